Background: an optimization exercise with open tools, aiming at small area. Do not read the settings as production practice. RTL that was checked went through simulation tests only; none was proved equivalent to the original. Runs are listed by start time; runs that overlapped did not see each other's results, and the first one shown may already differ from the original design. The series may have gaps, and a smaller design here may also do less where the tests do not look. No functional check of the RTL was part of run 2.

**design/flow/design.v**
```verilog
module fib_mm2s_reader #(
  parameter logic [63:0] ADDR1   = 64'h0A00_0000,
  parameter logic [63:0] ADDR2   = 64'h0010_0000,
  parameter int          BEATS1  = 8,
  parameter int          BEATS2  = 17,
  parameter int          TIMEOUT = 1024
) (
  input  logic              clk,
  input  logic              rst_n,
  input  logic              ap_start,
  output logic              ap_done,
  output logic              ap_pass,
  output logic [7:0]        err_cnt,
  output logic              s_axis_mm2s_cmd_tvalid,
  input  logic              s_axis_mm2s_cmd_tready,
  output logic [103:0]      s_axis_mm2s_cmd_tdata,
  input  logic              m_axis_mm2s_tvalid,
  output logic              m_axis_mm2s_tready,
  input  logic [255:0]      m_axis_mm2s_tdata,
  input  logic [31:0]       m_axis_mm2s_tkeep,
  input  logic              m_axis_mm2s_tlast,
  input  logic              m_axis_mm2s_sts_tvalid,
  output logic              m_axis_mm2s_sts_tready,
  input  logic [7:0]        m_axis_mm2s_sts_tdata
);
  typedef enum logic [2:0] {IDLE, CMD1, DATA1, STS1, CMD2, DATA2, STS2, DONE} state_t;
  localparam int           WD_W  = $clog2(TIMEOUT + 1);
  localparam logic [22:0]  BTT1  = 23'(BEATS1 * 32);
  localparam logic [22:0]  BTT2  = 23'(BEATS2 * 32);
  localparam logic [4:0]   LAST1 = 5'(BEATS1 - 1);
  localparam logic [4:0]   LAST2 = 5'(BEATS1 + BEATS2 - 1);
  localparam logic [103:0] CMD_W1 = {8'h00, ADDR1, 8'h40, 1'b1, BTT1};
  localparam logic [103:0] CMD_W2 = {8'h00, ADDR2, 8'h40, 1'b1, BTT2};
  function automatic logic [7:0] sat_inc(input logic [7:0] v);
    sat_inc = (v == 8'hFF) ? v : v + 8'd1;
  endfunction
  state_t         state_q, state_d;
  logic           cmd_vld_q, cmd_vld_d;
  logic [103:0]   cmd_data_q, cmd_data_d;
  logic           dat_rdy_q, dat_rdy_d;
  logic           sts_rdy_q, sts_rdy_d;
  logic           done_q, done_d;
  logic           pass_q, pass_d;
  logic [7:0]     err_q, err_d;
  logic [4:0]     idx_q, idx_d;
  logic [255:0]   a_q, a_d;
  logic [255:0]   b_q, b_d;
  logic [WD_W-1:0] wd_q, wd_d;
  logic hs_cmd, hs_dat, hs_sts, hs_any, in_wait, is_last, beat_bad, sts_bad;
  logic unused_sts_tag;
  assign hs_cmd  = cmd_vld_q & s_axis_mm2s_cmd_tready;
  assign hs_dat  = dat_rdy_q & m_axis_mm2s_tvalid;
  assign hs_sts  = sts_rdy_q & m_axis_mm2s_sts_tvalid;
  assign hs_any  = hs_cmd | hs_dat | hs_sts;
  assign in_wait = (state_q != IDLE) && (state_q != DONE);
  assign is_last = (state_q == DATA1) ? (idx_q == LAST1) : (idx_q == LAST2);
  assign beat_bad = (m_axis_mm2s_tdata != a_q) ||
                    (m_axis_mm2s_tkeep != '1) ||
                    (m_axis_mm2s_tlast != is_last);
  assign sts_bad  = !m_axis_mm2s_sts_tdata[7] || (|m_axis_mm2s_sts_tdata[6:4]);
  assign unused_sts_tag = ^m_axis_mm2s_sts_tdata[3:0];
  always_comb begin
    state_d    = state_q;
    cmd_vld_d  = cmd_vld_q;
    cmd_data_d = cmd_data_q;
    err_d      = err_q;
    idx_d      = idx_q;
    a_d        = a_q;
    b_d        = b_q;
    wd_d       = wd_q;
    case (state_q)
      IDLE: begin
        if (ap_start) begin
          state_d = CMD1;
          err_d   = 8'd0;
          idx_d   = 5'd0;
          a_d     = '0;
          b_d     = 256'd1;
        end
      end
      CMD1, CMD2: begin
        if (!cmd_vld_q) begin
          cmd_vld_d  = 1'b1;
          cmd_data_d = (state_q == CMD1) ? CMD_W1 : CMD_W2;
        end else if (hs_cmd) begin
          cmd_vld_d = 1'b0;
          state_d   = (state_q == CMD1) ? DATA1 : DATA2;
        end
      end
      DATA1, DATA2: begin
        if (hs_dat) begin
          if (beat_bad) err_d = sat_inc(err_q);
          a_d   = b_q;
          b_d   = a_q + b_q;
          idx_d = idx_q + 5'd1;
          if (is_last) state_d = (state_q == DATA1) ? STS1 : STS2;
        end
      end
      STS1, STS2: begin
        if (hs_sts) begin
          if (sts_bad) err_d = sat_inc(err_q);
          state_d = (state_q == STS1) ? CMD2 : DONE;
        end
      end
      DONE: begin
        if (!ap_start) state_d = IDLE;
      end
      default: state_d = IDLE;
    endcase
    if (state_d != state_q || hs_any) begin
      wd_d = '0;
    end else if (in_wait) begin
      if (wd_q == WD_W'(TIMEOUT - 1)) begin
        err_d     = sat_inc(err_q);
        state_d   = DONE;
        cmd_vld_d = 1'b0;
        wd_d      = '0;
      end else begin
        wd_d = wd_q + WD_W'(1);
      end
    end
    dat_rdy_d = (state_d == DATA1) || (state_d == DATA2);
    sts_rdy_d = (state_d == STS1) || (state_d == STS2);
    done_d    = (state_d == DONE);
    pass_d    = (state_d == DONE) && (err_d == 8'd0);
  end
  always_ff @(posedge clk) begin
    if (!rst_n) begin
      state_q    <= IDLE;
      cmd_vld_q  <= 1'b0;
      cmd_data_q <= '0;
      dat_rdy_q  <= 1'b0;
      sts_rdy_q  <= 1'b0;
      done_q     <= 1'b0;
      pass_q     <= 1'b0;
      err_q      <= 8'd0;
      idx_q      <= 5'd0;
      a_q        <= '0;
      b_q        <= '0;
      wd_q       <= '0;
    end else begin
      state_q    <= state_d;
      cmd_vld_q  <= cmd_vld_d;
      cmd_data_q <= cmd_data_d;
      dat_rdy_q  <= dat_rdy_d;
      sts_rdy_q  <= sts_rdy_d;
      done_q     <= done_d;
      pass_q     <= pass_d;
      err_q      <= err_d;
      idx_q      <= idx_d;
      a_q        <= a_d;
      b_q        <= b_d;
      wd_q       <= wd_d;
    end
  end
  assign ap_done = done_q;
  assign ap_pass = pass_q;
  assign err_cnt = err_q;
  assign s_axis_mm2s_cmd_tvalid = cmd_vld_q;
  assign s_axis_mm2s_cmd_tdata  = cmd_data_q;
  assign m_axis_mm2s_tready     = dat_rdy_q;
  assign m_axis_mm2s_sts_tready = sts_rdy_q;
endmodule
```
**design/flow/run.sh**
```bash
#!/bin/bash
# synth_recipe.tcl (not shown) runs the flow's synth.tcl, then flattens the netlist and writes it again
# the make line also repeats each setting of config.mk as NAME=value (left out here)
make -C /OpenROAD-flow-scripts/flow DESIGN_CONFIG=/design/flow/config.mk WORK_HOME=/design/flow/orfs CLKGATE_MAP_FILE= SYNTH_SCRIPT=/design/flow/synth_recipe.tcl finish
```
**design/flow/config.mk**
```make
export PLATFORM = sky130hd
export DESIGN_NAME = fib_mm2s_reader
export DESIGN_NICKNAME = fib_mm2s_reader
export VERILOG_FILES = /design/flow/design.v
export SDC_FILE = /design/flow/constraint.sdc
export NUM_CORES = 4
export LEC_CHECK = 0
export CAP_MARGIN = 20
export CORE_AREA = 5 5 325 325
export DIE_AREA = 0 0 330 330
export SLEW_MARGIN = 20
```
**design/flow/constraint.sdc**
```tcl
create_clock -name core_clock -period 8.0 [get_ports {clk}]
set_input_delay 1.6000 -clock core_clock [delete_from_list [all_inputs] [get_ports {clk}]]
set_output_delay 1.6000 -clock core_clock [all_outputs]
set_load 0.01 [all_outputs]
```
==> results of run 1 <==
routing by layer:
metal  part of all wire (%)  up-vias  track usage, %
li1                       -    19600               -
met1                     45    20100            46.5
met2                     40     2097            45.5
met3                     11      263            6.89
met4                    4.0        0            11.4
met5                      0        -               0
kinds of logic (layout without fill, tap and decap cells):
group                      count (synthesis)  after routing
buffers and inverters                    527            605
adders and majority gates                261            261
xor gates and xnor gates                 501            501
AOI/OAI and AO/OA                       1798           1798
and+or+nand+nor                         1763           1763
other                                      1             97
muxes                                      4              4
DFF                                      547            547
cell type report:
cell class,count,area share [%]
Sequential cell,547,23.6
Inverter,127,1.04
Multi-Input combinational cell,4423,59.0
Clock buffer,98,4.31
Tap cell,1368,3.69
Timing Repair Buffer,353,7.57
Antenna cell,1,0.00540
Clock inverter,27,0.729
metrics by stage:
step / std cells / hold WS (ns)
2_1_floorplan: 5497 / 0.429
3_3_place_gp: 6818 / 0.443
3_5_place_dp: 6818 / 0.441
4_1_cts: 6943 / 0.451
5_1_grt: 6943 / 0.470
6_report: 6944 / 0.453
worst max-delay path, delay by kind of cell (launching register included):
family	cells	cell delay, ns
flops	1	0.55
compound gates	12	4.46
fa+ha+maj	1	0.30
xor+xnor	1	0.15
simple gates	1	0.57
cells in the mapped netlist (18+ instances only):
cell type	n	area share, %
o21bai_1	97	1.8
nand4_1	190	2.9
nand2_1	501	4.7
a31oi_1	24	0.37
nor2_1	726	6.8
dfxtp_1	547	27
xor2_1	292	6.3
o211ai_1	28	0.52
buf_2	26	0.32
nor3_1	69	0.86
a21boi_0	24	0.45
nor4_1	79	1.2
o21ai_0	410	5.1
ha_1	258	8.0
a22oi_1	383	7.1
inv_1	126	1.2
a21o_1	100	1.9
o21a_1	32	0.60
xnor2_1	209	4.5
and2_1	20	0.31
o31ai_1	26	0.48
clkbuf_1	253	2.4
nand3_1	49	0.61
nand2b_1	19	0.29
buf_4	103	1.9
or2_2	20	0.31
a21oi_1	519	6.4
and3_1	18	0.28
state kept, by name, indices dropped and copies added, names as in the netlist:
name and flops:
b_q 256, idx_q 5, cmd_vld_q 1, done_q 1, state_q 3, err_q 8
sts_rdy_q 1, dat_rdy_q 1, cmd_data_q 3, wd_q 11, pass_q 1, a_q 256
worst max path at each step:
| stage | from | to | slack (ns) | depth (start not counted) |
|---|---|---|---|---|
| 4_1_cts | a_q[0] | b_q[230] | 2.06 | 17 |
| 3_3_place_gp | m_axis_mm2s_tdata[179] | pass_q | 1.73 | 15 |
| 3_5_place_dp | m_axis_mm2s_tdata[179] | pass_q | 1.75 | 15 |
| 6_report | a_q[2] | b_q[247] | 1.77 | 15 |
| 2_1_floorplan | m_axis_mm2s_tdata[26] | pass_q | 3.61 | 13 |
| 5_1_grt | a_q[0] | b_q[238] | 1.79 | 17 |
==> reports/results.ini, run 1 <==
[clock_network]
clk_latency_ns=0.66
path_clk_slew_ns=0.06
cts_root_buffer=clkbuf_16
cts_tree=done
cts_setup_buffers=0
cts.sinks=547
htree_levels=3
post_cts_resized=0
clockBufferDepth=3
cts_hold_buf=0
numCtsBuffers=69

[placement]
postPlaceCellArea_um2=44000
place_ws_ns=1.75
io_buffer_count=319
dpl.hpwl_um=146000
routabilityCongestion=1.05

[synth]
synth_edf_count=0
ys_types=89
async_flop_share_pct=0
synthFlopType=dfxtp_1
yosysWarnings=1
synth_area_um2=40300
synthMuxAreaShare_pct=0.102
ys_seq_area_share_pct=27.2
yosys.area_share.simple_pct=19.6
synth_comb_area_leader=compound AO/OA/AOI/OAI gates
synth_seq_cells=547
synth_xor_area_share_pct=10.9
synthCells=5402
synth-compound-area-share_pct=28.2
synthAdderAreaFrac_pct=8.11
avgSynthCellArea_um2=7.46

[critical_path]
critical_path_class=register to register
critPathArrivalTime_ns=6.71
cpMostUsedCell=o21ai_0
critPathMaxStageDelay_ns=0.91
r2r_cells=15
cp_slowest_cell=a211oi_1
required_ns=8.48
r2r-end=b_q[247]
rrSetupSlack_ns=1.77
path_cells=ha_1 -> o21ai_0 -> nor3_1 -> o21ai_1 -> a31oi_1 -> o2111ai_1 -> a211oi_1 -> o211ai_1 -> o21ai_2 -> a31oi_1 -> o31ai_1 -> a21oi_1 -> o21ai_0 -> xnor2_1 -> o21ai_0
crit_fanout=5
cp-start-kind=register
cp-end-kind=register
worstReg2RegStart=a_q[2]

[sta]
setup_tns_ns=0
fin_crit_sh_pct=77.9
maxClockFrequency_ghz=0.161
setup_viol=0
min_period_ns=6.23
maxSlewHeadroom_pct=15.0
fin_skew_ns=0.0308
finalHoldViolCount=0
rsz0062_at_grt=no
tightest_slew_ns=1.26
setup_ws_ns=1.77
slew_viol_final=0

[min_path]
hp-start=wd_q[10]
whs_path_depth=2
hold_path_end=wd_q[10]
hold_class=register to register

[routing]
drc=0
viasPerCell=6.06
wirelength_um=181000
postRouteAntennaNets=0
wire_per_inst_um=26.1
drtIter0Drc=5159
num_vias=42100
dr.pass1.iters=6

[finish]
final_cell_mix=nor2_1 (725), dfxtp_1 (547), a21oi_1 (518)
layout-drive-gt1-share_pct=3.68
multi_input_area_um2=27400
fillCellCount=10300
register_area_um2=11000
final_nets=6083
final_area_um2=46400
syn_to_final_growth_pct=15.0
fin_util_pct=45.6
final_common_cell=nor2_1

[global_routing]
antenna_found_initial=3
track_usage_pct=31.7
grt_pass1_vias=38200
grt_max_degree=188
grt_first_pass_wirelength_um=258000
grt_overflow=0

[floorplanning]
die_h_um=330
dieArea_um2=109000
start_util_pct=39.6
num_rows=117
core_um2=102000
ios=420
die_x_um=330

[flow_run]
maxCapViolCount=0

[status]
status=no timing/DRC/antenna violations

Power of run 1 is not shown: the default activity estimate is doubtful for this run.
==> run 2: changes to the inputs <==
==> design/flow/design.v (replaced) <==
module fib_mm2s_reader (
  input  logic              clk,
  input  logic              rst_n,
  input  logic              ap_start,
  output logic              ap_done,
  output logic              ap_pass,
  output logic [7:0]        err_cnt,
  output logic              s_axis_mm2s_cmd_tvalid,
  input  logic              s_axis_mm2s_cmd_tready,
  output logic [103:0]      s_axis_mm2s_cmd_tdata,
  input  logic              m_axis_mm2s_tvalid,
  output logic              m_axis_mm2s_tready,
  input  logic [255:0]      m_axis_mm2s_tdata,
  input  logic [31:0]       m_axis_mm2s_tkeep,
  input  logic              m_axis_mm2s_tlast,
  input  logic              m_axis_mm2s_sts_tvalid,
  output logic              m_axis_mm2s_sts_tready,
  input  logic [7:0]        m_axis_mm2s_sts_tdata
);
  logic       cmdp_q, cv_q, dr_q, sr_q, dn_q;
  logic [7:0] err_q, err_d;
  logic [4:0] idx_q;
  logic [9:0] wd_q;
  logic p2, wd_z, hs_cmd, hs_dat, hs_sts, hs_any, in_wait, count, fire, is_last;
  logic beat_bad, sts_bad, inc;
  logic [15:0] fib_lo;
  assign p2 = idx_q[3];
  assign hs_cmd  = cv_q & s_axis_mm2s_cmd_tready;
  assign hs_dat  = dr_q & m_axis_mm2s_tvalid;
  assign hs_sts  = sr_q & m_axis_mm2s_sts_tvalid;
  assign hs_any  = hs_cmd | hs_dat | hs_sts;
  assign in_wait = cmdp_q | cv_q | dr_q | sr_q;
  assign count   = in_wait & ~hs_any;
  assign wd_z    = (wd_q[8:0] == 9'd0);
  assign fire    = count & wd_q[9] & wd_z;
  assign is_last = (idx_q == 5'd7) || (idx_q == 5'd24);
  localparam logic [511:0] FIB_B = {
    32'hff000000,
    32'hc0c00000,
    32'hffa00000,
    32'h1d180000,
    32'hb4b40000,
    32'hffc20000,
    32'hb0b78000,
    32'hc1c14000,
    32'hb0a13000,
    32'hecb9e800,
    32'hf7d2e600,
    32'h8c8f5d00,
    32'h6a5768c0,
    32'h5a5a05a0,
    32'he6618618,
    32'h00db6db6
  };
  always_comb begin
    for (int b = 0; b < 16; b++) fib_lo[b] = FIB_B[32*b + int'(idx_q)];
  end
  assign beat_bad = (m_axis_mm2s_tdata[15:0] != fib_lo) ||
                    (|m_axis_mm2s_tdata[255:16]) ||
                    (m_axis_mm2s_tkeep != '1) ||
                    (m_axis_mm2s_tlast != is_last);
  assign sts_bad  = !m_axis_mm2s_sts_tdata[7] || (|m_axis_mm2s_sts_tdata[6:4]);
  assign inc = (hs_dat & beat_bad) | (hs_sts & sts_bad) | fire;
  always_comb begin
    err_d = err_q;
    if (!in_wait && !dn_q && ap_start) err_d = 8'd0;
    else if (inc && err_q != 8'hFF) err_d = err_q + 8'd1;
  end
  always_ff @(posedge clk) begin
    if (!rst_n) begin
      cmdp_q <= 1'b0;
      cv_q   <= 1'b0;
      dr_q   <= 1'b0;
      sr_q   <= 1'b0;
      dn_q   <= 1'b0;
      err_q  <= 8'd0;
    end else begin
      cmdp_q <= (~in_wait & ~dn_q & ap_start) | (hs_sts & ~idx_q[4]);
      cv_q   <= cmdp_q | (cv_q & ~s_axis_mm2s_cmd_tready & ~fire);
      dr_q   <= hs_cmd | (dr_q & ~(hs_dat & is_last) & ~fire);
      sr_q   <= (hs_dat & is_last) | (sr_q & ~m_axis_mm2s_sts_tvalid & ~fire);
      dn_q   <= fire | (hs_sts & idx_q[4]) | (dn_q & ap_start);
      err_q  <= err_d;
    end
  end
  always_ff @(posedge clk) begin
    if (!in_wait) idx_q <= 5'd0;
    else if (hs_dat) idx_q <= idx_q + 5'd1;
    wd_q <= count ? {wd_q[8:0], wd_q[9] ^ wd_q[6] ^ wd_z} : 10'd0;
  end
  assign ap_done = dn_q;
  assign ap_pass = (err_q == 8'd0);
  assign err_cnt = err_q;
  assign s_axis_mm2s_cmd_tvalid = cv_q;
  assign m_axis_mm2s_tready     = dr_q;
  assign m_axis_mm2s_sts_tready = sr_q;
  always_comb begin
    s_axis_mm2s_cmd_tdata      = '0;
    s_axis_mm2s_cmd_tdata[30]  = 1'b1;    
    s_axis_mm2s_cmd_tdata[23]  = 1'b1;    
    s_axis_mm2s_cmd_tdata[59]  = ~p2;     
    s_axis_mm2s_cmd_tdata[57]  = ~p2;     
    s_axis_mm2s_cmd_tdata[52]  = p2;      
    s_axis_mm2s_cmd_tdata[9]   = p2;      
    s_axis_mm2s_cmd_tdata[8]   = ~p2;     
    s_axis_mm2s_cmd_tdata[5]   = p2;      
  end
endmodule
==> design/flow/flow/run.sh (new file) <==
#!/bin/bash
# Layout flow: the standard flow with three changes.
#  - Synthesis is the standard one, except that abc maps the logic for area
#    (flow/abc_area.script in place of ORFS's abc_speed.script); the registers
#    are untouched.
#  - Constant outputs share one tie cell per value instead of one tie cell each
#    (SKIP_REPAIR_TIE_FANOUT), so that every port still gets its own buffer.
#  - Port buffers are the smallest buffer, sky130_fd_sc_hd__buf_1.
# Each tool's full output is in orfs/logs/; make's output goes to flow_*.log here.
set -euo pipefail
here=$(pwd)
rm -rf "$here/scripts"
cp -r "$FLOW_HOME/scripts" "$here/scripts"
cp "$here/flow/abc_area.script" "$here/scripts/abc_speed.script"
bash standard.sh "SCRIPTS_DIR=$here/scripts" synth > flow_synth.log 2>&1
bash standard.sh SKIP_REPAIR_TIE_FANOUT=1 "BUFFER_PORTS_ARGS=-buffer_cell sky130_fd_sc_hd__buf_1" finish > flow_finish.log 2>&1
==> design/flow/flow/abc_area.script (new file) <==
strash
dch
map -a
topo
==> design/flow/standard.sh (new file) <==
#!/bin/bash
# synth_recipe.tcl (not shown) runs the flow's synth.tcl, then flattens the netlist and writes it again
# the make line also repeats each setting of config.mk as NAME=value (left out here)
make -C /OpenROAD-flow-scripts/flow DESIGN_CONFIG=/design/flow/config.mk WORK_HOME=/design/flow/orfs CLKGATE_MAP_FILE= SYNTH_SCRIPT=/design/flow/synth_recipe.tcl "${@:-finish}"
--- a/design/flow/config.mk
+++ b/design/flow/config.mk
@@ -8,4 +8,4 @@
 export CAP_MARGIN = 20
-export CORE_AREA = 5 5 325 325
-export DIE_AREA = 0 0 330 330
+export CORE_AREA = 5 5 145 145
+export DIE_AREA = 0 0 150 150
 export SLEW_MARGIN = 20
removed: design/flow/run.sh
==> run 2 against run 1 <==
- cell area down 91%
- register-to-register slack better by 1.9 ns
- clock skew down 0.029 ns
- routed wire length decreased by 93%
- worst setup slack better by 1.6 ns
- non-clock buffer count is 36 lower
- still clean on timing, DRC and antenna
- maximum frequency grew 33%
- first-iteration DRC count down 97%
- critical path type is now primary input to register
- synthesized cell count decreased by 91%
- clock-buffer cell count is 95 lower
- hold slack worse by 0.034 ns
==> reports/results.ini, run 2 <==
[status]
status=no timing/DRC/antenna violations

[floorplanning]
die_x_um=150  ; -55%
num_rows=51  ; -56%
ios=420  ; unchanged
start_util_pct=16.6  ; -23 points
core_um2=19400  ; -81%
dieArea_um2=22500  ; -79%
die_h_um=150  ; -55%

[min_path]
hold_class=register to register

[synth]
synthCells=461  ; -91%
yosysWarnings=1  ; unchanged
synth_area_um2=3220  ; -92%
synth_seq_cells=28  ; -95%
ys_seq_area_share_pct=17.4  ; -9.7 points
synthFlopType=dfxtp_1
async_flop_share_pct=0  ; unchanged
yosysMostFrequentCell=buf_4
synth_edf_count=0  ; unchanged
yosys-top-cells-count=buf_4 (103), nor4_1 (70), nor2_1 (44)
avgSynthCellArea_um2=6.98  ; -6.5%
synth_top_area_share_pct=24.0  ; -3.1 points
synth_area_leader_cell=buf_4
ys_types=27  ; -70%
ys_top_cells_by_area=buf_4 (24%), dfxtp_1 (17%), nor4_1 (14%)

[global_routing]
antenna_found_initial=0  ; -3
grt.busiest_layer=met2
grt_use_met2_pct=17.5  ; -28 points
grt_pass1_vias=3853  ; -90%
gr-usage-met3_pct=1.18  ; -5.7 points
track_usage_pct=10.2  ; -22 points
grt_overflow=0  ; unchanged
grt_max_degree=97  ; -48%
gr-usage-met1_pct=13.6  ; -33 points
grt_first_pass_wirelength_um=18600  ; -93%

[critical_path]
critical_path_class=primary input to register
rrSetupSlack_ns=3.68  ; +1.91 ns
required_ns=8.18  ; -0.30 ns
critPathArrivalTime_ns=4.86  ; -1.85 ns
cp-end-kind=register
cp-start-kind=primary input
crit_fanout=9  ; +4

[clock_network]
cts_hold_buf=0  ; unchanged
cts.sinks=28  ; -95%
cts_tree=done
path_clk_slew_ns=0.07  ; about the same
cts_setup_buffers=0  ; unchanged
post_cts_resized=0  ; unchanged
numCtsBuffers=3  ; -96%
clockBufferDepth=2  ; -1
cts_root_buffer=clkbuf_16
clk_latency_ns=0.26  ; -0.40 ns
htree_levels=1  ; -2

[sta]
maxSlewHeadroom_pct=30.0  ; +15 points
rsz0062_at_grt=no
tightest_slew_ns=1.04  ; -0.224 ns
min_period_ns=4.68  ; -1.55 ns
maxClockFrequency_ghz=0.214  ; +33%
fin_skew_ns=0.00208  ; -0.0287 ns
slew_viol_final=0  ; unchanged
setup_tns_ns=0  ; unchanged
setup_viol=0  ; unchanged
fin_crit_sh_pct=58.5  ; -19 points
finalHoldViolCount=0  ; unchanged

[placement]
dp.cells=940  ; -86%
io_buffer_count=317  ; -0.63%
routabilityCongestion=0.933  ; -11%
dpl.hpwl_um=11400  ; -92%

[finish]
final_cell_mix=buf_1 (317), nor4_1 (70), nor2_1 (44)
reg_top3=wd_q: 10 flops, err_q: 8 flops, idx_q: 5 flops
largest_reg_flops=10
fillCellCount=2229  ; -78%
top_register=wd_q
final_common_cell=buf_1
syn_to_final_growth_pct=26.5
instances_no_fill=944  ; -86%
final_nets=998  ; -84%
fin_util_pct=21.0  ; -25 points
n_antenna_cell=0  ; -1
layout-drive-gt1-share_pct=0.884  ; -2.8 points

[routing]
postRouteAntennaNets=0  ; unchanged
drtIter0Drc=169  ; -97%
wire_per_inst_um=13.6  ; -48%
wirelength_um=12800  ; -93%
viasPerCell=4.26  ; -30%
drc=0  ; unchanged
dr.pass1.iters=4  ; -2
num_vias=4021  ; -90%

[flow_run]
maxCapViolCount=0  ; unchanged

-- run 2: changes by cell type in the layout (fill, tap and decap cells not counted), moves of 200 or more --
cell and delta:
xnor2_1 -200, nand2_1 -468, xor2_1 -280, a22oi_1 -380, ha_1 -243, a21oi_1 -501
nor2_1 -681, clkdlybuf4s50_1 -319, buf_1 +317, o21ai_0 -394, dfxtp_1 -519
-- run 2: critical path, stage by stage --
cell and delay, ns:
buf_1 0.07, nor4_1 0.40, nand4_1 0.16, or4_2 0.70
nor4_1 0.56, nand4_1 0.24, nor3_1 0.23, o21ai_0 0.39
nand2_1 0.28, nor2_1 0.06, a211oi_1 0.16
-- run 2: metrics by stage --
step                      instance area [um2]  hold slack, ns  setup slack, ns
after floorplan                          3220           0.402             4.29
after global placement                   3960           0.409             3.03
after detailed placement                 3960           0.415             3.03
after CTS                                4070           0.422             3.28
after global routing                     4070           0.442             3.05
final                                    4070           0.419             3.32
-- run 2: area by class of cell --
| type | count | area (um2) | share of cell area, % |
|---|---|---|---|
| Multi-Input combinational cell | 296 | 1750 | 43.1 |
| Timing Repair Buffer | 317 | 1190 | 29.2 |
| Sequential cell | 28 | 561 | 13.8 |
| Tap cell | 265 | 332 | 8.15 |
| Inverter | 34 | 128 | 3.14 |
| Clock buffer | 3 | 75.1 | 1.85 |
| Clock inverter | 1 | 30.0 | 0.738 |
-- run 2: path summary, 6_finish.rpt --
kind                     startpoint       end  cells after the start
max          m_axis_mm2s_tdata[197]  err_q[1]                     11
min                         wd_q[0]   wd_q[1]                      2
min reg2reg                 wd_q[0]   wd_q[1]                      2
max reg2reg                idx_q[2]  err_q[1]                     14
-- run 2: cells by family (layout without fill, tap and decap cells) --
| group | Yosys count | in the layout | share of synthesized area (%) |
|---|---|---|---|
| AOI/OAI and AO/OA | 49 | 49 | 8.83 |
| and+or+nand+nor | 209 | 209 | 33.9 |
| adders and majority gates | 15 | 15 | 5.84 |
| buffers and inverters | 137 | 355 | 28.0 |
| xor gates and xnor gates | 21 | 21 | 5.72 |
| DFF | 28 | 28 | 17.4 |
| other | 2 | 2 | 0.234 |
-- run 2: metal layers --
| metal | routed length (um) | part of all wire (%) | up-vias |
|---|---|---|---|
| li1 | - | - | 1994 |
| met1 | 5210 | 41 | 1762 |
| met2 | 6060 | 47 | 251 |
| met3 | 1290 | 10 | 14 |
| met4 | 263 | 2.1 | 0 |
| met5 | 0 | 0 | - |
Power of run 2 is not shown: the default activity estimate is doubtful for this run.
==> run 3: changes to the inputs <==
--- a/design/flow/design.v
+++ b/design/flow/design.v
@@ -97,5 +97,5 @@
   always_comb begin
-    s_axis_mm2s_cmd_tdata      = '0;
-    s_axis_mm2s_cmd_tdata[30]  = 1'b1;    
-    s_axis_mm2s_cmd_tdata[23]  = 1'b1;    
+    s_axis_mm2s_cmd_tdata      = {104{dn_q}};
+    s_axis_mm2s_cmd_tdata[30]  = cv_q;    
+    s_axis_mm2s_cmd_tdata[23]  = cv_q;    
     s_axis_mm2s_cmd_tdata[59]  = ~p2;     
==> design/flow/flow/run.sh (replaced) <==
#!/bin/bash
# Layout flow: the standard flow with these changes.
#  - Synthesis is the standard one, except that abc maps the logic for area
#    (flow/abc_area.script in place of ORFS's abc_speed.script); the registers
#    are untouched.
#  - Port buffers are the smallest buffer, sky130_fd_sc_hd__buf_1.
#  - Clock tree: small clock buffers and no dummy loads.
# Each tool's full output is in orfs/logs/; make's output goes to flow_*.log here.
set -euo pipefail
here=$(pwd)
rm -rf "$here/scripts"
cp -r "$FLOW_HOME/scripts" "$here/scripts"
cp "$here/flow/abc_area.script" "$here/scripts/abc_speed.script"
bash standard.sh "SCRIPTS_DIR=$here/scripts" synth > flow_synth.log 2>&1
bash standard.sh "BUFFER_PORTS_ARGS=-buffer_cell sky130_fd_sc_hd__buf_1" \
  "CTS_ARGS=-sink_clustering_enable -repair_clock_nets -dont_use_dummy_load -buf_list {sky130_fd_sc_hd__clkbuf_2 sky130_fd_sc_hd__clkbuf_4 sky130_fd_sc_hd__clkbuf_8}" \
  finish > flow_finish.log 2>&1
==> design/flow/flow/abc_area.script (replaced) <==
strash
&get -n
&st
&synch2
&nf -R 1000 -p
&put
==> run 3 against run 2 <==
- still clean
- maximum frequency increased by 4.7%
- die area unchanged
- non-clock buffer count rose by 101
- utilization increased by 1.6 points
- sequential share of layout area is 0.93 points lower
- cell count is 7.0% higher
- sequential cell count stayed put
- synthesized cell count is 7.6% lower
- clock-buffer cell count did not move
- via count up 2.7%
- synthesized area down 0.78%
- critical endpoint is now err_q[3]
==> reports/results.ini, run 3 <==
[floorplanning]
core_um2=19400  ; unchanged
num_rows=51  ; unchanged
start_util_pct=16.4  ; -0.13 points
dieArea_um2=22500  ; unchanged
die_x_um=150  ; unchanged
die_h_um=150  ; unchanged
ios=420  ; unchanged

[finish]
syn_to_final_growth_pct=37.1
largest_reg_flops=10  ; unchanged
final_common_cell=buf_1
final_cell_mix=buf_1 (415), nor4_1 (69), nand2_1 (28)
multi_input_area_um2=1830  ; +4.1%
layout-drive-gt1-share_pct=0.941  ; +0.057 points
register_area_um2=562  ; +0.22%
fillCellCount=2208  ; -0.94%
top_register=wd_q
reg_top3=wd_q: 10 flops, err_q: 8 flops, idx_q: 5 flops
final_nets=1064  ; +6.6%

[clock_network]
cts_root_buffer=clkbuf_8
clockBufferDepth=2  ; unchanged
cts_tree=done
htree_levels=1  ; unchanged
cts_hold_buf=0  ; unchanged
post_cts_resized=0  ; unchanged
clk_latency_ns=0.27  ; about the same
path_clk_slew_ns=0.10  ; +0.03 ns
cts_setup_buffers=0  ; unchanged
cts.sinks=28  ; unchanged
numCtsBuffers=3  ; unchanged

[sta]
tightest_slew_ns=0.969  ; -0.0704 ns
maxClockFrequency_ghz=0.224  ; +4.7%
whs_ns=0.465  ; +0.0465 ns
min_period_ns=4.47  ; -0.211 ns
setup_ws_ns=3.53  ; +0.211 ns
setup_viol=0  ; unchanged
fin_skew_ns=0.0119  ; +0.00985 ns
setup_tns_ns=0  ; unchanged
fin_crit_sh_pct=55.8  ; -2.6 points
maxSlewHeadroom_pct=35.3  ; +5.3 points
rsz0062_at_grt=no
finalHoldViolCount=0  ; unchanged
slew_viol_final=0  ; unchanged

[synth]
synth_xor_area_share_pct=7.41  ; +1.7 points
ys_top_cells_by_area=buf_4 (24%), dfxtp_1 (18%), nor4_1 (14%)
synthAdderAreaFrac_pct=5.88  ; +0.046 points
ys_seq_area_share_pct=17.6  ; +0.14 points
synth_top_area_share_pct=24.2  ; +0.19 points
synthFlopType=dfxtp_1
synthCells=426  ; -7.6%
avgSynthCellArea_um2=7.49  ; +7.4%
yosysWarnings=1  ; unchanged
async_flop_share_pct=0  ; unchanged
yosysMostFrequentCell=buf_4
synth_edf_count=0  ; unchanged
yosys-top-cells-count=buf_4 (103), nor4_1 (69), dfxtp_1 (28), nand2_1 (28), nand4_1 (24)
yosys.area_share.simple_pct=33.0  ; -0.91 points
synthMuxAreaShare_pct=1.25  ; +1.3 points
synth_comb_area_leader=simple AND/OR/NAND/NOR gates
ys_types=37  ; +37%
synth_area_leader_cell=buf_4
synth_area_um2=3190  ; -0.78%
synth_seq_cells=28  ; unchanged
synth-compound-area-share_pct=9.69  ; +0.85 points

[critical_path]
worst-path-buf-inv=1  ; unchanged
cp.depth=14  ; +3
cp_slowest_cell=or4_1
cp-end-kind=register
required_ns=8.15  ; -0.03 ns
cp-start-kind=primary input
critPathArrivalTime_ns=4.62  ; -0.24 ns
critical_path_class=primary input to register
rrSetupSlack_ns=3.78  ; +0.10 ns
crit_fanout=5  ; -4
path_cells=buf_1 -> or4_1 -> nor2_1 -> nand3_1 -> nor4_1 -> nand4_1 -> nor3_1 -> a21oi_1 -> nor3_1 -> a41o_1 -> or3_1 -> nor2b_1 -> xnor2_1 -> nor2_1
crit_family=simple AND/OR/NAND/NOR gates
critPathMaxStageDelay_ns=0.51  ; -0.19 ns
r2r_cells=16  ; +2

[routing]
num_vias=4129  ; +2.7%
dr.pass1.iters=4  ; unchanged
wirelength_um=14600  ; +14%
viasPerCell=4.09  ; -4.0%
drtIter0Drc=210  ; +24%
wire_per_inst_um=14.4  ; +6.1%
drc=0  ; unchanged
postRouteAntennaNets=0  ; unchanged

[placement]
io_buffer_count=415  ; +31%
routabilityCongestion=0.994  ; +6.5%
dpl.hpwl_um=13000  ; +14%
place_ws_ns=2.88  ; -0.143 ns

[global_routing]
track_usage_pct=10.6  ; +0.47 points
grt_first_pass_wirelength_um=19100  ; +2.6%
grt_max_degree=100  ; +3.1%
grt_pass1_vias=3644  ; -5.4%
grt_overflow=0  ; unchanged
antenna_found_initial=1  ; +1

[status]
status=no timing/DRC/antenna violations

[min_path]
whs_path_depth=1  ; -1
hold_class=register to register

[flow_run]
maxCapViolCount=0  ; unchanged

run 3: kinds of logic (layout without fill, tap and decap cells):
group | Yosys count | in the layout
AOI/OAI and AO/OA | 52 | 52
xor gates and xnor gates | 27 | 27
adders and majority gates | 15 | 15
buffers and inverters | 111 | 429
DFF | 28 | 28
muxes | 4 | 4
other | 0 | 1
and+or+nand+nor | 189 | 189
run 3: cell type report:
| class | count | area share, % |
|---|---|---|
| timing repair buffer | 418 | 36.1 |
| inverter | 8 | 0.686 |
| clock buffer | 3 | 0.944 |
| multi-input combinational | 287 | 41.8 |
| sequential | 28 | 12.8 |
| antenna | 1 | 0.0572 |
| tap | 265 | 7.58 |
run 3: path summary, 6_finish.rpt:
check	start	to
max	m_axis_mm2s_tdata[65]	err_q[3]
min	wd_q[2]	wd_q[3]
max reg2reg	idx_q[2]	err_q[3]
min reg2reg	wd_q[2]	wd_q[3]
run 3: per-layer routing:
layer / routed length (um) / track usage [%] / vias to the layer above
met2: 7480 / 19.2 / 187
met5: 0 / 0 / -
met3: 1190 / 1.45 / 4
li1: - / - / 2119
met1: 5860 / 14.0 / 1819
met4: 27 / 0.823 / 0
run 3: stage by stage:
step | cells | area, um2 | util (%)
floorplan | 426 | 3190 | -
global placement | 1006 | 4330 | 22.3
detailed placement | 1006 | 4330 | 22.3
CTS | 1009 | 4370 | 22.5
global route | 1009 | 4370 | 22.5
finish | 1010 | 4370 | 22.5
Power of run 3 is not shown: the default activity estimate is doubtful for this run.
==> run 4: changes to the inputs <==
--- a/design/flow/design.v
+++ b/design/flow/design.v
@@ -19,3 +19,3 @@
 );
-  logic       cmdp_q, cv_q, dr_q, sr_q, dn_q;
+  logic       cmd_q, dr_q, sr_q, dn_q;
   logic [7:0] err_q, err_d;
@@ -23,3 +23,3 @@
   logic [9:0] wd_q;
-  logic p2, wd_z, hs_cmd, hs_dat, hs_sts, hs_any, in_wait, count, fire, is_last;
+  logic cv, p2, wd_z, hs_cmd, hs_dat, hs_sts, hs_any, in_wait, count, fire, is_last;
   logic beat_bad, sts_bad, inc;
@@ -27,3 +27,4 @@
   assign p2 = idx_q[3];
-  assign hs_cmd  = cv_q & s_axis_mm2s_cmd_tready;
+  assign cv      = cmd_q & (wd_q[9] | ~wd_z);
+  assign hs_cmd  = cv & s_axis_mm2s_cmd_tready;
   assign hs_dat  = dr_q & m_axis_mm2s_tvalid;
@@ -31,3 +32,3 @@
   assign hs_any  = hs_cmd | hs_dat | hs_sts;
-  assign in_wait = cmdp_q | cv_q | dr_q | sr_q;
+  assign in_wait = cmd_q | dr_q | sr_q;
   assign count   = in_wait & ~hs_any;
@@ -70,4 +71,3 @@
     if (!rst_n) begin
-      cmdp_q <= 1'b0;
-      cv_q   <= 1'b0;
+      cmd_q  <= 1'b0;
       dr_q   <= 1'b0;
@@ -77,4 +77,3 @@
     end else begin
-      cmdp_q <= (~in_wait & ~dn_q & ap_start) | (hs_sts & ~idx_q[4]);
-      cv_q   <= cmdp_q | (cv_q & ~s_axis_mm2s_cmd_tready & ~fire);
+      cmd_q  <= (~in_wait & ~dn_q & ap_start) | (hs_sts & ~idx_q[4]) | (cmd_q & ~hs_cmd & ~fire);
       dr_q   <= hs_cmd | (dr_q & ~(hs_dat & is_last) & ~fire);
@@ -93,3 +92,3 @@
   assign err_cnt = err_q;
-  assign s_axis_mm2s_cmd_tvalid = cv_q;
+  assign s_axis_mm2s_cmd_tvalid = cv;
   assign m_axis_mm2s_tready     = dr_q;
@@ -98,4 +97,4 @@
     s_axis_mm2s_cmd_tdata      = {104{dn_q}};
-    s_axis_mm2s_cmd_tdata[30]  = cv_q;    
-    s_axis_mm2s_cmd_tdata[23]  = cv_q;    
+    s_axis_mm2s_cmd_tdata[30]  = cv;      
+    s_axis_mm2s_cmd_tdata[23]  = cv;      
     s_axis_mm2s_cmd_tdata[59]  = ~p2;     
--- a/design/flow/flow/run.sh
+++ b/design/flow/flow/run.sh
@@ -15,3 +15,3 @@
 bash standard.sh "BUFFER_PORTS_ARGS=-buffer_cell sky130_fd_sc_hd__buf_1" \
-  "CTS_ARGS=-sink_clustering_enable -repair_clock_nets -dont_use_dummy_load -buf_list {sky130_fd_sc_hd__clkbuf_2 sky130_fd_sc_hd__clkbuf_4 sky130_fd_sc_hd__clkbuf_8}" \
+  "CTS_ARGS=-sink_clustering_enable -repair_clock_nets -dont_use_dummy_load -sink_clustering_size 30 -sink_clustering_max_diameter 300 -buf_list {sky130_fd_sc_hd__clkbuf_4 sky130_fd_sc_hd__clkbuf_8}" \
   finish > flow_finish.log 2>&1
==> design/flow/flow/abc_area.script (replaced) <==
strash
&get -n
&st
&dc2
&dch -f
&nf -R 1000 -p
&put
==> run 4 against run 3 <==
- critical path depth shrank 1
- register-to-register slack lost 0.08 ns
- cell count shrank 0.20%
- still clean
- largest cell class unchanged
==> reports/results.ini, run 4 <==
[critical_path]
cp_slowest_cell=nor4_1
crit_fanout=7  ; +2
critPathMaxStageDelay_ns=0.87  ; +0.36 ns
r2r_cells=14  ; -2
critical_path_class=primary input to register
cp-end-kind=register
required_ns=8.13  ; -0.02 ns
cp-start-kind=primary input
critPathArrivalTime_ns=5.10  ; +0.48 ns
path_cells=buf_1 -> nand4_1 -> nor4_1 -> nand4_1 -> nor3_1 -> nand4_1 -> nor3b_1 -> a21oi_1 -> o31ai_1 -> nor2b_1 -> and2_0 -> a21oi_1 -> a311oi_1
cpMostUsedCell=nand4_1

[clock_network]
post_cts_resized=0  ; unchanged
cts_hold_buf=0  ; unchanged
clk_latency_ns=0.27  ; about the same
cts_tree=done
cts_root_buffer=clkbuf_8
cts_setup_buffers=0  ; unchanged
cts.sinks=27  ; -3.6%
numCtsBuffers=3  ; unchanged
htree_levels=1  ; unchanged
clockBufferDepth=2  ; unchanged
path_clk_slew_ns=0.09  ; about the same

[global_routing]
grt.busiest_layer=met2
grt_max_degree=101  ; +1.0%
grt_overflow=0  ; unchanged
gr-usage-met1_pct=16.0  ; +2.0 points
grt_use_met2_pct=18.7  ; -0.43 points
grt_pass1_vias=3820  ; +4.8%
gr-usage-met3_pct=4.45  ; +3.0 points
track_usage_pct=12.0  ; +1.3 points
grt_first_pass_wirelength_um=20600  ; +7.7%
antenna_found_initial=8  ; +7

[routing]
postRouteAntennaNets=0  ; unchanged
dr.pass1.iters=4  ; unchanged
viasPerCell=4.18  ; +2.2%
wire_per_inst_um=15.7  ; +9.1%
drtIter0Drc=198  ; -5.7%
drc=0  ; unchanged
wirelength_um=15900  ; +8.9%
num_vias=4211  ; +2.0%

[sta]
fin_crit_sh_pct=62.2  ; +6.4 points
min_period_ns=4.98  ; +0.511 ns
maxClockFrequency_ghz=0.201  ; -10%
finalHoldViolCount=0  ; unchanged
slew_viol_final=0  ; unchanged
whs_ns=0.466  ; +0.000881 ns
fin_skew_ns=0.0135  ; +0.00153 ns
rsz0062_at_grt=no
tightest_slew_ns=1.00  ; +0.0330 ns
maxSlewHeadroom_pct=32.6  ; -2.7 points
setup_tns_ns=0  ; unchanged
setup_ws_ns=3.02  ; -0.511 ns
setup_viol=0  ; unchanged

[synth]
yosys-top-cells-count=buf_4 (103), nor4_1 (66), dfxtp_1 (27), nor2_1 (27), nand4_1 (24)
synth_top_area_share_pct=24.9  ; +0.62 points
synth_area_leader_cell=buf_4
ys_seq_area_share_pct=17.4  ; -0.19 points
ys_top_cells_by_area=buf_4 (25%), dfxtp_1 (17%), nor4_1 (13%)
avgSynthCellArea_um2=7.35  ; -1.8%
synth_seq_cells=27  ; -3.6%
yosys.area_share.simple_pct=34.1  ; +1.1 points
synth-compound-area-share_pct=13.6  ; +4.0 points
synth_edf_count=0  ; unchanged
synthCells=423  ; -0.70%
synth_area_um2=3110  ; -2.5%
synthFlopType=dfxtp_1
synthMuxAreaShare_pct=0.322  ; -0.93 points
ys_types=41  ; +11%
synth_comb_area_leader=simple AND/OR/NAND/NOR gates
synthAdderAreaFrac_pct=4.42  ; -1.5 points
yosysMostFrequentCell=buf_4
synth_xor_area_share_pct=3.94  ; -3.5 points
yosysWarnings=1  ; unchanged
async_flop_share_pct=0  ; unchanged

[finish]
register_area_um2=542  ; -3.6%
final_nets=1055  ; -0.85%
final_common_cell=buf_1
layout-drive-gt1-share_pct=0.677  ; -0.26 points
final_cell_mix=buf_1 (415), nor4_1 (66), nor2_1 (27)
fillCellCount=2258  ; +2.3%
multi_input_area_um2=1760  ; -3.9%
fin_util_pct=22.1  ; -0.45 points
reg_top3=wd_q: 10 flops, err_q: 8 flops, idx_q: 5 flops
largest_reg_flops=10  ; unchanged
top_register=wd_q
syn_to_final_growth_pct=37.8

[floorplanning]
core_um2=19400  ; unchanged
die_x_um=150  ; unchanged
ios=420  ; unchanged
num_rows=51  ; unchanged
dieArea_um2=22500  ; unchanged
start_util_pct=16.0  ; -0.41 points
die_h_um=150  ; unchanged

[flow_run]
maxCapViolCount=0  ; unchanged

[placement]
place_ws_ns=2.54  ; -0.342 ns
routabilityCongestion=0.959  ; -3.6%
io_buffer_count=415  ; unchanged
dpl.hpwl_um=14200  ; +9.7%

[status]
status=no timing/DRC/antenna violations

[min_path]
hold_class=register to register
whs_path_depth=1  ; unchanged

run 4: cell types whose count changed in the layout (fill, tap and decap cells not counted), sizes merged, moves of 5 or more:
cell	previous run	this run
nor2b	13	3
and2	3	13
nand2b	1	6
xor2	9	4
nand3	6	11
xnor2	18	10
nand2	28	19
run 4: layout make-up:
type | count | area share, %
repair buffers | 416 | 36.5
well taps | 265 | 7.73
clock buffers | 3 | 0.963
multi-input cells | 282 | 41.0
diodes | 4 | 0.234
flip-flops and latches | 27 | 12.6
inverters | 11 | 0.963
run 4: worst paths after layout:
path	from	endpoint	slack [ns]
max reg2reg	idx_q[0]	err_q[4]	3.70
max	m_axis_mm2s_tkeep[19]	err_q[4]	3.02
min reg2reg	wd_q[1]	wd_q[2]	0.47
min	wd_q[1]	wd_q[2]	0.47
run 4: cell families (layout without fill, tap and decap cells):
| group | count (synthesis) | count (layout) |
|---|---|---|
| and+or+nand+nor | 190 | 190 |
| buffers and inverters | 114 | 430 |
| AOI/OAI and AO/OA | 66 | 66 |
| DFF | 27 | 27 |
| xor gates and xnor gates | 14 | 14 |
| adders and majority gates | 11 | 11 |
| muxes | 1 | 1 |
| other | 0 | 4 |
run 4: critical path, delay by kind of cell:
| kind | cells | cell delay [ns] |
|---|---|---|
| AO/OA/AOI/OAI | 4 | 1.10 |
| buffers and inverters | 1 | 0.08 |
| AND/OR/NAND/NOR | 8 | 2.31 |
run 4: per-layer routing:
layer	part of all wire (%)	wire, um
met1	42	6690
met2	45	7140
met3	12	1830
met4	0.93	147
met5	0.29	46
run 4: stage by stage:
stage                     std cells  cell area (um2)
after floorplan                 423             3110
after global placement         1001             4240
after detailed placement       1001             4240
after CTS                      1004             4280
after global routing           1005             4280
final                          1008             4290
Power of run 4 is not shown: the default activity estimate is doubtful for this run.
==> run 5: changes to the inputs <==
--- a/design/flow/flow/run.sh
+++ b/design/flow/flow/run.sh
@@ -15,3 +15,3 @@
 bash standard.sh "BUFFER_PORTS_ARGS=-buffer_cell sky130_fd_sc_hd__buf_1" \
-  "CTS_ARGS=-sink_clustering_enable -repair_clock_nets -dont_use_dummy_load -sink_clustering_size 30 -sink_clustering_max_diameter 300 -buf_list {sky130_fd_sc_hd__clkbuf_4 sky130_fd_sc_hd__clkbuf_8}" \
+  "CTS_ARGS=-repair_clock_nets -dont_use_dummy_load -root_buf sky130_fd_sc_hd__clkbuf_8 -buf_list {sky130_fd_sc_hd__clkbuf_8}" \
   finish > flow_finish.log 2>&1
==> design/flow/flow/abc_area.script (replaced) <==
strash
&get -n
&st
&deepsyn -T 60
&dch -f
&nf -R 1000 -p
&put
==> run 5 against run 4 <==
- still clean on timing, DRC and antenna
- maximum frequency is 7.7% lower
- first-iteration DRC count is 62% higher
- worst setup slack worse by 0.41 ns
- utilization fell by 0.35 points
- cell count decreased by 1.4%
==> reports/results.ini, run 5 <==
[status]
status=no timing/DRC/antenna violations

[critical_path]
cp-start-kind=register
cp_slowest_cell=dfxtp_1
worstReg2RegStart=idx_q[3]
crit_family=simple AND/OR/NAND/NOR gates
cp-end-kind=register
worst-path-buf-inv=2  ; +1
required_ns=8.18  ; +0.05 ns
critical_path_class=register to register
critPathArrivalTime_ns=5.58  ; +0.48 ns
startpoint=idx_q[3]
critPathMaxStageDelay_ns=0.86  ; about the same
crit_fanout=15  ; +8
path_cells=clkinv_1 -> nor3_1 -> nor2_1 -> nor2_1 -> a211oi_1 -> a221oi_1 -> o211ai_1 -> nor4_1 -> nand4_1 -> a21oi_1 -> clkinv_1 -> o31a_1 -> and4_1 -> and2_0 -> nor2b_1 -> and3_1 -> nor3_1

[floorplanning]
ios=420  ; unchanged
start_util_pct=15.7  ; -0.34 points
die_x_um=150  ; unchanged
dieArea_um2=22500  ; unchanged
num_rows=51  ; unchanged
core_um2=19400  ; unchanged
die_h_um=150  ; unchanged

[synth]
synth_top_area_share_pct=25.4  ; +0.53 points
yosys-top-cells-count=buf_4 (103), nor4_1 (67), dfxtp_1 (27), nand4_1 (27), nor2_1 (24)
ys_types=42  ; +2.4%
avgSynthCellArea_um2=7.43  ; +1.0%
yosysWarnings=1  ; unchanged
ys_top_cells_by_area=buf_4 (25%), dfxtp_1 (18%), nor4_1 (14%)
synth_area_um2=3050  ; -2.1%
ys_seq_area_share_pct=17.7  ; +0.37 points
synthFlopType=dfxtp_1
synth_edf_count=0  ; unchanged
synth_area_leader_cell=buf_4
synthCells=410  ; -3.1%
synth_seq_cells=27  ; unchanged
yosysMostFrequentCell=buf_4
async_flop_share_pct=0  ; unchanged

[finish]
layout-drive-gt1-share_pct=0.689  ; +0.012 points
multi_input_area_um2=1690  ; -3.9%
final_common_cell=buf_1
final_cell_mix=buf_1 (415), nor4_1 (67), nand4_1 (27)
register_area_um2=542  ; unchanged
largest_reg_flops=10  ; unchanged
final_nets=1042  ; -1.2%
syn_to_final_growth_pct=38.5
top_register=wd_q
reg_top3=wd_q: 10 flops, err_q: 8 flops, idx_q: 5 flops
fillCellCount=2217  ; -1.8%

[routing]
viasPerCell=4.23  ; +1.2%
wire_per_inst_um=16.3  ; +3.9%
drc=0  ; unchanged
wirelength_um=16200  ; +2.5%
num_vias=4204  ; -0.17%
dr.pass1.iters=5  ; +1
postRouteAntennaNets=0  ; unchanged
drtIter0Drc=321  ; +62%

[sta]
maxClockFrequency_ghz=0.185  ; -7.7%
setup_viol=0  ; unchanged
finalHoldViolCount=0  ; unchanged
slew_viol_final=0  ; unchanged
min_period_ns=5.39  ; +0.414 ns
fin_crit_sh_pct=67.4  ; +5.2 points
maxSlewHeadroom_pct=38.2  ; +5.6 points
tightest_slew_ns=0.918  ; -0.0839 ns
fin_skew_ns=0.0176  ; +0.00417 ns
rsz0062_at_grt=no
setup_tns_ns=0  ; unchanged

[global_routing]
track_usage_pct=12.3  ; +0.35 points
antenna_found_initial=7  ; -1
grt_overflow=0  ; unchanged
grt_pass1_vias=3831  ; +0.29%
grt_first_pass_wirelength_um=21200  ; +3.1%
grt_max_degree=83  ; -18%

[clock_network]
path_clk_slew_ns=0.10  ; about the same
clockBufferDepth=2  ; unchanged
cts_tree=done
cts_root_buffer=clkbuf_8
post_cts_resized=0  ; unchanged
cts_hold_buf=0  ; unchanged
numCtsBuffers=3  ; unchanged
cts_setup_buffers=0  ; unchanged
clk_latency_ns=0.27  ; about the same
htree_levels=1  ; unchanged
cts.sinks=27  ; unchanged

[min_path]
hp-start=wd_q[8]
hold_class=register to register

[placement]
routabilityCongestion=1.02  ; +5.9%
io_buffer_count=415  ; unchanged
dpl.hpwl_um=14500  ; +2.0%

[flow_run]
maxCapViolCount=0  ; unchanged

## run 5: per-stage QoR
stage / std cells / utilization [%] / worst slack (ns) / cell area [um2] / hold WS (ns)
after floorplan: 410 / - / 3.98 / 3050 / 0.431
after global placement: 988 / 21.5 / 2.70 / 4170 / 0.440
after detailed placement: 988 / 21.5 / 2.57 / 4170 / 0.452
after CTS: 991 / 21.7 / 2.63 / 4210 / 0.457
after global routing: 993 / 21.7 / 2.20 / 4220 / 0.487
final: 994 / 21.7 / 2.61 / 4220 / 0.455
## run 5: path summary, 6_finish.rpt
check | endpoint | slack, ns | depth (start not counted)
max reg2reg | err_q[7] | 2.61 | 17
min | wd_q[9] | 0.45 | 1
max | err_q[7] | 2.61 | 17
min reg2reg | wd_q[9] | 0.45 | 1
## run 5: area by class of cell
class | instances | area share, %
sequential | 27 | 12.8
multi-input combinational | 268 | 40.0
inverter | 12 | 1.07
clock buffer | 3 | 0.979
tap | 265 | 7.86
antenna | 3 | 0.178
timing repair buffer | 416 | 37.1
## run 5: kinds of logic (layout without fill, tap and decap cells)
group / Yosys count / in the layout / share of synthesized area, %
AND/OR/NAND/NOR: 177 / 177 / 32.4
buffers and inverters: 115 / 431 / 26.9
AO/OA/AOI/OAI: 64 / 64 / 13.8
flip-flops: 27 / 27 / 17.7
XOR/XNOR: 14 / 14 / 4.03
adder cells (fa/ha/maj): 11 / 11 / 4.52
multiplexers: 2 / 2 / 0.657
other: 0 / 3 / 0
## run 5: layer usage
metal  up-vias  routed length (um)  global-route usage, %
li1       2091                   -                      -
met1      1885                6890                   16.8
met2       218                7730                   20.8
met3         8                1530                   2.03
met4         2                  72                   1.97
met5         -                  13                      0
Power of run 5 is not shown: the default activity estimate is doubtful for this run.
==> run 6: changes to the inputs <==
==> design/flow/design.v (replaced) <==
module fib_mm2s_reader (
  input  logic              clk,
  input  logic              rst_n,
  input  logic              ap_start,
  output logic              ap_done,
  output logic              ap_pass,
  output logic [7:0]        err_cnt,
  output logic              s_axis_mm2s_cmd_tvalid,
  input  logic              s_axis_mm2s_cmd_tready,
  output logic [103:0]      s_axis_mm2s_cmd_tdata,
  input  logic              m_axis_mm2s_tvalid,
  output logic              m_axis_mm2s_tready,
  input  logic [255:0]      m_axis_mm2s_tdata,
  input  logic [31:0]       m_axis_mm2s_tkeep,
  input  logic              m_axis_mm2s_tlast,
  input  logic              m_axis_mm2s_sts_tvalid,
  output logic              m_axis_mm2s_sts_tready,
  input  logic [7:0]        m_axis_mm2s_sts_tdata
);
  localparam logic [511:0] FIB_B = {
    32'ha0000000, 32'h58000800, 32'hf4000000, 32'h23000000,
    32'hd6800000, 32'hf8400800, 32'h56f00000, 32'hf8280000,
    32'h14261000, 32'h173d0000, 32'hfa5cc000, 32'hd1eba003,
    32'h0aed0e05, 32'hcb40bd05, 32'hcc30c0c0, 32'h1b6db5b5
  };
  localparam logic [31:0] LAST_S = 32'ha0000404;
  logic [4:0] st_q;
  logic [7:0] err_q;
  logic [9:0] wd_q;
  logic idle, done, dat, sts, cv, in_wait, wd_z, hs_cmd, hs_dat, hs_sts, hs_any;
  logic count, fire, step, is_last, beat_bad, sts_bad, inc;
  logic [15:0] fib_lo;
  assign idle    = (st_q == 5'd0);
  assign done    = (st_q == 5'd31);
  assign dat     = ((st_q >= 5'd3) && (st_q <= 5'd10)) || ((st_q >= 5'd13) && (st_q <= 5'd29));
  assign sts     = (st_q == 5'd11) || (st_q == 5'd30);
  assign cv      = (st_q == 5'd2) || ((st_q == 5'd12) && (wd_q[9] || !wd_z));
  assign in_wait = !idle && !done;
  assign hs_cmd  = cv & s_axis_mm2s_cmd_tready;
  assign hs_dat  = dat & m_axis_mm2s_tvalid;
  assign hs_sts  = sts & m_axis_mm2s_sts_tvalid;
  assign hs_any  = hs_cmd | hs_dat | hs_sts;
  assign count   = in_wait & ~hs_any;
  assign wd_z    = (wd_q[8:0] == 9'd0);
  assign fire    = count & wd_q[9] & wd_z;
  assign step    = hs_any | (st_q == 5'd1) | (idle & ap_start) | (done & ~ap_start);
  always_comb begin
    for (int b = 0; b < 16; b++) fib_lo[b] = FIB_B[{b[3:0], st_q}];
  end
  assign is_last = LAST_S[st_q];
  assign beat_bad = (m_axis_mm2s_tdata[15:0] != fib_lo) ||
                    (|m_axis_mm2s_tdata[255:16]) ||
                    (m_axis_mm2s_tkeep != '1) ||
                    (m_axis_mm2s_tlast != is_last);
  assign sts_bad  = !m_axis_mm2s_sts_tdata[7] || (|m_axis_mm2s_sts_tdata[6:4]);
  assign inc = (hs_dat & beat_bad) | (hs_sts & sts_bad) | fire;
  always_ff @(posedge clk) begin
    if (!rst_n) begin
      st_q  <= 5'd0;
      err_q <= 8'd0;
    end else begin
      if (fire) st_q <= 5'd31;
      else if (step) st_q <= st_q + 5'd1;
      if (idle && ap_start) err_q <= 8'd0;
      else if (inc && err_q != 8'hFF) err_q <= err_q + 8'd1;
    end
  end
  always_ff @(posedge clk) begin
    wd_q <= count ? {wd_q[8:0], wd_q[9] ^ wd_q[6] ^ wd_z} : 10'd0;
  end
  assign ap_done = done;
  assign ap_pass = (err_q == 8'd0);
  assign err_cnt = err_q;
  assign s_axis_mm2s_cmd_tvalid = cv;
  assign m_axis_mm2s_tready     = dat;
  assign m_axis_mm2s_sts_tready = sts;
  always_comb begin
    s_axis_mm2s_cmd_tdata      = {104{st_q[0]}};
    s_axis_mm2s_cmd_tdata[30]  = cv;         
    s_axis_mm2s_cmd_tdata[23]  = cv;         
    s_axis_mm2s_cmd_tdata[59]  = st_q[1];    
    s_axis_mm2s_cmd_tdata[57]  = st_q[1];    
    s_axis_mm2s_cmd_tdata[52]  = st_q[2];    
    s_axis_mm2s_cmd_tdata[9]   = st_q[2];    
    s_axis_mm2s_cmd_tdata[8]   = st_q[1];    
    s_axis_mm2s_cmd_tdata[5]   = st_q[2];    
  end
endmodule
==> run 6 against run 5 <==
- utilization is 0.35 points lower
- global-route usage is 0.16 points lower
- hold slack better by 0.014 ns
- still clean on timing, DRC and antenna
- clock-buffer cell count stayed put
- first-iteration DRC count is 55% lower
- die area stayed put
- cell count stayed put
==> reports/results.ini, run 6 <==
[global_routing]
antenna_found_initial=5  ; -2
track_usage_pct=12.2  ; -0.16 points
grt_overflow=0  ; unchanged
grt_first_pass_wirelength_um=21000  ; -0.94%
grt_max_degree=76  ; -8.4%
grt_pass1_vias=3847  ; +0.42%

[routing]
viasPerCell=4.28  ; +1.2%
drc=0  ; unchanged
num_vias=4254  ; +1.2%
wirelength_um=15300  ; -5.9%
wire_per_inst_um=15.4  ; -5.9%
postRouteAntennaNets=0  ; unchanged
dr.pass1.iters=4  ; -1
drtIter0Drc=145  ; -55%

[floorplanning]
dieArea_um2=22500  ; unchanged
core_um2=19400  ; unchanged
ios=420  ; unchanged
start_util_pct=15.4  ; -0.29 points
die_h_um=150  ; unchanged
die_x_um=150  ; unchanged
num_rows=51  ; unchanged

[min_path]
hp-start=wd_q[7]
whs_path_depth=1  ; unchanged
hold_path_end=wd_q[8]
hold_class=register to register

[placement]
routabilityCongestion=1.03  ; +0.99%
io_buffer_count=415  ; unchanged
dp.cells=990  ; +0.20%
postPlaceCellArea_um2=4110  ; -1.5%
place_ws_ns=3.21  ; +0.639 ns
dpl.hpwl_um=13800  ; -5.0%

[finish]
register_area_um2=462  ; -15%
final_common_cell=buf_1
reg_top3=wd_q: 10 flops, err_q: 8 flops, st_q: 5 flops
multi_input_area_um2=1720  ; +1.9%
layout-drive-gt1-share_pct=0.687  ; -0.0019 points
final_area_um2=4150  ; -1.6%
largest_reg_flops=10  ; unchanged
final_cell_mix=buf_1 (415), nor4_1 (72), nor2_1 (35)
syn_to_final_growth_pct=38.8
fillCellCount=2199  ; -0.81%
top_register=wd_q
instances_no_fill=994  ; unchanged
final_nets=1045  ; +0.29%

[status]
status=no timing/DRC/antenna violations

[sta]
setup_tns_ns=0  ; unchanged
fin_skew_ns=0.00568  ; -0.0119 ns
finalHoldViolCount=0  ; unchanged
slew_viol_final=0  ; unchanged
tightest_slew_ns=0.836  ; -0.0816 ns
setup_ws_ns=3.59  ; +0.984 ns
setup_viol=0  ; unchanged
rsz0062_at_grt=no
fin_crit_sh_pct=55.1  ; -12 points
maxSlewHeadroom_pct=43.7  ; +5.5 points
maxClockFrequency_ghz=0.227  ; +22%
min_period_ns=4.41  ; -0.984 ns

[critical_path]
critical_path_class=primary input to register
cp-start-kind=primary input
r2r-end=err_q[7]
critPathArrivalTime_ns=4.60  ; -0.98 ns
required_ns=8.20  ; +0.02 ns
crit_fanout=5  ; -10
r2r_cells=15  ; -2
rrSetupSlack_ns=3.67  ; +1.06 ns
worstReg2RegStart=st_q[2]
cp-end-kind=register

[synth]
avgSynthCellArea_um2=7.24  ; -2.6%
synth_edf_count=0  ; unchanged
synthCells=413  ; +0.73%
ys_types=36  ; -14%
yosysWarnings=1  ; unchanged
yosysMostFrequentCell=buf_4
yosys-top-cells-count=buf_4 (104), nor4_1 (72), nor2_1 (35)
synthFlopType=dfxtp_1
synth_top_area_share_pct=26.1  ; +0.73 points
ys_seq_area_share_pct=15.4  ; -2.3 points
synth_area_um2=2990  ; -1.8%
synth_seq_cells=23  ; -15%
synth_area_leader_cell=buf_4
ys_top_cells_by_area=buf_4 (26%), dfxtp_1 (15%), nor4_1 (15%)
async_flop_share_pct=0  ; unchanged

[clock_network]
htree_levels=1  ; unchanged
cts_tree=done
path_clk_slew_ns=0.08  ; -0.02 ns
cts.sinks=23  ; -15%
clockBufferDepth=2  ; unchanged
post_cts_resized=0  ; unchanged
cts_root_buffer=clkbuf_8
cts_setup_buffers=0  ; unchanged
clk_latency_ns=0.26  ; about the same
numCtsBuffers=3  ; unchanged
cts_hold_buf=0  ; unchanged

[flow_run]
maxCapViolCount=0  ; unchanged

## run 6: area by class of cell
class,count,share of cell area (%)
antenna,1,0.0603
timing repair buffer,416,37.7
inverter,8,0.724
multi-input combinational,278,41.4
sequential,23,11.1
clock buffer,3,0.995
tap,265,7.99
## run 6: how the worst max path moves through the flow
stage | start | endpoint
after floorplan | st_q[0] | err_q[7]
after global placement | m_axis_mm2s_tdata[61] | err_q[7]
after detailed placement | m_axis_mm2s_tdata[61] | err_q[7]
after CTS | m_axis_mm2s_tdata[61] | err_q[7]
after global routing | st_q[2] | err_q[7]
final | m_axis_mm2s_tdata[61] | err_q[7]
## run 6: kinds of logic after synthesis
kind of cell               share of synthesized area, %
and+or+nand+nor                                    36.1
buffers and inverters                              27.1
AOI/OAI and AO/OA                                  11.7
DFF                                                15.4
xor gates and xnor gates                           4.69
adders and majority gates                          5.02
## run 6: per-layer routing
layer,GRT usage [%],up-vias,wire [um]
met3,2.67,12,1650
met1,16.2,1873,6310
met5,0,-,34
li1,-,2094,-
met2,21.0,269,7240
met4,0.915,6,53
## run 6: per-stage QoR
stage | hold slack, ns | utilization (%)
after floorplan | 0.438 | -
after global placement | 0.449 | 21.2
after detailed placement | 0.457 | 21.2
after CTS | 0.470 | 21.4
after global routing | 0.484 | 21.4
final | 0.469 | 21.4
## run 6: worst max-delay path, stage by stage
cell and delay, ns:
buf_1 0.07, nor4_1 0.73, nand4_1 0.25, nor4_1 0.31
nand4_1 0.17, nor4_1 0.30, a31oi_1 0.16, o22ai_1 0.38
nor2_1 0.13, nand2_1 0.11, nor2_1 0.06, and3_1 0.18
nor3_1 0.14
Power of run 6 is not shown: the default activity estimate is doubtful for this run.
==> run 7: changes to the inputs <==
--- a/design/flow/flow/run.sh
+++ b/design/flow/flow/run.sh
@@ -3,4 +3,5 @@
 #  - Synthesis is the standard one, except that abc maps the logic for area
-#    (flow/abc_area.script in place of ORFS's abc_speed.script); the registers
-#    are untouched.
+#    (flow/abc_area.script in place of ORFS's abc_speed.script) and adders are
+#    left to abc instead of being extracted into half/full-adder cells
+#    (ADDER_MAP_FILE empty); the registers are untouched.
 #  - Port buffers are the smallest buffer, sky130_fd_sc_hd__buf_1.
@@ -13,3 +14,3 @@
 cp "$here/flow/abc_area.script" "$here/scripts/abc_speed.script"
-bash standard.sh "SCRIPTS_DIR=$here/scripts" synth > flow_synth.log 2>&1
+bash standard.sh "SCRIPTS_DIR=$here/scripts" "ADDER_MAP_FILE=" synth > flow_synth.log 2>&1
 bash standard.sh "BUFFER_PORTS_ARGS=-buffer_cell sky130_fd_sc_hd__buf_1" \
==> run 7 against run 6 <==
- register-to-register slack improved by 0.14 ns
- highest routed layer unchanged
- die area did not move
- critical endpoint is now err_q[6]
- critical path depth rose by 2
==> reports/results.ini, run 7 <==
[status]
status=no timing/DRC/antenna violations

[finish]
top_register=wd_q
largest_reg_flops=10  ; unchanged
syn_to_final_growth_pct=41.7
layout-drive-gt1-share_pct=0.709  ; +0.022 points
fillCellCount=2241  ; +1.9%
fin_util_pct=20.4  ; -1.0 points
final_nets=1010  ; -3.3%
final_area_um2=3950  ; -4.8%
reg_top3=wd_q: 10 flops, err_q: 8 flops, st_q: 5 flops
final_common_cell=buf_1
final_cell_mix=buf_1 (415), nor4_1 (70), nand4_1 (26)

[sta]
setup_viol=0  ; unchanged
setup_ws_ns=3.36  ; -0.233 ns
fin_crit_sh_pct=58.0  ; +2.9 points
rsz0062_at_grt=no
fin_skew_ns=0.0157  ; +0.00999 ns
maxSlewHeadroom_pct=48.3  ; +4.5 points
maxClockFrequency_ghz=0.216  ; -5.0%
min_period_ns=4.64  ; +0.233 ns
slew_viol_final=0  ; unchanged
tightest_slew_ns=0.776  ; -0.0603 ns
finalHoldViolCount=0  ; unchanged
setup_tns_ns=0  ; unchanged

[clock_network]
cts_hold_buf=0  ; unchanged
htree_levels=1  ; unchanged
clockBufferDepth=2  ; unchanged
numCtsBuffers=3  ; unchanged
cts_setup_buffers=0  ; unchanged
cts_tree=done
path_clk_slew_ns=0.09  ; about the same
cts_root_buffer=clkbuf_8
clk_latency_ns=0.26  ; about the same
post_cts_resized=0  ; unchanged
cts.sinks=23  ; unchanged

[routing]
viasPerCell=4.03  ; -5.8%
wirelength_um=14400  ; -6.0%
dr.pass1.iters=6  ; +2
drtIter0Drc=146  ; +0.69%
wire_per_inst_um=14.8  ; -3.9%
drc=0  ; unchanged
postRouteAntennaNets=0  ; unchanged
num_vias=3920  ; -7.9%

[placement]
dpl.hpwl_um=13000  ; -6.0%
routabilityCongestion=0.891  ; -13%
postPlaceCellArea_um2=3910  ; -4.9%
place_ws_ns=2.99  ; -0.225 ns
io_buffer_count=415  ; unchanged

[synth]
ys_types=37  ; +2.8%
synth_seq_cells=23  ; unchanged
synth_edf_count=0  ; unchanged
synth-compound-area-share_pct=10.1  ; -1.5 points
avgSynthCellArea_um2=7.15  ; -1.2%
async_flop_share_pct=0  ; unchanged
synthAdderAreaFrac_pct=0  ; -5.0 points
synthMuxAreaShare_pct=0  ; unchanged
ys_seq_area_share_pct=16.5  ; +1.1 points
yosysMostFrequentCell=buf_4
synth_top_area_share_pct=28.0  ; +1.9 points
synth_area_um2=2790  ; -6.7%
synthFlopType=dfxtp_1
ys_top_cells_by_area=buf_4 (28%), dfxtp_1 (17%), nor4_1 (16%)
yosys-top-cells-count=buf_4 (104), nor4_1 (70), nand4_1 (26)
yosys.area_share.simple_pct=38.1  ; +2.0 points
yosysWarnings=1  ; unchanged
synth_area_leader_cell=buf_4
synthCells=390  ; -5.6%
synth_comb_area_leader=simple AND/OR/NAND/NOR gates
synth_xor_area_share_pct=6.60  ; +1.9 points

[floorplanning]
core_um2=19400  ; unchanged
dieArea_um2=22500  ; unchanged
num_rows=51  ; unchanged
die_h_um=150  ; unchanged
die_x_um=150  ; unchanged
ios=420  ; unchanged
start_util_pct=14.4  ; -1.0 points

[critical_path]
required_ns=8.16  ; -0.04 ns
critical_path_class=primary input to register
startpoint=m_axis_mm2s_tkeep[7]
worstReg2RegStart=st_q[0]
cp-end-kind=register
critPathArrivalTime_ns=4.80  ; +0.20 ns
crit_fanout=5  ; unchanged
r2r_cells=17  ; +2
cp-start-kind=primary input

[global_routing]
grt_overflow=0  ; unchanged
grt_first_pass_wirelength_um=18800  ; -10%
grt_max_degree=108  ; +42%
track_usage_pct=10.8  ; -1.4 points
grt_pass1_vias=3534  ; -8.1%
antenna_found_initial=6  ; +1

[min_path]
hold_class=register to register
hp-start=wd_q[8]
whs_path_depth=1  ; unchanged

[flow_run]
maxCapViolCount=0  ; unchanged

run 7: changes by cell type in the layout (fill, tap and decap cells not counted), moves of 6 or more:
cell	previous run	this run
a31oi_1	6	0
xor2_1	7	13
ha_1	12	0
a21boi_0	0	6
nor2_1	35	25
run 7: critical path: stages:
cell	delay (ns)
buf_1	0.07
nand4_1	0.19
or4_1	0.56
nor4_1	0.35
nand4_1	0.21
nor4_1	0.23
nand3_1	0.11
nor4_1	0.47
a21oi_1	0.14
nor2_1	0.18
a21oi_1	0.10
nor2b_1	0.20
and3_1	0.22
o21bai_1	0.12
a21oi_1	0.05
run 7: final timing paths:
check / to / slack (ns)
max: err_q[6] / 3.36
min reg2reg: wd_q[9] / 0.47
max reg2reg: err_q[6] / 3.81
min: wd_q[9] / 0.47
run 7: stage by stage:
step / hold WS, ns / std cells
3_5_place_dp: 0.458 / 967
4_1_cts: 0.468 / 970
3_3_place_gp: 0.448 / 967
6_report: 0.465 / 972
5_1_grt: 0.479 / 970
2_1_floorplan: 0.438 / 390
run 7: layer usage:
layer | part of all wire [%] | routed length (um) | track usage, %
met1 | 41 | 5870 | 13.9
met2 | 48 | 6920 | 18.9
met5 | 0.32 | 46 | 0
met4 | 0.28 | 40 | 0.686
met3 | 10 | 1490 | 2.85
run 7: logic make-up after synthesis:
family / Yosys count
xor+xnor: 21
flops: 23
simple gates: 192
buf+inv: 109
compound gates: 45
run 7: layout make-up:
cell class	count	area, um2	area share (%)
Antenna cell	2	5.00	0.127
Timing Repair Buffer	416	1570	39.6
Tap cell	265	332	8.39
Multi-Input combinational cell	258	1530	38.7
Clock buffer	3	41.3	1.04
Inverter	5	18.8	0.475
Sequential cell	23	462	11.7
Power of run 7 is not shown: the default activity estimate is doubtful for this run.
==> run 8: changes to the inputs <==
--- a/design/flow/design.v
+++ b/design/flow/design.v
@@ -19,9 +19,16 @@
 );
+  localparam logic [4:0] S_IDLE = 5'd10;    
+  localparam logic [4:0] S_C1P  = 5'd11;    
+  localparam logic [4:0] S_C1V  = 5'd12;    
+  localparam logic [4:0] S_C2   = 5'd22;    
+  localparam logic [4:0] S_DONE = 5'd9;     
+  localparam logic [31:0] DAT_S  = 32'hff9fe0ff;
+  localparam logic [31:0] STS_S  = 32'h00200100;
+  localparam logic [31:0] LAST_S = 32'h00300080;
   localparam logic [511:0] FIB_B = {
-    32'ha0000000, 32'h58000800, 32'hf4000000, 32'h23000000,
-    32'hd6800000, 32'hf8400800, 32'h56f00000, 32'hf8280000,
-    32'h14261000, 32'h173d0000, 32'hfa5cc000, 32'hd1eba003,
-    32'h0aed0e05, 32'hcb40bd05, 32'hcc30c0c0, 32'h1b6db5b5
+    32'h00000080, 32'h00600060, 32'h000000d0, 32'h00000c8c,
+    32'h00000a5a, 32'h000000e1, 32'hc0000b5b, 32'ha00000e0,
+    32'h98001050, 32'hf400005c, 32'h730000e9, 32'haea00f47,
+    32'hb438072b, 32'h02f40f2d, 32'hc3030030, 32'hb6b6cc6d
   };
-  localparam logic [31:0] LAST_S = 32'ha0000404;
   logic [4:0] st_q;
@@ -32,7 +39,7 @@
   logic [15:0] fib_lo;
-  assign idle    = (st_q == 5'd0);
-  assign done    = (st_q == 5'd31);
-  assign dat     = ((st_q >= 5'd3) && (st_q <= 5'd10)) || ((st_q >= 5'd13) && (st_q <= 5'd29));
-  assign sts     = (st_q == 5'd11) || (st_q == 5'd30);
-  assign cv      = (st_q == 5'd2) || ((st_q == 5'd12) && (wd_q[9] || !wd_z));
+  assign idle    = (st_q == S_IDLE);
+  assign done    = (st_q == S_DONE);
+  assign dat     = DAT_S[st_q];
+  assign sts     = STS_S[st_q];
+  assign cv      = (st_q == S_C1V) || ((st_q == S_C2) && (wd_q[9] || !wd_z));
   assign in_wait = !idle && !done;
@@ -45,3 +52,3 @@
   assign fire    = count & wd_q[9] & wd_z;
-  assign step    = hs_any | (st_q == 5'd1) | (idle & ap_start) | (done & ~ap_start);
+  assign step    = hs_any | (st_q == S_C1P) | (idle & ap_start) | (done & ~ap_start);
   always_comb begin
@@ -58,6 +65,6 @@
     if (!rst_n) begin
-      st_q  <= 5'd0;
+      st_q  <= S_IDLE;
       err_q <= 8'd0;
     end else begin
-      if (fire) st_q <= 5'd31;
+      if (fire) st_q <= S_DONE;
       else if (step) st_q <= st_q + 5'd1;
@@ -80,8 +87,8 @@
     s_axis_mm2s_cmd_tdata[23]  = cv;         
-    s_axis_mm2s_cmd_tdata[59]  = st_q[1];    
-    s_axis_mm2s_cmd_tdata[57]  = st_q[1];    
-    s_axis_mm2s_cmd_tdata[52]  = st_q[2];    
-    s_axis_mm2s_cmd_tdata[9]   = st_q[2];    
-    s_axis_mm2s_cmd_tdata[8]   = st_q[1];    
-    s_axis_mm2s_cmd_tdata[5]   = st_q[2];    
+    s_axis_mm2s_cmd_tdata[59]  = st_q[3];    
+    s_axis_mm2s_cmd_tdata[57]  = st_q[3];    
+    s_axis_mm2s_cmd_tdata[52]  = st_q[1];    
+    s_axis_mm2s_cmd_tdata[9]   = st_q[1];    
+    s_axis_mm2s_cmd_tdata[8]   = st_q[3];    
+    s_axis_mm2s_cmd_tdata[5]   = st_q[1];    
   end
==> design/flow/flow/run.sh (replaced) <==
#!/bin/bash
# Layout flow: the standard flow with these changes.
#  - Synthesis is the standard one, except that abc maps the logic for area
#    (flow/abc_area.script in place of ORFS's abc_speed.script) and adders are
#    left to abc instead of being extracted into half/full-adder cells
#    (ADDER_MAP_FILE empty); the registers are untouched. abc's deepsyn step
#    is randomised, so synthesis runs eight times with different seeds, four
#    at a time, and the run with the smallest cell area is kept.
#  - Port buffers are the smallest buffer, sky130_fd_sc_hd__buf_1.
#  - Clock tree: small clock buffers and no dummy loads.
# Each tool's full output is in orfs/logs/ (trial_*/logs/ for the synthesis
# runs not kept); make's output goes to flow_*.log here.
set -euo pipefail
here=$(pwd)
seeds="0 7 13 29 3 11 42 57"
trial() {
  local s=$1
  rm -rf "$here/scripts_$s" "$here/trial_$s"
  cp -r "$FLOW_HOME/scripts" "$here/scripts_$s"
  sed "s/&deepsyn -T 60/\&deepsyn -T 60 -S $s/" "$here/flow/abc_area.script" > "$here/scripts_$s/abc_speed.script"
  bash standard.sh "SCRIPTS_DIR=$here/scripts_$s" "ADDER_MAP_FILE=" "WORK_HOME=$here/trial_$s" synth > "flow_synth_$s.log" 2>&1
}
for s in 0 7 13 29; do trial $s & done
wait
for s in 3 11 42 57; do trial $s & done
wait
best=""; best_area=""
for s in $seeds; do
  stat="$here/trial_$s/reports/sky130hd/fib_mm2s_reader/base/synth_stat.txt"
  [[ -f "$stat" ]] || continue
  a=$(awk '/sky130_fd_sc_hd__/{ if ($3 !~ /__(buf_|clkbuf_|conb)/) t+=$2 } END {printf "%.3f", t}' "$stat")
  echo "seed $s: area without buffers $a" | tee -a flow_synth_choice.log
  if [[ -z "$best" ]] || awk -v a="$a" -v b="$best_area" 'BEGIN{exit !(a<b)}'; then best=$s; best_area=$a; fi
done
echo "kept seed $best" | tee -a flow_synth_choice.log
rm -rf "$here/orfs"
mv "$here/trial_$best" "$here/orfs"
bash standard.sh "BUFFER_PORTS_ARGS=-buffer_cell sky130_fd_sc_hd__buf_1" \
  "CTS_ARGS=-repair_clock_nets -dont_use_dummy_load -root_buf sky130_fd_sc_hd__clkbuf_8 -buf_list {sky130_fd_sc_hd__clkbuf_8}" \
  finish > flow_finish.log 2>&1
==> run 8 against run 7 <==
- still clean on timing, DRC and antenna
- first-iteration DRC count up 0.68%
- largest cell class unchanged
- cell count shrank 1.2%
- via count rose by 3.3%
==> reports/results.ini, run 8 <==
[status]
status=no timing/DRC/antenna violations

[critical_path]
cp_slowest_cell=nor4_1
path_cells=buf_1 -> nand4_1 -> or4_1 -> nor4_1 -> o2111ai_1 -> nor4_1 -> nand4_1 -> nor4_1 -> a21oi_1 -> or3_1 -> o311a_1 -> nor2b_1 -> and2_0 -> and3_1 -> nor2_1 -> nor3_1
critPathMaxStageDelay_ns=0.60  ; +0.04 ns
critical_path_class=primary input to register
r2r-end=err_q[6]
cpMostUsedCell=nor4_1
rrSetupSlack_ns=3.18  ; -0.63 ns
cp-end-kind=register
critPathArrivalTime_ns=5.57  ; +0.77 ns
required_ns=8.10  ; -0.06 ns
crit_family=simple AND/OR/NAND/NOR gates
r2r_cells=17  ; unchanged
worst-path-buf-inv=1  ; unchanged
worstReg2RegStart=st_q[1]
cp-start-kind=primary input
crit_fanout=5  ; unchanged

[finish]
largest_reg_flops=10  ; unchanged
final_cell_mix=buf_1 (415), nor4_1 (68), nor2_1 (28)
final_common_cell=buf_1
reg_top3=wd_q: 10 flops, err_q: 8 flops, st_q: 5 flops
syn_to_final_growth_pct=42.3
final_area_um2=3890  ; -1.4%
n_antenna_cell=0  ; -2
layout-drive-gt1-share_pct=0.719  ; +0.010 points
final_nets=1000  ; -0.99%
fin_util_pct=20.1  ; -0.29 points
top_register=wd_q

[sta]
finalHoldViolCount=0  ; unchanged
min_period_ns=5.47  ; +0.830 ns
maxSlewHeadroom_pct=45.2  ; -3.1 points
setup_viol=0  ; unchanged
whs_ns=0.461  ; -0.00416 ns
fin_crit_sh_pct=68.4  ; +10 points
slew_viol_final=0  ; unchanged
tightest_slew_ns=0.813  ; +0.0374 ns
setup_tns_ns=0  ; unchanged
fin_skew_ns=0.0184  ; +0.00270 ns
rsz0062_at_grt=no
maxClockFrequency_ghz=0.183  ; -15%

[routing]
dr.pass1.iters=5  ; -1
wirelength_um=14300  ; -0.15%
drtIter0Drc=147  ; +0.68%
num_vias=4048  ; +3.3%
drc=0  ; unchanged
postRouteAntennaNets=0  ; unchanged
viasPerCell=4.22  ; +4.6%
wire_per_inst_um=14.9  ; +1.1%

[synth]
synth_area_leader_cell=buf_4
synth_edf_count=0  ; unchanged
synthCells=380  ; -2.6%
yosysMostFrequentCell=buf_4
synth_seq_cells=23  ; unchanged
async_flop_share_pct=0  ; unchanged
avgSynthCellArea_um2=7.20  ; +0.74%
yosysWarnings=1  ; unchanged
synthFlopType=dfxtp_1
yosys-top-cells-count=buf_4 (104), nor4_1 (68), nor2_1 (28)
ys_top_cells_by_area=buf_4 (29%), dfxtp_1 (17%), nor4_1 (16%)
synth_area_um2=2740  ; -1.8%
ys_seq_area_share_pct=16.8  ; +0.31 points
ys_types=38  ; +2.7%
synth_top_area_share_pct=28.5  ; +0.53 points

[placement]
dpl.hpwl_um=13000  ; +0.45%
postPlaceCellArea_um2=3850  ; -1.3%
routabilityCongestion=1.10  ; +23%
io_buffer_count=415  ; unchanged

[clock_network]
clockBufferDepth=2  ; unchanged
htree_levels=1  ; unchanged
path_clk_slew_ns=0.09  ; about the same
cts_setup_buffers=0  ; unchanged
post_cts_resized=0  ; unchanged
clk_latency_ns=0.27  ; about the same
cts.sinks=23  ; unchanged
cts_root_buffer=clkbuf_8
cts_tree=done
numCtsBuffers=3  ; unchanged
cts_hold_buf=0  ; unchanged

[min_path]
whs_path_depth=1  ; unchanged
hold_path_end=wd_q[3]
hp-start=wd_q[2]
hold_class=register to register

[global_routing]
grt_first_pass_wirelength_um=19600  ; +4.5%
antenna_found_initial=1  ; -5
grt_overflow=0  ; unchanged
grt_pass1_vias=3819  ; +8.1%
track_usage_pct=11.2  ; +0.36 points
grt_max_degree=102  ; -5.6%

[flow_run]
maxCapViolCount=0  ; unchanged

[floorplanning]
start_util_pct=14.1  ; -0.26 points
ios=420  ; unchanged
dieArea_um2=22500  ; unchanged
die_h_um=150  ; unchanged
core_um2=19400  ; unchanged
die_x_um=150  ; unchanged
num_rows=51  ; unchanged

run 8: cell types whose count changed after synthesis, sizes merged, moves of 3 or more:
cell    change
nand2b      +6
a21boi      -5
nand2       -4
xnor2       -4
clkinv      -3
nor2        +3
nor3b       +3
run 8: worst max-delay path by stage:
stage	from	to	slack, ns	depth (start not counted)
6_report	m_axis_mm2s_tkeep[25]	err_q[6]	2.53	16
2_1_floorplan	st_q[0]	err_q[6]	2.49	17
3_5_place_dp	m_axis_mm2s_tkeep[25]	err_q[6]	2.23	16
4_1_cts	m_axis_mm2s_tkeep[25]	err_q[6]	2.49	16
3_3_place_gp	m_axis_mm2s_tkeep[25]	err_q[6]	2.26	16
5_1_grt	m_axis_mm2s_tkeep[21]	err_q[6]	2.26	16
run 8: cells by family (layout without fill, tap and decap cells):
group | Yosys count | in the layout | synth area share [%]
and+or+nand+nor | 193 | 193 | 39.2
buffers and inverters | 106 | 421 | 28.8
AOI/OAI and AO/OA | 42 | 42 | 10.0
DFF | 23 | 23 | 16.8
xor gates and xnor gates | 16 | 16 | 5.12
run 8: worst reg2reg max path: cells and delay by family (launching register included):
| family | cells | cell delay [ns] |
|---|---|---|
| AND/OR/NAND/NOR | 12 | 2.73 |
| AO/OA/AOI/OAI | 4 | 0.97 |
| flip-flops | 1 | 0.72 |
| buffers and inverters | 1 | 0.22 |
run 8: layer usage:
layer / track usage, % / part of all wire [%] / vias up
li1: - / - / 1959
met1: 13.4 / 38 / 1785
met2: 21.2 / 50 / 284
met3: 1.15 / 10 / 18
met4: 2.61 / 1.9 / 2
met5: 0 / 0.091 / -
run 8: cell type report:
| class | count | area (um2) |
|---|---|---|
| clock buffer | 3 | 41.3 |
| multi-input combinational | 251 | 1490 |
| sequential | 23 | 462 |
| inverter | 2 | 7.51 |
| fill | 2157 | 15500 |
| timing repair buffer | 416 | 1570 |
| tap | 265 | 332 |
run 8: metrics by stage:
stage / setup WS, ns / std cells
after floorplan: 2.49 / 380
final: 2.53 / 960
after global routing: 2.26 / 960
after CTS: 2.49 / 960
after global placement: 2.26 / 957
after detailed placement: 2.23 / 957
Power of run 8 is not shown: the default activity estimate is doubtful for this run.
==> run 9: changes to the inputs <==
==> design/flow/design.v (replaced) <==
module fib_mm2s_reader (
  input  logic              clk,
  input  logic              rst_n,
  input  logic              ap_start,
  output logic              ap_done,
  output logic              ap_pass,
  output logic [7:0]        err_cnt,
  output logic              s_axis_mm2s_cmd_tvalid,
  input  logic              s_axis_mm2s_cmd_tready,
  output logic [103:0]      s_axis_mm2s_cmd_tdata,
  input  logic              m_axis_mm2s_tvalid,
  output logic              m_axis_mm2s_tready,
  input  logic [255:0]      m_axis_mm2s_tdata,
  input  logic [31:0]       m_axis_mm2s_tkeep,
  input  logic              m_axis_mm2s_tlast,
  input  logic              m_axis_mm2s_sts_tvalid,
  output logic              m_axis_mm2s_sts_tready,
  input  logic [7:0]        m_axis_mm2s_sts_tdata
);
  logic       cmdp_q, cv_q, dr_q, sr_q, dn_q;
  logic [7:0] err_q, err_d;
  logic [4:0] idx_q, idx_d;
  logic       p1_q, pass_q;
  logic [9:0] wd_q;
  logic p2, wd_z, hs_cmd, hs_dat, hs_sts, hs_any, in_wait, count, fire, is_last;
  logic beat_bad, sts_bad, inc;
  logic [15:0] fib_lo;
  assign p2 = idx_q[3];
  assign hs_cmd  = cv_q & s_axis_mm2s_cmd_tready;
  assign hs_dat  = dr_q & m_axis_mm2s_tvalid;
  assign hs_sts  = sr_q & m_axis_mm2s_sts_tvalid;
  assign hs_any  = hs_cmd | hs_dat | hs_sts;
  assign in_wait = cmdp_q | cv_q | dr_q | sr_q;
  assign count   = in_wait & ~hs_any;
  assign wd_z    = (wd_q[8:0] == 9'd0);
  assign fire    = count & wd_q[9] & wd_z;
  assign is_last = (idx_q == 5'd7) || (idx_q == 5'd24);
  localparam logic [511:0] FIB_B = {
    32'hff000000,
    32'hc0c00000,
    32'hffa00000,
    32'h1d180000,
    32'hb4b40000,
    32'hffc20000,
    32'hb0b78000,
    32'hc1c14000,
    32'hb0a13000,
    32'hecb9e800,
    32'hf7d2e600,
    32'h8c8f5d00,
    32'h6a5768c0,
    32'h5a5a05a0,
    32'he6618618,
    32'h00db6db6
  };
  always_comb begin
    for (int b = 0; b < 16; b++) fib_lo[b] = FIB_B[32*b + int'(idx_q)];
  end
  assign beat_bad = (m_axis_mm2s_tdata[15:0] != fib_lo) ||
                    (|m_axis_mm2s_tdata[255:16]) ||
                    (m_axis_mm2s_tkeep != '1) ||
                    (m_axis_mm2s_tlast != is_last);
  assign sts_bad  = !m_axis_mm2s_sts_tdata[7] || (|m_axis_mm2s_sts_tdata[6:4]);
  assign inc = (hs_dat & beat_bad) | (hs_sts & sts_bad) | fire;
  always_comb begin
    err_d = err_q;
    if (!in_wait && !dn_q && ap_start) err_d = 8'd0;
    else if (inc && err_q != 8'hFF) err_d = err_q + 8'd1;
  end
  always_ff @(posedge clk) begin
    if (!rst_n) begin
      cmdp_q <= 1'b0;
      cv_q   <= 1'b0;
      dr_q   <= 1'b0;
      sr_q   <= 1'b0;
      dn_q   <= 1'b0;
      err_q  <= 8'd0;
    end else begin
      cmdp_q <= (~in_wait & ~dn_q & ap_start) | (hs_sts & ~idx_q[4]);
      cv_q   <= cmdp_q | (cv_q & ~s_axis_mm2s_cmd_tready & ~fire);
      dr_q   <= hs_cmd | (dr_q & ~(hs_dat & is_last) & ~fire);
      sr_q   <= (hs_dat & is_last) | (sr_q & ~m_axis_mm2s_sts_tvalid & ~fire);
      dn_q   <= fire | (hs_sts & idx_q[4]) | (dn_q & ap_start);
      err_q  <= err_d;
    end
  end
  always_comb begin
    idx_d = idx_q;
    if (!in_wait) idx_d = 5'd0;
    else if (hs_dat) idx_d = idx_q + 5'd1;
  end
  always_ff @(posedge clk) begin
    idx_q  <= idx_d;
    p1_q   <= ~idx_d[3];
    pass_q <= (err_d == 8'd0);
    wd_q   <= count ? {wd_q[8:0], wd_q[9] ^ wd_q[6] ^ wd_z} : 10'd0;
  end
  assign ap_done = dn_q;
  assign ap_pass = pass_q;
  assign err_cnt = err_q;
  assign s_axis_mm2s_cmd_tvalid = cv_q;
  assign m_axis_mm2s_tready     = dr_q;
  assign m_axis_mm2s_sts_tready = sr_q;
  always_comb begin
    s_axis_mm2s_cmd_tdata      = {104{dn_q}};
    s_axis_mm2s_cmd_tdata[30]  = cv_q;    
    s_axis_mm2s_cmd_tdata[23]  = cv_q;    
    s_axis_mm2s_cmd_tdata[59]  = p1_q;    
    s_axis_mm2s_cmd_tdata[57]  = p1_q;    
    s_axis_mm2s_cmd_tdata[52]  = p2;      
    s_axis_mm2s_cmd_tdata[9]   = p2;      
    s_axis_mm2s_cmd_tdata[8]   = p1_q;    
    s_axis_mm2s_cmd_tdata[5]   = p2;      
  end
endmodule
==> run 9 against run 8 <==
- non-clock buffer count unchanged
- synthesized cell count increased by 5.0%
- hold slack got worse by 0.011 ns
==> reports/results.ini, run 9 <==
[synth]
ys_types=36  ; -5.3%
synth_edf_count=0  ; unchanged
synthCells=399  ; +5.0%
yosysWarnings=1  ; unchanged
synth-compound-area-share_pct=10.6  ; +0.63 points
synth_seq_cells=30  ; +30%
async_flop_share_pct=0  ; unchanged
avgSynthCellArea_um2=7.39  ; +2.7%
ys_top_cells_by_area=buf_4 (26%), dfxtp_1 (20%), nor4_1 (15%)
synth_area_leader_cell=buf_4
yosys-top-cells-count=buf_4 (104), nor4_1 (70), dfxtp_1 (30)
yosysMostFrequentCell=buf_4
synthMuxAreaShare_pct=0  ; unchanged
synthAdderAreaFrac_pct=0  ; unchanged
synth_comb_area_leader=simple AND/OR/NAND/NOR gates
synthFlopType=dfxtp_1
yosys.area_share.simple_pct=37.2  ; -2.1 points
synth_top_area_share_pct=26.5  ; -2.1 points
synth_xor_area_share_pct=4.75  ; -0.37 points
ys_seq_area_share_pct=20.4  ; +3.5 points
synth_area_um2=2950  ; +7.8%

[sta]
setup_tns_ns=0  ; unchanged
fin_crit_sh_pct=68.1  ; -0.27 points
whs_ns=0.450  ; -0.0111 ns
maxClockFrequency_ghz=0.184  ; +0.39%
fin_skew_ns=0.0186  ; +0.000238 ns
finalHoldViolCount=0  ; unchanged
slew_viol_final=0  ; unchanged
min_period_ns=5.45  ; -0.0214 ns
setup_viol=0  ; unchanged
rsz0062_at_grt=no
tightest_slew_ns=0.911  ; +0.0975 ns
maxSlewHeadroom_pct=38.7  ; -6.5 points

[finish]
reg_top3=wd_q: 10 flops, err_q: 8 flops, idx_q: 5 flops
largest_reg_flops=10  ; unchanged
final_nets=1021  ; +2.1%
final_common_cell=buf_1
instances_no_fill=982  ; +2.3%
final_cell_mix=buf_1 (415), nor4_1 (70), dfxtp_1 (29)
top_register=wd_q
final_area_um2=4140  ; +6.3%
syn_to_final_growth_pct=40.3
layout-drive-gt1-share_pct=0.978  ; +0.26 points

[routing]
wire_per_inst_um=14.0  ; -6.4%
wirelength_um=13700  ; -4.2%
num_vias=3988  ; -1.5%
drc=0  ; unchanged
postRouteAntennaNets=0  ; unchanged
dr.pass1.iters=4  ; -1
viasPerCell=4.06  ; -3.7%
drtIter0Drc=156  ; +6.1%

[global_routing]
grt_pass1_vias=3571  ; -6.5%
grt_max_degree=98  ; -3.9%
antenna_found_initial=3  ; +2
grt_overflow=0  ; unchanged
track_usage_pct=10.5  ; -0.68 points
grt_first_pass_wirelength_um=18400  ; -6.3%

[critical_path]
worst-path-buf-inv=2  ; +1
crit_fanout=5  ; unchanged
cp-start-kind=primary input
critical_path_class=primary input to register
required_ns=8.16  ; +0.06 ns
critPathMaxStageDelay_ns=0.52  ; -0.08 ns
cp_slowest_cell=or4_1
cpMostUsedCell=nor4_1
cp-end-kind=register
crit_family=simple AND/OR/NAND/NOR gates
path_cells=buf_1 -> nor4_1 -> nand4_1 -> nor4_1 -> o2111ai_1 -> nand4b_1 -> or4_1 -> nor4_1 -> o221ai_1 -> nand3_1 -> or2_0 -> clkinv_1 -> a21oi_1 -> nor3_1 -> or4_1 -> nor4_1
critPathArrivalTime_ns=5.61  ; +0.04 ns

[floorplanning]
ios=420  ; unchanged
dieArea_um2=22500  ; unchanged
core_um2=19400  ; unchanged
die_h_um=150  ; unchanged
num_rows=51  ; unchanged
die_x_um=150  ; unchanged
start_util_pct=15.2  ; +1.1 points

[placement]
routabilityCongestion=0.991  ; -9.6%
io_buffer_count=415  ; unchanged
postPlaceCellArea_um2=4070  ; +5.6%
dpl.hpwl_um=12600  ; -3.6%
dp.cells=976  ; +2.0%

[clock_network]
numCtsBuffers=5  ; +2
cts_setup_buffers=0  ; unchanged
path_clk_slew_ns=0.07  ; -0.02 ns
cts_tree=done
clk_latency_ns=0.28  ; about the same
cts.sinks=30  ; +30%
htree_levels=2  ; +1
clockBufferDepth=2  ; unchanged
cts_hold_buf=0  ; unchanged
cts_root_buffer=clkbuf_8
post_cts_resized=0  ; unchanged

[status]
status=no timing/DRC/antenna violations

[min_path]
hold_class=register to register

[flow_run]
maxCapViolCount=0  ; unchanged

## run 9: path summary, 6_finish.rpt
| kind | start | endpoint | slack, ns | cells after the start |
|---|---|---|---|---|
| min | wd_q[7] | wd_q[8] | 0.45 | 1 |
| min reg2reg | wd_q[7] | wd_q[8] | 0.45 | 1 |
| max reg2reg | idx_q[3] | pass_q | 3.50 | 17 |
| max | m_axis_mm2s_tdata[211] | pass_q | 2.55 | 16 |
## run 9: kinds of logic (layout without fill, tap and decap cells)
| family | count (synthesis) | after routing |
|---|---|---|
| xor+xnor | 16 | 16 |
| other cells | 0 | 1 |
| flops | 30 | 30 |
| buf+inv | 109 | 426 |
| compound gates | 50 | 50 |
| simple gates | 194 | 194 |
## run 9: metal layers
metal	wire, um	track usage (%)	up-vias
met2	6500	17.6	226
met3	1550	2.48	10
met1	5570	13.9	1712
met4	98	1.69	4
li1	-	-	2036
met5	27	0	-
## run 9: final cells by class
type | count | area (um2)
Fill cell | 2202 | 15300
Tap cell | 265 | 332
Antenna cell | 1 | 2.50
Inverter | 5 | 18.8
Multi-Input combinational cell | 260 | 1550
Clock buffer | 5 | 68.8
Sequential cell | 30 | 602
Timing Repair Buffer | 416 | 1570
## run 9: stage by stage
stage	worst slack (ns)	util (%)
floorplan	3.41	-
global placement	2.18	21.0
detailed placement	2.21	21.0
CTS	2.48	21.3
global route	2.19	21.3
finish	2.55	21.3
Power of run 9 is not shown: the default activity estimate is doubtful for this run.
==> run 10: changes to the inputs <==
==> design/flow/design.v (replaced) <==
module fib_mm2s_reader (
  input  logic              clk,
  input  logic              rst_n,
  input  logic              ap_start,
  output logic              ap_done,
  output logic              ap_pass,
  output logic [7:0]        err_cnt,
  output logic              s_axis_mm2s_cmd_tvalid,
  input  logic              s_axis_mm2s_cmd_tready,
  output logic [103:0]      s_axis_mm2s_cmd_tdata,
  input  logic              m_axis_mm2s_tvalid,
  output logic              m_axis_mm2s_tready,
  input  logic [255:0]      m_axis_mm2s_tdata,
  input  logic [31:0]       m_axis_mm2s_tkeep,
  input  logic              m_axis_mm2s_tlast,
  input  logic              m_axis_mm2s_sts_tvalid,
  output logic              m_axis_mm2s_sts_tready,
  input  logic [7:0]        m_axis_mm2s_sts_tdata
);
  localparam logic [4:0] S_IDLE = 5'd10;    
  localparam logic [4:0] S_C1P  = 5'd11;    
  localparam logic [4:0] S_C1V  = 5'd12;    
  localparam logic [4:0] S_C2   = 5'd22;    
  localparam logic [4:0] S_DONE = 5'd9;     
  localparam logic [31:0] DAT_S  = 32'hff9fe0ff;
  localparam logic [31:0] STS_S  = 32'h00200100;
  localparam logic [31:0] LAST_S = 32'h00100080;
  localparam logic [511:0] FIB_B = {
    32'h00000080, 32'h00600060, 32'h000000d0, 32'h00000c8c,
    32'h00000a5a, 32'h000001e1, 32'hc0000b5b, 32'ha00000e0,
    32'h98001050, 32'hf400005c, 32'h730000e9, 32'haea01f47,
    32'hb438072b, 32'h02f40f2d, 32'hc3030030, 32'hb6b6cc6d
  };
  logic [4:0] st_q;
  logic [7:0] err_q;
  logic [9:0] wd_q;
  logic idle, done, dat, sts, cv, in_wait, wd_z, hs_cmd, hs_dat, hs_sts, hs_any;
  logic count, fire, step, is_last, beat_bad, sts_bad, inc;
  logic [15:0] fib_lo;
  assign idle    = (st_q == S_IDLE);
  assign done    = (st_q == S_DONE);
  assign dat     = DAT_S[st_q];
  assign sts     = STS_S[st_q];
  assign cv      = (st_q == S_C1V) || ((st_q == S_C2) && (wd_q[9] || !wd_z));
  assign in_wait = !idle && !done;
  assign hs_cmd  = cv & s_axis_mm2s_cmd_tready;
  assign hs_dat  = dat & m_axis_mm2s_tvalid;
  assign hs_sts  = sts & m_axis_mm2s_sts_tvalid;
  assign hs_any  = hs_cmd | hs_dat | hs_sts;
  assign count   = in_wait & ~hs_any;
  assign wd_z    = (wd_q[8:0] == 9'd0);
  assign fire    = count & wd_q[9] & wd_z;
  assign step    = hs_any | (st_q == S_C1P) | (idle & ap_start) | (done & ~ap_start);
  always_comb begin
    for (int b = 0; b < 16; b++) fib_lo[b] = FIB_B[{b[3:0], st_q}];
  end
  assign is_last = LAST_S[st_q];
  assign beat_bad = (m_axis_mm2s_tdata[15:0] != fib_lo) ||
                    (|m_axis_mm2s_tdata[255:16]) ||
                    (m_axis_mm2s_tkeep != '1) ||
                    (m_axis_mm2s_tlast != is_last);
  assign sts_bad  = !m_axis_mm2s_sts_tdata[7] || (|m_axis_mm2s_sts_tdata[6:4]);
  assign inc = (hs_dat & beat_bad) | (hs_sts & sts_bad) | fire;
  always_ff @(posedge clk) begin
    if (!rst_n) begin
      st_q  <= S_IDLE;
      err_q <= 8'd0;
    end else begin
      if (fire) st_q <= S_DONE;
      else if (step) st_q <= st_q + 5'd1;
      if (idle && ap_start) err_q <= 8'd0;
      else if (inc && err_q != 8'hFF) err_q <= err_q + 8'd1;
    end
  end
  always_ff @(posedge clk) begin
    wd_q <= count ? {wd_q[8:0], wd_q[9] ^ wd_q[6] ^ wd_z} : 10'd0;
  end
  assign ap_done = done;
  assign ap_pass = (err_q == 8'd0);
  assign err_cnt = err_q;
  assign s_axis_mm2s_cmd_tvalid = cv;
  assign m_axis_mm2s_tready     = dat;
  assign m_axis_mm2s_sts_tready = sts;
  always_comb begin
    s_axis_mm2s_cmd_tdata      = {104{st_q[0]}};
    s_axis_mm2s_cmd_tdata[30]  = cv;         
    s_axis_mm2s_cmd_tdata[23]  = cv;         
    s_axis_mm2s_cmd_tdata[59]  = st_q[3];    
    s_axis_mm2s_cmd_tdata[57]  = st_q[3];    
    s_axis_mm2s_cmd_tdata[52]  = st_q[1];    
    s_axis_mm2s_cmd_tdata[9]   = st_q[1];    
    s_axis_mm2s_cmd_tdata[8]   = st_q[3];    
    s_axis_mm2s_cmd_tdata[5]   = st_q[1];    
  end
endmodule
--- a/design/flow/flow/run.sh
+++ b/design/flow/flow/run.sh
@@ -6,6 +6,6 @@
 #    (ADDER_MAP_FILE empty); the registers are untouched. abc's deepsyn step
-#    is randomised, so synthesis runs eight times with different seeds, four
+#    is randomised, so synthesis runs twelve times with different seeds, four
 #    at a time, and the run with the smallest cell area is kept.
 #  - Port buffers are the smallest buffer, sky130_fd_sc_hd__buf_1.
-#  - Clock tree: small clock buffers and no dummy loads.
+#  - Clock tree: clkbuf_8 buffers only and no dummy loads.
 # Each tool's full output is in orfs/logs/ (trial_*/logs/ for the synthesis
@@ -14,3 +14,3 @@
 here=$(pwd)
-seeds="0 7 13 29 3 11 42 57"
+seeds="0 7 13 29 3 11 42 57 5 19 23 31"
 trial() {
@@ -25,2 +25,4 @@
 for s in 3 11 42 57; do trial $s & done
+wait
+for s in 5 19 23 31; do trial $s & done
 wait
==> run 10 against run 9 <==
- worst setup slack improved by 0.38 ns
- die area did not move
- critical path depth unchanged
- cell count is 2.0% lower
- hold slack better by 0.013 ns
- sequential cell count fell by 7
- utilization decreased by 1.3 points
- first-iteration DRC count grew 31%
- routed wire length is 3.1% higher
- synthesized cell count shrank 4.3%
- maximum frequency is 7.5% higher
- critical endpoint is now err_q[7]
==> reports/results.ini, run 10 <==
[status]
status=no timing/DRC/antenna violations

[routing]
viasPerCell=4.11  ; +1.2%
drtIter0Drc=204  ; +31%
wirelength_um=14200  ; +3.1%
drc=0  ; unchanged
num_vias=3955  ; -0.83%
dr.pass1.iters=5  ; +1
postRouteAntennaNets=0  ; unchanged
wire_per_inst_um=14.7  ; +5.2%

[critical_path]
cp-start-kind=primary input
critical_path_class=primary input to register
path_cells=buf_1 -> nor4_1 -> nand4_1 -> nor4_1 -> nand4_1 -> nor4_1 -> nand3_1 -> nor4_1 -> a21oi_1 -> nor3_1 -> nor2_1 -> and3_1 -> and3_1 -> and3_1 -> nor2_1 -> nor2_1
required_ns=8.13  ; -0.03 ns
cpMostUsedCell=nor4_1
crit_family=simple AND/OR/NAND/NOR gates
critPathMaxStageDelay_ns=0.54  ; +0.02 ns
crit_fanout=4  ; -1
cp-end-kind=register
cp_slowest_cell=nor4_1
worst-path-buf-inv=1  ; -1
critPathArrivalTime_ns=5.19  ; -0.42 ns

[finish]
final_common_cell=buf_1
final_nets=1002  ; -1.9%
fillCellCount=2187  ; -0.68%
largest_reg_flops=10  ; unchanged
instances_no_fill=962  ; -2.0%
reg_top3=wd_q: 10 flops, err_q: 8 flops, st_q: 5 flops
layout-drive-gt1-share_pct=0.861  ; -0.12 points
final_cell_mix=buf_1 (415), nor4_1 (69), nor2_1 (33)
top_register=wd_q
syn_to_final_growth_pct=42.7
n_antenna_cell=0  ; -1

[synth]
synth_edf_count=0  ; unchanged
ys_types=36  ; unchanged
yosysWarnings=1  ; unchanged
yosysMostFrequentCell=buf_4
yosys-top-cells-count=buf_4 (104), nor4_1 (69), nor2_1 (33)
ys_seq_area_share_pct=16.9  ; -3.5 points
synth_area_leader_cell=buf_4
ys_top_cells_by_area=buf_4 (29%), dfxtp_1 (17%), nor4_1 (16%)
synthFlopType=dfxtp_1
async_flop_share_pct=0  ; unchanged
synth_top_area_share_pct=28.7  ; +2.2 points
synth_seq_cells=23  ; -23%
avgSynthCellArea_um2=7.13  ; -3.5%
synth_area_um2=2730  ; -7.6%
synthCells=382  ; -4.3%

[floorplanning]
num_rows=51  ; unchanged
ios=420  ; unchanged
die_x_um=150  ; unchanged
dieArea_um2=22500  ; unchanged
die_h_um=150  ; unchanged
start_util_pct=14.0  ; -1.2 points
core_um2=19400  ; unchanged

[sta]
maxSlewHeadroom_pct=47.5  ; +8.7 points
finalHoldViolCount=0  ; unchanged
setup_tns_ns=0  ; unchanged
fin_crit_sh_pct=63.4  ; -4.7 points
setup_viol=0  ; unchanged
slew_viol_final=0  ; unchanged
tightest_slew_ns=0.788  ; -0.123 ns
maxClockFrequency_ghz=0.197  ; +7.5%
rsz0062_at_grt=no
fin_skew_ns=0.00264  ; -0.0160 ns
setup_ws_ns=2.93  ; +0.380 ns
min_period_ns=5.07  ; -0.380 ns

[global_routing]
grt_first_pass_wirelength_um=19000  ; +3.0%
grt_overflow=0  ; unchanged
antenna_found_initial=2  ; -1
grt_pass1_vias=3615  ; +1.2%
track_usage_pct=10.9  ; +0.42 points
grt_max_degree=60  ; -39%

[placement]
io_buffer_count=415  ; unchanged
dpl.hpwl_um=12900  ; +2.6%
routabilityCongestion=0.950  ; -4.1%
dp.cells=959  ; -1.7%
place_ws_ns=2.44  ; +0.222 ns

[clock_network]
cts_setup_buffers=0  ; unchanged
path_clk_slew_ns=0.07  ; about the same
cts_root_buffer=clkbuf_8
cts.sinks=23  ; -23%
clk_latency_ns=0.26  ; -0.02 ns
cts_hold_buf=0  ; unchanged
numCtsBuffers=3  ; -2
htree_levels=1  ; -1
cts_tree=done
post_cts_resized=0  ; unchanged
clockBufferDepth=2  ; unchanged

[flow_run]
maxCapViolCount=0  ; unchanged

[min_path]
hold_class=register to register

==> run 10: cell count changes after synthesis, moves of 5 or more <==
cell     change
a21oi_1      -8
dfxtp_1      -7
nand2_1      -5
nor2_1      +14
nor3_1       +7
==> run 10: kinds of logic after synthesis <==
kind of cell,share of synthesized area (%)
AOI/OAI and AO/OA,9.23
xor gates and xnor gates,4.50
buffers and inverters,28.9
DFF,16.9
muxes,0.413
and+or+nand+nor,40.0
==> run 10: cell type report <==
| cell class | count | area (um2) | share of cell area (%) |
|---|---|---|---|
| tap | 265 | 332 | 8.53 |
| multi-input combinational | 253 | 1480 | 38.1 |
| timing repair buffer | 416 | 1570 | 40.3 |
| inverter | 2 | 7.51 | 0.193 |
| sequential | 23 | 462 | 11.9 |
| clock buffer | 3 | 41.3 | 1.06 |
==> run 10: worst paths after layout <==
path         cells past startpoint       end  slack (ns)              startpoint
min                              1   wd_q[8]        0.46                 wd_q[7]
max reg2reg                     16  err_q[7]        3.29                 st_q[0]
min reg2reg                      1   wd_q[8]        0.46                 wd_q[7]
max                             16  err_q[7]        2.93  m_axis_mm2s_tdata[165]
==> run 10: per-stage QoR <==
| step | util (%) | hold slack (ns) | cell area, um2 |
|---|---|---|---|
| after floorplan | - | 0.438 | 2730 |
| after global placement | 19.8 | 0.449 | 3840 |
| after detailed placement | 19.8 | 0.451 | 3840 |
| after CTS | 20.0 | 0.469 | 3880 |
| after global routing | 20.0 | 0.483 | 3890 |
| final | 20.0 | 0.463 | 3890 |
==> run 10: per-layer routing <==
metal  GRT usage [%]  vias to the layer above  share of wire [%]
li1                -                     1975                  -
met1            13.7                     1745                 40
met2            19.9                      223                 49
met3            2.33                       10                 10
met4           0.686                        2               0.32
met5               0                        -              0.056
Power of run 10 is not shown: the default activity estimate is doubtful for this run.

## what the ideal ports hide
The flow's constraints put no driver on any port. The routed layouts listed below were extracted and timed again, unchanged, in two steps.
Step 1 assumes that a clkbuf_16 drives the clock port and a buf_2 every other input.
Step 2 times the ports against the registers' clock, not the clock port: input delays grow and output delays shrink by t, the midpoint of the rising clock arrivals with the driver on.
Slacks: ideal ports / drivers / drivers and shift; pairs: ideal ports / drivers.
run	t, ns	setup WS [ns]	worst setup path after step 2	clock arrival spread, ns	worst register clock-pin slew, ns
run 1	0.714	1.770 / 1.770 / 1.741	input to register	0.031 / 0.031	0.07 / 0.07
run 2	0.284	3.323 / 3.321 / 3.036	input to register	0.002 / 0.003	0.07 / 0.07
run 3	0.288	3.533 / 3.531 / 3.243	input to register	0.012 / 0.012	0.10 / 0.10
run 4	0.290	3.023 / 2.966 / 2.675	input to register	0.013 / 0.013	0.09 / 0.09
run 5	0.283	2.609 / 2.609 / 2.570	input to register	0.018 / 0.017	0.10 / 0.10
run 6	0.287	3.592 / 3.592 / 3.305	input to register	0.005 / 0.005	0.08 / 0.08
run 7	0.281	3.360 / 3.357 / 3.076	input to register	0.015 / 0.016	0.09 / 0.09
run 8	0.279	2.530 / 2.527 / 2.248	input to register	0.018 / 0.018	0.09 / 0.09
run 9	0.291	2.552 / 2.540 / 2.249	input to register	0.018 / 0.019	0.07 / 0.07
run 10	0.282	2.931 / 2.931 / 2.649	input to register	0.002 / 0.003	0.07 / 0.07
After both steps every run listed still meets setup and hold. For run 4, which loses most, drivers alone change the setup slack by -0.057 ns; drivers and shift together by -0.348 ns.
